This is an optimization exercise on Yosys and OpenROAD, whose aim is small area, a short achievable clock period and few clock cycles per item, not a production implementation.
Where RTL was checked, it was by simulation tests only, not by an equivalence proof against the original.
Order is by start time. A run may have started before the one above it ended, and the first run may already hold edits.
Not every run is shown, and edits may drop behaviour that the tests do not exercise.
No functional check of the RTL was part of runs 1 and 2.
No activity file was given, so power comes from the tool's default toggle rates.

==> flow/design.v <==
package olte_pkg;
  typedef enum logic [3:0] {
    ActPushFront    = 4'd0,
    ActPushBack     = 4'd1,
    ActPopFront     = 4'd2,
    ActInsertUnique = 4'd3,
    ActRemoveValue  = 4'd4,
    ActExists       = 4'd5,
    ActReadIndex    = 4'd6,
    ActFront        = 4'd7,
    ActBack         = 4'd8,
    ActClear        = 4'd9
  } action_e;
  typedef enum logic [1:0] {
    StOk    = 2'd0,
    StEmpty = 2'd1,
    StRange = 2'd2,
    StFull  = 2'd3
  } status_e;
  typedef struct packed {
    logic [3:0]  action;
    logic [31:0] value;
    logic [5:0]  position;
  } in_item_t;
  typedef struct packed {
    status_e     status;
    logic        found;
    logic [31:0] read_value;
    logic [6:0]  occupancy;
  } out_item_t;
endpackage
module olte_ram #(
  parameter int Width = 32,
  parameter int Depth = 64
) (
  input  logic                     clk_i,
  input  logic                     we_i,
  input  logic [$clog2(Depth)-1:0] waddr_i,
  input  logic [Width-1:0]         wdata_i,
  input  logic                     re_i,
  input  logic [$clog2(Depth)-1:0] raddr_i,
  output logic [Width-1:0]         rdata_o
);
  logic [Width-1:0] mem_q [Depth];
  logic [Width-1:0] rdata_q;
  always_ff @(posedge clk_i) begin
    if (we_i) begin
      mem_q[waddr_i] <= wdata_i;
    end
    if (re_i) begin
      rdata_q <= mem_q[raddr_i];
    end
  end
  assign rdata_o = rdata_q;
endmodule
module olte_seq #(
  parameter int DEPTH  = 64,
  parameter int DATA_W = 32,
  parameter int CNT_W  = $clog2(DEPTH + 1),
  parameter int ADDR_W = $clog2(DEPTH)
) (
  input  logic                 clk_i,
  input  logic                 rst_ni,
  input  logic                 in_valid_i,
  output logic                 in_ready_o,
  input  olte_pkg::in_item_t   in_item_i,
  output logic                 res_valid_o,
  input  logic                 res_ready_i,
  output olte_pkg::out_item_t  res_o,
  output logic [CNT_W-1:0]     count_o,
  output logic                 ram_we_o,
  output logic [ADDR_W-1:0]    ram_waddr_o,
  output logic [DATA_W-1:0]    ram_wdata_o,
  output logic                 ram_re_o,
  output logic [ADDR_W-1:0]    ram_raddr_o,
  input  logic [DATA_W-1:0]    ram_rdata_i
);
  localparam int PosW = (CNT_W > 6) ? CNT_W : 6;
  localparam logic [CNT_W:0]   DepthSum = (CNT_W + 1)'(DEPTH);
  localparam logic [CNT_W-1:0] DepthCnt = CNT_W'(DEPTH);
  localparam logic [CNT_W-1:0] DepthM1  = CNT_W'(DEPTH - 1);
  typedef enum logic [5:0] {
    SIdle = 6'b000001,
    SExec = 6'b000010,
    SSrch = 6'b000100,
    SShft = 6'b001000,
    SRdwt = 6'b010000,
    SResp = 6'b100000
  } state_e;
  state_e                state_q, state_d;
  logic [3:0]            act_q, act_d;
  logic [DATA_W-1:0]     val_q, val_d;
  logic [5:0]            pos_q, pos_d;
  logic [CNT_W-1:0]      count_q, count_d;
  logic [ADDR_W-1:0]     start_q, start_d;
  logic [CNT_W-1:0]      idx_q, idx_d;
  logic                  chk_q, chk_d;
  logic [ADDR_W-1:0]     chk_slot_q, chk_slot_d;
  logic [ADDR_W-1:0]     hole_q, hole_d;
  logic                  pend_q, pend_d;
  logic [ADDR_W-1:0]     pend_slot_q, pend_slot_d;
  olte_pkg::status_e     status_q, status_d;
  logic                  found_q, found_d;
  logic [31:0]           rd_q, rd_d;
  logic [CNT_W-1:0]      offset;
  logic [CNT_W:0]        sum;
  logic [ADDR_W-1:0]     slot;
  logic                  full, empty, pos_oob, match;
  assign full    = (count_q == DepthCnt);
  assign empty   = (count_q == '0);
  assign pos_oob = (PosW'(pos_q) >= PosW'(count_q));
  assign match   = chk_q && (ram_rdata_i == val_q);
  always_comb begin
    offset = '0;
    case (state_q)
      SExec: begin
        case (act_q)
          olte_pkg::ActPushFront: offset = DepthM1;
          olte_pkg::ActPushBack:  offset = count_q;
          olte_pkg::ActReadIndex: offset = CNT_W'(pos_q);
          olte_pkg::ActBack:      offset = count_q - CNT_W'(1);
          default:                offset = '0;
        endcase
      end
      SSrch, SShft: offset = idx_q;
      SRdwt:        offset = CNT_W'(1);
      default:      offset = '0;
    endcase
    sum = (CNT_W + 1)'(start_q) + (CNT_W + 1)'(offset);
    if (sum >= DepthSum) begin
      sum = sum - DepthSum;
    end
    slot = sum[ADDR_W-1:0];
  end
  always_comb begin
    state_d     = state_q;
    act_d       = act_q;
    val_d       = val_q;
    pos_d       = pos_q;
    count_d     = count_q;
    start_d     = start_q;
    idx_d       = idx_q;
    chk_d       = chk_q;
    chk_slot_d  = chk_slot_q;
    hole_d      = hole_q;
    pend_d      = pend_q;
    pend_slot_d = pend_slot_q;
    status_d    = status_q;
    found_d     = found_q;
    rd_d        = rd_q;
    ram_we_o    = 1'b0;
    ram_waddr_o = slot;
    ram_wdata_o = val_q;
    ram_re_o    = 1'b0;
    ram_raddr_o = slot;
    case (state_q)
      SIdle: begin
        if (in_valid_i) begin
          act_d    = in_item_i.action;
          val_d    = DATA_W'(in_item_i.value);
          pos_d    = in_item_i.position;
          status_d = olte_pkg::StOk;
          found_d  = 1'b0;
          rd_d     = '0;
          state_d  = SExec;
        end
      end
      SExec: begin
        state_d = SResp;
        case (act_q)
          olte_pkg::ActPushFront: begin
            if (full) begin
              status_d = olte_pkg::StFull;
            end else begin
              ram_we_o = 1'b1;
              start_d  = slot;
              count_d  = count_q + CNT_W'(1);
              found_d  = 1'b1;
            end
          end
          olte_pkg::ActPushBack: begin
            if (full) begin
              status_d = olte_pkg::StFull;
            end else begin
              ram_we_o = 1'b1;
              count_d  = count_q + CNT_W'(1);
              found_d  = 1'b1;
            end
          end
          olte_pkg::ActPopFront, olte_pkg::ActFront, olte_pkg::ActBack,
          olte_pkg::ActReadIndex: begin
            if (empty) begin
              status_d = olte_pkg::StEmpty;
            end else if ((act_q == olte_pkg::ActReadIndex) && pos_oob) begin
              status_d = olte_pkg::StRange;
            end else begin
              ram_re_o = 1'b1;
              state_d  = SRdwt;
            end
          end
          olte_pkg::ActInsertUnique: begin
            idx_d   = '0;
            chk_d   = 1'b0;
            state_d = SSrch;
          end
          olte_pkg::ActRemoveValue, olte_pkg::ActExists: begin
            if (empty) begin
              status_d = olte_pkg::StEmpty;
            end else begin
              idx_d   = '0;
              chk_d   = 1'b0;
              state_d = SSrch;
            end
          end
          olte_pkg::ActClear: begin
            count_d = '0;
            start_d = '0;
            found_d = 1'b1;
          end
          default: ;
        endcase
      end
      SSrch: begin
        if (match) begin
          case (act_q)
            olte_pkg::ActExists: begin
              found_d = 1'b1;
              state_d = SResp;
            end
            olte_pkg::ActRemoveValue: begin
              hole_d  = chk_slot_q;
              pend_d  = 1'b0;
              state_d = SShft;
            end
            default: state_d = SResp;
          endcase
        end else if (idx_q >= count_q) begin
          state_d = SResp;
          if (act_q == olte_pkg::ActInsertUnique) begin
            if (full) begin
              status_d = olte_pkg::StFull;
            end else begin
              ram_we_o = 1'b1;
              count_d  = count_q + CNT_W'(1);
              found_d  = 1'b1;
            end
          end
        end else begin
          ram_re_o   = 1'b1;
          chk_slot_d = slot;
          chk_d      = 1'b1;
          idx_d      = idx_q + CNT_W'(1);
        end
      end
      SShft: begin
        if (pend_q) begin
          ram_we_o    = 1'b1;
          ram_waddr_o = hole_q;
          ram_wdata_o = ram_rdata_i;
          hole_d      = pend_slot_q;
        end
        if (idx_q < count_q) begin
          ram_re_o    = 1'b1;
          pend_slot_d = slot;
          pend_d      = 1'b1;
          idx_d       = idx_q + CNT_W'(1);
        end else begin
          pend_d = 1'b0;
          if (!pend_q) begin
            count_d = count_q - CNT_W'(1);
            found_d = 1'b1;
            state_d = SResp;
          end
        end
      end
      SRdwt: begin
        rd_d    = 32'(ram_rdata_i);
        found_d = 1'b1;
        if (act_q == olte_pkg::ActPopFront) begin
          start_d = slot;
          count_d = count_q - CNT_W'(1);
        end
        state_d = SResp;
      end
      SResp: begin
        if (res_ready_i) begin
          state_d = SIdle;
        end
      end
      default: state_d = SIdle;
    endcase
  end
  always_ff @(posedge clk_i or negedge rst_ni) begin
    if (!rst_ni) begin
      state_q <= SIdle;
      count_q <= '0;
      start_q <= '0;
      chk_q   <= 1'b0;
      pend_q  <= 1'b0;
    end else begin
      state_q <= state_d;
      count_q <= count_d;
      start_q <= start_d;
      chk_q   <= chk_d;
      pend_q  <= pend_d;
    end
  end
  always_ff @(posedge clk_i) begin
    act_q       <= act_d;
    val_q       <= val_d;
    pos_q       <= pos_d;
    idx_q       <= idx_d;
    chk_slot_q  <= chk_slot_d;
    hole_q      <= hole_d;
    pend_slot_q <= pend_slot_d;
    status_q    <= status_d;
    found_q     <= found_d;
    rd_q        <= rd_d;
  end
  assign in_ready_o       = (state_q == SIdle);
  assign res_valid_o      = (state_q == SResp);
  assign res_o.status     = status_q;
  assign res_o.found      = found_q;
  assign res_o.read_value = rd_q;
  assign res_o.occupancy  = 7'(count_q);
  assign count_o          = count_q;
endmodule
module ordered_list_table_engine #(
  parameter int DEPTH  = 64,
  parameter int DATA_W = 32
) (
  input  logic                clk_i,
  input  logic                rst_ni,
  input  logic                in_valid_i,
  output logic                in_ready_o,
  input  logic [41:0]         in_item_i,
  output logic                out_valid_o,
  input  logic                out_ready_i,
  output logic [41:0]         out_item_o
);
  localparam int CntW  = $clog2(DEPTH + 1);
  localparam int AddrW = $clog2(DEPTH);
  olte_pkg::in_item_t  in_item;
  assign in_item = in_item_i;
  logic                res_valid;
  logic                res_ready;
  olte_pkg::out_item_t res;
  logic [CntW-1:0]     count;
  logic                ram_we;
  logic [AddrW-1:0]    ram_waddr;
  logic [DATA_W-1:0]   ram_wdata;
  logic                ram_re;
  logic [AddrW-1:0]    ram_raddr;
  logic [DATA_W-1:0]   ram_rdata;
  logic                out_valid_q, out_valid_d;
  olte_pkg::out_item_t out_item_q;
  olte_seq #(
    .DEPTH  (DEPTH),
    .DATA_W (DATA_W),
    .CNT_W  (CntW),
    .ADDR_W (AddrW)
  ) u_seq (
    .clk_i       (clk_i),
    .rst_ni      (rst_ni),
    .in_valid_i  (in_valid_i),
    .in_ready_o  (in_ready_o),
    .in_item_i   (in_item),
    .res_valid_o (res_valid),
    .res_ready_i (res_ready),
    .res_o       (res),
    .count_o     (count),
    .ram_we_o    (ram_we),
    .ram_waddr_o (ram_waddr),
    .ram_wdata_o (ram_wdata),
    .ram_re_o    (ram_re),
    .ram_raddr_o (ram_raddr),
    .ram_rdata_i (ram_rdata)
  );
  olte_ram #(
    .Width (DATA_W),
    .Depth (DEPTH)
  ) u_ram (
    .clk_i   (clk_i),
    .we_i    (ram_we),
    .waddr_i (ram_waddr),
    .wdata_i (ram_wdata),
    .re_i    (ram_re),
    .raddr_i (ram_raddr),
    .rdata_o (ram_rdata)
  );
  assign res_ready = !out_valid_q || out_ready_i;
  always_comb begin
    out_valid_d = out_valid_q;
    if (res_valid && res_ready) begin
      out_valid_d = 1'b1;
    end else if (out_ready_i) begin
      out_valid_d = 1'b0;
    end
  end
  always_ff @(posedge clk_i or negedge rst_ni) begin
    if (!rst_ni) begin
      out_valid_q <= 1'b0;
    end else begin
      out_valid_q <= out_valid_d;
    end
  end
  always_ff @(posedge clk_i) begin
    if (res_valid && res_ready) begin
      out_item_q <= res;
    end
  end
  assign out_valid_o = out_valid_q;
  assign out_item_o  = out_item_q;
endmodule
==> flow/run.sh <==
#!/bin/bash
# synth_recipe.tcl (not shown) runs the flow's synth.tcl, then flattens the netlist and writes it again
# the make line also repeats each setting of config.mk as NAME=value (left out here)
make -C /OpenROAD-flow-scripts/flow DESIGN_CONFIG=/design/flow/config.mk WORK_HOME=/design/flow/orfs CLKGATE_MAP_FILE= SYNTH_SCRIPT=/design/flow/synth_recipe.tcl finish
==> flow/config.mk <==
export PLATFORM = sky130hd
export DESIGN_NAME = ordered_list_table_engine
export DESIGN_NICKNAME = ordered_list_table_engine
export VERILOG_FILES = /design/flow/design.v
export SDC_FILE = /design/flow/constraint.sdc
export NUM_CORES = 4
export LEC_CHECK = 0
export CAP_MARGIN = 20
export CORE_MARGIN = 2
export CORE_UTILIZATION = 40
export SLEW_MARGIN = 20
==> flow/constraint.sdc <==
create_clock -name core_clock -period 8.0 [get_ports {clk_i}]
set_input_delay 1.6000 -clock core_clock [delete_from_list [all_inputs] [get_ports {clk_i}]]
set_output_delay 1.6000 -clock core_clock [all_outputs]
set_load 0.01 [all_outputs]
==> summary.md, run 1 <==
| Metric | Value |
|---|---|
| Pleak | `approximately 33 nW` |
| Drt first pass iters | `5` |
| Die Y | `471.6 µm` |
| Dpl cells | `6926` |
| Share of cells above drive strength 1 | `25.87%` |
| Final min period | `6.576 ns` |
| Setup Skew | `~0.063 ns` |
| Post-route DRC | `0` |
| Die ar. | `0.2224 mm²` |
| Beginning of the worst register-to-register path | `u_seq.act_q[0]$_DFFE_PP_` |
| Nets | `4363` |
| Routed via count | `between 40000 and 50000` |
| Largest cells by area after synthesis | `edfxtp_1 (76%), mux4_2 (14%), mux2i_1 (2.6%), nor2_1 (0.77%), nand2_1 (0.65%)` |
| Most frequent cell after synthesis | `edfxtp_1` |
| Clock latency on the worst-skew pair | `around 0.86 ns` |
| Final worst path period share | `roughly 82%` |
| Worst setup EP type | `flip-flop` |
| Placed Instance Area | `0.09325 mm²` |
| Post-route ant nets | `0` |
| FF-to-FF path depth | `14` |
| Synth Warn # | `3` |
| Total Routing Usage GR | `19.97%` |
| Sequential area share after synthesis | `77.00%` |
| Hold Slack | `0.4139 ns` |
| Gate Count Post-Synth | `4036` |
| Relative slew slack | `21.63%` |
| Crit path kind | `reg -> reg` |
| Final Hold Vio Count | `0` |
| Initial core utilization | `approximately two fifths` |
| PortBufs | `a little under 90` |
| Max FO, Critical Path | `24` |
| CTS resizes | `0` |
| Asr flop ratio synth | `less than 1%` |
| Clock transition at path regs | `0.06 ns` |
| Max cap viols | `0` |
| Grt total ovfl | `0` |
| Fmax | `0.1521 GHz` |
| EDFF count, synth | `about 2200` |
| Hold endpoint | `out_item_q[28]$_DFFE_PP_` |
| Routability cong. | `0.8582` |
| Layout Cells excl Fill | `7348` |
| Register area | `0.06734 mm²` |
| WP data arrival | `7.19 ns` |
| Worst setup SP type | `flip-flop` |
| Initial DRC Count | `5013` |
| Rows | `171` |
| First-pass GRT wire length | `316.9 mm` |
| H-tree levels | `4` |
| Area share of the largest cell type after synthesis | `76.37%` |
| HP Start | `u_seq.rd_q[21]$_SDFFCE_PN0P_` |
| PD cells | `264.4 mW/mm²` |
| Multi-input logic area | `0.01980 mm²` |
| Worst-margin pin slew | `1.176 ns` |
| Wire per inst | `between 30 and 40 µm` |
| Predominant post-synthesis flop cell | `edfxtp_1` |
| Vias per Instance | `5.680` |
| Largest net degree at the start of global routing | `129` |
| Setup Fix Bufs, Post-CTS | `0` |
| Mapped Area | `0.08744 mm²` |
| Layout area overhead | `14.90%` |
| R2R setup slack | `1.42 ns` |
| Post-cts hold buffer count | `0` |
| Detailed Route WL | `222.8 mm` |
| VDD IR max | `0.0002190 V` |
| CTS sink cnt | `2246` |
| Count of pins over their slew limit | `0` |
| Required time of the worst setup path | `8.61 ns` |
| Die width | `471.6 µm` |
| Clock buffer depth | `3` |
| Area leader, netlist | `edfxtp_1` |
| Post-synth cell types | `78` |
| Fillers | `17764` |
| RSZ-0062 raised after global routing | `no` |
| Final Cell Area | `around 0.1 mm²` |
| #FFs+latches synth | `2246` |
| Dpl hpwl | `132.3 mm` |
| Tightest Hold Check Type | `reg -> reg` |
| Initial antenna violation count | `13` |
| Number of global-route vias before repair | `41824` |
| I/O Pins | `90` |
| Syn nets | `4104` |
| Crit. Startpoint | `u_seq.act_q[0]$_DFFE_PP_` |
| TNS Setup | `0 ns` |
| Power, Total | `26.56 mW` |
| Setup-failing EPs final | `0` |
| Post-synth top cells | `edfxtp_1 (2224), mux4_2 (544), mux2i_1 (226), nor2_1 (179), nand2_1 (152)` |
| CTS root buf | `clkbuf_16` |
| CTS tree | `done` |
| Total core area | `0.2172 mm²` |
| FF-to-FF End | `u_ram.mem_q[10][28]$_DFFE_PP_` |
| Mapped Avg Cell Area | `21.67 µm²` |
| Status | `no timing/DRC/antenna violations` |
| Hold Path Depth | `0` |
| CTS Buf Count | `221` |
flip-flops by register name, summed over array words and instances, names as in the netlist, 7 cells and up:
name,cells
u_seq.rd_q,32
out_item_q,42
u_ram.mem_q,2048
u_ram.rdata_q,32
u_seq.val_q,32
u_seq.count_q,7
u_seq.idx_q,7
report_power, final:
part	internal, mW	leakage, nW	switching [mW]	total [mW]
Sequential	13.6	20.3	0.145	13.8
Combinational	0.736	8.72	1.74	2.48
Clock	5.84	3.50	4.46	10.3
Total	20.2	32.6	6.35	26.6
cell families after synthesis:
kind of cell	share of synthesized area, %
DFF	77.00
muxes	16.64
and+or+nand+nor	2.405
AOI/OAI and AO/OA	2.000
buffers and inverters	1.162
xor gates and xnor gates	0.4679
adders and majority gates	0.3234
routing by layer:
metal | up-vias | global-route usage [%] | share of wire [%]
met5 | - | 0 | 0
met4 | 0 | 5.941 | 2.9
met3 | 284 | 3.182 | 6.8
met2 | 1589 | 32.73 | 49
met1 | 22479 | 27.63 | 41
li1 | 17388 | - | -
placed cells by master (no fill, tap or decap), types with 5 or more instances in the layout:
cell type           n
a211oi_1            6
a21oi_1            16
a22oi_1             6
a31oi_1            12
and2_1             36
buf_12             29
buf_4             120
bufinv_16          23
clkbuf_1           46
clkbuf_16         221
clkdlybuf4s50_1    89
clkinv_1           52
clkinv_2           45
clkinvlp_4         11
dfrtp_1            21
edfxtp_1         2224
ha_1               20
inv_1              27
inv_6               7
mux2i_1           226
mux4_2            544
nand2_1           121
nand2_2            25
nand2_4             8
nand2b_1           10
nand3_1            10
nor2_1            115
nor2_4             65
nor2b_1             8
nor3_1             13
nor4_1              8
o21ai_0            36
o21ai_1            59
o22ai_1            39
o31ai_1             6
o32ai_1            34
or2_2               5
xnor2_1            13
xor2_1             29
worst max-delay path by stage:
stage,slack (ns),cells after the start,end
2_1_floorplan,2.65,15,u_ram.mem_q[20][0]$_DFFE_PP_
3_3_place_gp,1.60,14,u_ram.mem_q[10][10]$_DFFE_PP_
3_5_place_dp,1.52,14,u_ram.mem_q[10][28]$_DFFE_PP_
4_1_cts,1.50,14,u_ram.mem_q[10][28]$_DFFE_PP_
5_1_grt,1.12,14,u_ram.mem_q[10][28]$_DFFE_PP_
6_report,1.42,14,u_ram.mem_q[10][28]$_DFFE_PP_
metrics by stage:
step | utilization, % | setup WS (ns)
finish | 46.26 | 1.424
global route | 46.26 | 1.125
CTS | 46.26 | 1.500
detailed placement | 42.94 | 1.522
global placement | 42.90 | 1.603
floorplan | - | 2.647
critical path, stage by stage, from the launching register on:
cell      delay [ns]
edfxtp_1        0.67
nand2b_1        0.28
nor2_1          0.39
o21ai_0         0.26
o21ai_0         0.30
ha_1            0.37
nor2_1          0.13
nor2_1          0.08
xnor2_1         0.57
clkinv_2        0.71
nand2b_2        0.67
nor2_1          0.16
a22oi_2         0.98
nor2_4          0.39
buf_4           0.32
area by class of cell:
class	count	share of cell area, %
Clock inverter	152	1.504
Sequential cell	2246	67.02
Inverter	29	0.1096
Clock buffer	267	5.676
Tap cell	2854	3.554
Timing Repair Buffer	240	2.416
Multi-Input combinational cell	1557	19.71
Antenna cell	3	0.007472
==> run 2, diff against run 1 <==
==> flow/design.v (replaced) <==
package olte_pkg;
  typedef enum logic [3:0] {
    ActPushFront    = 4'd0,
    ActPushBack     = 4'd1,
    ActPopFront     = 4'd2,
    ActInsertUnique = 4'd3,
    ActRemoveValue  = 4'd4,
    ActExists       = 4'd5,
    ActReadIndex    = 4'd6,
    ActFront        = 4'd7,
    ActBack         = 4'd8,
    ActClear        = 4'd9
  } action_e;
  typedef enum logic [1:0] {
    StOk    = 2'd0,
    StEmpty = 2'd1,
    StRange = 2'd2,
    StFull  = 2'd3
  } status_e;
  typedef struct packed {
    logic [3:0]  action;
    logic [31:0] value;
    logic [5:0]  position;
  } in_item_t;
  typedef struct packed {
    status_e     status;
    logic        found;
    logic [31:0] read_value;
    logic [6:0]  occupancy;
  } out_item_t;
endpackage
module olte_ram #(
  parameter int Width = 32,
  parameter int Depth = 64
) (
  input  logic                   clk_i,
  input  logic [Depth-1:0]       we_i,      
  input  logic [Depth-1:0]       sh_i,      
  input  logic [Width-1:0]       wdata_i,
  input  logic [Width-1:0]       cmp_i,     
  output logic [Depth-1:0]       eq_o,      
  output logic [Depth*Width-1:0] mem_o
);
  logic [Width-1:0] mem_q [Depth];
  for (genvar j = 0; j < Depth; j++) begin : g_slot
    always_ff @(posedge clk_i) begin
      if (sh_i[j]) begin
        mem_q[j] <= mem_q[(j + 1) % Depth];
      end else if (we_i[j]) begin
        mem_q[j] <= wdata_i;
      end
    end
    assign eq_o[j] = (mem_q[j] == cmp_i);
    assign mem_o[j*Width +: Width] = mem_q[j];
  end
endmodule
module ordered_list_table_engine #(
  parameter int DEPTH  = 64,
  parameter int DATA_W = 32
) (
  input  logic                clk_i,
  input  logic                rst_ni,
  input  logic                in_valid_i,
  output logic                in_ready_o,
  input  logic [41:0]         in_item_i,
  output logic                out_valid_o,
  input  logic                out_ready_i,
  output logic [41:0]         out_item_o
);
  localparam int N  = 64;
  localparam int AW = 6;
  localparam int CW = 7;
  logic              in_rdy_q;
  logic              s0_v_q, s0_v_d;
  olte_pkg::in_item_t s0_q;
  logic              s1_v_q, s1_v_d;
  logic [3:0]        s1_act_q;
  logic [31:0]       s1_val_q;
  logic [5:0]        s1_pos_q;
  logic [N-1:0]      s1_m_q, s1_m_d;
  logic [AW-1:0]     start_q, start_d;
  logic [CW-1:0]     cnt_q, cnt_d;
  logic [N-1:0]      live_q, live_d;
  logic [AW-1:0]     end_q, end_d;       
  logic [N-1:0]      ge_q, ge_d;         
  logic [N-1:0]      s1_rd_q, s1_rd_d;   
  logic [1:0]        fcnt_q, fcnt_d;
  logic              out_v_q;
  logic [41:0]       out_q, sk_q;
  logic              exec, adv, push, pop;
  assign exec = s1_v_q && (fcnt_q != 2'd2);
  assign adv  = s0_v_q && (!s1_v_q || exec);
  assign push = exec;
  assign pop  = out_v_q && out_ready_i;
  logic [N-1:0]      we, sh, eq0;
  logic [N*32-1:0]   mem;
  olte_ram #(
    .Width (32),
    .Depth (N)
  ) u_ram (
    .clk_i   (clk_i),
    .we_i    (we),
    .sh_i    (sh),
    .wdata_i (s1_val_q),
    .cmp_i   (s0_q.value),
    .eq_o    (eq0),
    .mem_o   (mem)
  );
  function automatic logic [N-1:0] pfx_or(input logic [N-1:0] x);
    logic [N-1:0] p;
    p = x;
    for (int k = 1; k < N; k = k * 2) begin
      p = p | (p << k);
    end
    pfx_or = p;
  endfunction
  function automatic logic [N-1:0] dec(input logic [AW-1:0] a);
    logic [N-1:0] o;
    for (int j = 0; j < N; j++) begin
      o[j] = (a == AW'(j));
    end
    dec = o;
  endfunction
  logic is_pf, is_pb, is_pop, is_ins, is_rm, is_ri, is_bk, is_clr;
  logic empty, full, any, oob;
  logic [AW-1:0] front_m1, last, ws;
  logic [N-1:0]  ws_oh, start_oh, last_oh;
  logic [N-1:0]  m_hi, m_lo, po_hi, po_lo;
  logic          any_hi;
  logic          do_write, grow, shrink;
  logic [1:0]    st;
  logic          fnd;
  logic          rd_ok;
  logic [31:0]   rdata, rv;
  logic [41:0]   res;
  assign is_pf  = (s1_act_q == 4'd0);
  assign is_pb  = (s1_act_q == 4'd1);
  assign is_pop = (s1_act_q == 4'd2);
  assign is_ins = (s1_act_q == 4'd3);
  assign is_rm  = (s1_act_q == 4'd4);
  assign is_ri  = (s1_act_q == 4'd6);
  assign is_bk  = (s1_act_q == 4'd8);
  assign is_clr = (s1_act_q == 4'd9);
  assign empty = (cnt_q == '0);
  assign full  = cnt_q[6];
  assign any   = |s1_m_q;
  assign oob   = ({1'b0, s1_pos_q} >= cnt_q);
  assign front_m1 = start_q - AW'(1);
  assign last     = end_q - AW'(1);
  assign ws       = is_pf ? front_m1 : end_q;
  assign ws_oh    = dec(ws);
  assign start_oh = dec(start_q);
  assign last_oh  = dec(last);
  assign m_hi   = s1_m_q & ge_q;
  assign m_lo   = s1_m_q & ~ge_q;
  assign any_hi = |m_hi;
  assign po_hi  = pfx_or(m_hi);
  assign po_lo  = pfx_or(m_lo);
  assign do_write = exec && !full && (is_pf || is_pb || (is_ins && !any));
  assign we = do_write ? ws_oh : '0;
  assign sh = (exec && is_rm) ? ((ge_q & po_hi) | (~ge_q & ({N{any_hi}} | po_lo))) : '0;
  assign grow   = do_write && !is_pf;
  assign shrink = exec && is_rm && any;
  always_comb begin
    live_d  = live_q;
    cnt_d   = cnt_q;
    start_d = start_q;
    end_d   = end_q;
    if (exec) begin
      live_d = live_q | we;
      if (do_write) begin
        cnt_d = cnt_q + CW'(1);
      end
      if (grow) begin
        end_d = end_q + AW'(1);
      end
      if (do_write && is_pf) begin
        start_d = front_m1;
      end
      if (is_pop && !empty) begin
        live_d  = live_q & ~start_oh;
        cnt_d   = cnt_q - CW'(1);
        start_d = start_q + AW'(1);
      end
      if (shrink) begin
        live_d = live_q & ~last_oh;
        cnt_d  = cnt_q - CW'(1);
        end_d  = last;
      end
      if (is_clr) begin
        live_d = '0;
        cnt_d  = '0;
        end_d  = start_q;
      end
    end
  end
  always_comb begin
    rdata = '0;
    for (int j = 0; j < N; j++) begin
      rdata = rdata | (mem[j*32 +: 32] & {32{s1_rd_q[j]}});
    end
  end
  always_comb begin
    st    = olte_pkg::StOk;
    fnd   = 1'b0;
    rd_ok = 1'b0;
    case (s1_act_q)
      4'd0, 4'd1: begin
        if (full) st = olte_pkg::StFull;
        else      fnd = 1'b1;
      end
      4'd2, 4'd7, 4'd8: begin
        if (empty) st = olte_pkg::StEmpty;
        else begin
          fnd   = 1'b1;
          rd_ok = 1'b1;
        end
      end
      4'd3: begin
        if (!any) begin
          if (full) st = olte_pkg::StFull;
          else      fnd = 1'b1;
        end
      end
      4'd4, 4'd5: begin
        if (empty) st = olte_pkg::StEmpty;
        else       fnd = any;
      end
      4'd6: begin
        if (empty)    st = olte_pkg::StEmpty;
        else if (oob) st = olte_pkg::StRange;
        else begin
          fnd   = 1'b1;
          rd_ok = 1'b1;
        end
      end
      4'd9: fnd = 1'b1;
      default: ;
    endcase
  end
  assign rv  = rd_ok ? rdata : '0;
  assign res = {st, fnd, rv, cnt_d};
  logic          eqv;
  logic [AW-1:0] raddr0;
  assign eqv = (s0_q.value == s1_val_q);
  always_comb begin
    for (int j = 0; j < N; j++) begin
      s1_m_d[j] = live_d[j] & (sh[j] ? eq0[(j + 1) % N] : (we[j] ? eqv : eq0[j]));
      ge_d[j]   = (AW'(j) >= start_d);
    end
  end
  always_comb begin
    case (s0_q.action)
      4'd8:    raddr0 = end_d - AW'(1);
      4'd6:    raddr0 = start_d + s0_q.position;
      default: raddr0 = start_d;
    endcase
  end
  assign s1_rd_d = dec(raddr0);
  assign s0_v_d = (in_valid_i && in_rdy_q) || (s0_v_q && !adv);
  assign s1_v_d = adv || (s1_v_q && !exec);
  assign fcnt_d = fcnt_q + {1'b0, push} - {1'b0, pop};
  always_ff @(posedge clk_i or negedge rst_ni) begin
    if (!rst_ni) begin
      in_rdy_q <= 1'b1;
      s0_v_q   <= 1'b0;
      s1_v_q   <= 1'b0;
      fcnt_q   <= '0;
      out_v_q  <= 1'b0;
      start_q  <= '0;
      end_q    <= '0;
      cnt_q    <= '0;
      live_q   <= '0;
    end else begin
      in_rdy_q <= !s0_v_d || !s1_v_d || (fcnt_d != 2'd2);
      s0_v_q   <= s0_v_d;
      s1_v_q   <= s1_v_d;
      fcnt_q   <= fcnt_d;
      out_v_q  <= (fcnt_d != 2'd0);
      start_q  <= start_d;
      end_q    <= end_d;
      cnt_q    <= cnt_d;
      live_q   <= live_d;
    end
  end
  always_ff @(posedge clk_i) begin
    ge_q <= ge_d;
    if (in_rdy_q) begin
      s0_q <= in_item_i;
    end
    if (adv) begin
      s1_act_q <= s0_q.action;
      s1_val_q <= s0_q.value;
      s1_pos_q <= s0_q.position;
      s1_m_q   <= s1_m_d;
      s1_rd_q  <= s1_rd_d;
    end
    if (push) begin
      sk_q <= res;
    end
    if (!out_v_q || out_ready_i) begin
      out_q <= (fcnt_q == 2'd2) ? sk_q : res;
    end
  end
  assign in_ready_o  = in_rdy_q;
  assign out_valid_o = out_v_q;
  assign out_item_o  = out_q;
endmodule
==> run 2 against run 1 <==
The flow now stops in global routing. Area after synthesis up 64%. Synthesized cell count rose to 2.8 times the previous value.
==> summary.md, run 2 <==
| Metric | Value |
|---|---|
| Status | `did not finish` |
| Last flow stage reached | `global routing` |
| Tool error | `[ERROR GRT-0116] Global routing finished with congestion. Check the congestion regions in the DRC Viewer.` |
| Area leader, netlist | `edfxtp_1` |
| Rows | `219 (+28%)` |
| Mapped Avg Cell Area | `12.63 µm² (-42%)` |
| Largest cells by area after synthesis | `edfxtp_1 (49%), mux2_2 (16%), xor2_1 (7.7%), xnor2_1 (5.2%), a221oi_1 (2.3%)` |
| Clock buffer depth | `4 (+1)` |
| Initial core utilization | `40.21% (-0.060 points)` |
| Gate Count Post-Synth | `11333 (+180%)` |
| Number of global-route vias before repair | `149177` |
| Dpl hpwl | `917.7 mm (+590%)` |
| Syn nets | `11407 (+180%)` |
| Grt total ovfl | `~1500` |
| Post-synth cell types | `90 (+15%)` |
| Total Routing Usage GR | `between 70% and 80%` |
| CTS Buf Count | `305 (+38%)` |
| Mapped Area | `0.1431 mm² (+64%)` |
| Placement Setup Slack | `1.702 ns (+0.1802 ns)` |
| Post-cts hold buffer count | `0 (unchanged)` |
| Post-synth top cells | `edfxtp_1 (2344), mux2_2 (2063), xor2_1 (1255), xnor2_1 (842), clkbuf_1 (754)` |
| Placed Instance Area | `0.1522 mm² (+63%)` |
| Routability cong. | `1.572 (+83%)` |
| EDFF count, synth | `2344 (+5.4%)` |
| PortBufs | `89 (unchanged)` |
| I/O Pins | `90 (unchanged)` |
| CTS sink cnt | `2496 (+11%)` |
| Synth Warn # | `3 (unchanged)` |
| Predominant post-synthesis flop cell | `edfxtp_1` |
| Asr flop ratio synth | `3.566% (+2.6 points)` |
| CTS root buf | `clkbuf_16` |
| Setup Fix Bufs, Post-CTS | `0 (unchanged)` |
| H-tree levels | `5 (+1)` |
| Area share of the largest cell type after synthesis | `49.18% (-27 points)` |
| CTS resizes | `0 (unchanged)` |
| Die Y | `602.1 µm (+28%)` |
| Die width | `602.1 µm (+28%)` |
| First-pass GRT wire length | `between 1500 and 2000 mm` |
| #FFs+latches synth | `2496 (+11%)` |
| Most frequent cell after synthesis | `edfxtp_1` |
| Largest net degree at the start of global routing | `between 70 and 80` |
| Sequential area share after synthesis | `51.62% (-25 points)` |
[run 2: changes by cell type after synthesis, moves of 382 or more]
cell,delta
clkbuf_1,+674
mux2_2,+2060
nor4_1,+382
xor2_1,+1224
nand4_1,+393
mux4_2,-544
xnor2_1,+829
[run 2: through the flow]
stage | hold slack [ns] | instances | util (%)
after floorplan | 0.4334 | 11333 | -
after global placement | 0.4710 | 15756 | 42.70
after detailed placement | 0.4836 | 15774 | 42.77
after CTS | 0.4992 | 16324 | 45.54
[run 2: routing by layer]
metal	overflow	GRT usage, %
met1	181	81.98
met2	645	87.29
met3	182	72.35
met4	496	70.29
met5	24	54.96
[run 2: kinds of logic after synthesis]
logic type	share of synthesized area, %
AO/OA/AOI/OAI	9.215
XOR/XNOR	12.83
adder cells (fa/ha/maj)	0.2500
buffers and inverters	2.806
flip-flops	51.62
multiplexers	16.44
AND/OR/NAND/NOR	6.835
[run 2: worst max path at each step]
stage,startpoint,endpoint,slack [ns]
3_5_place_dp,s1_act_q[1]$_DFFE_PP_,s1_rd_q[56]$_DFFE_PP_,1.70
3_3_place_gp,cnt_q[1]$_DFF_PN0_,s1_rd_q[63]$_DFFE_PP_,1.52
4_1_cts,s1_act_q[1]$_DFFE_PP_,s1_rd_q[56]$_DFFE_PP_,1.60
2_1_floorplan,s1_v_q$_DFF_PN0_,s1_act_q[0]$_DFFE_PP_,2.03
[run 2: power groups by stage]
stage / clock, mW / sequential [mW] / combinational [mW]
after global placement: 0 / 20.3 / 19.8
after floorplan: 0 / 18.2 / 9.99
after CTS: 14.3 / 20.0 / 20.1
after detailed placement: 0 / 20.2 / 20.0
==> run 3, diff against run 2 <==
==> flow/design.v (replaced) <==
package olte_pkg;
  typedef enum logic [3:0] {
    ActPushFront    = 4'd0,
    ActPushBack     = 4'd1,
    ActPopFront     = 4'd2,
    ActInsertUnique = 4'd3,
    ActRemoveValue  = 4'd4,
    ActExists       = 4'd5,
    ActReadIndex    = 4'd6,
    ActFront        = 4'd7,
    ActBack         = 4'd8,
    ActClear        = 4'd9
  } action_e;
  typedef enum logic [1:0] {
    StOk    = 2'd0,
    StEmpty = 2'd1,
    StRange = 2'd2,
    StFull  = 2'd3
  } status_e;
  typedef struct packed {
    logic [3:0]  action;
    logic [31:0] value;
    logic [5:0]  position;
  } in_item_t;
  typedef struct packed {
    status_e     status;
    logic        found;
    logic [31:0] read_value;
    logic [6:0]  occupancy;
  } out_item_t;
endpackage
module olte_ram #(
  parameter int Width = 32,
  parameter int Depth = 64
) (
  input  logic                   clk_i,
  input  logic [Depth-1:0]       we_i,      
  input  logic [Depth-1:0]       sh_i,      
  input  logic [Width-1:0]       wdata_i,
  input  logic [Width-1:0]       cmp_i,     
  output logic [Depth-1:0]       eq_o,      
  output logic [Depth*Width-1:0] mem_o
);
  logic [Width-1:0] mem_q [Depth];
  for (genvar j = 0; j < Depth; j++) begin : g_slot
    logic hold;
    assign hold = !(sh_i[j] || we_i[j]);
    always_ff @(posedge clk_i) begin
      mem_q[j] <= ({Width{sh_i[j]}} & mem_q[(j + 1) % Depth])
                | ({Width{we_i[j]}} & wdata_i)
                | ({Width{hold}}    & mem_q[j]);
    end
    assign eq_o[j] = (mem_q[j] == cmp_i);
    assign mem_o[j*Width +: Width] = mem_q[j];
  end
endmodule
module ordered_list_table_engine #(
  parameter int DEPTH  = 64,
  parameter int DATA_W = 32
) (
  input  logic                clk_i,
  input  logic                rst_ni,
  input  logic                in_valid_i,
  output logic                in_ready_o,
  input  logic [41:0]         in_item_i,
  output logic                out_valid_o,
  input  logic                out_ready_i,
  output logic [41:0]         out_item_o
);
  localparam int N  = 64;
  localparam int AW = 6;
  localparam int CW = 7;
  olte_pkg::in_item_t in_q;
  assign in_q = in_item_i;
  logic              in_rdy_q;
  logic              s1_v_q, s1_v_d;
  logic              exec_q;             
  logic              pf_q, pb_q, pop_q, ins_q, rm_q, ex_q, ri_q, fr_q, bk_q, clr_q;
  logic [31:0]       s1_val_q;
  logic [5:0]        s1_pos_q;
  logic [N-1:0]      s1_m_q, s1_m_d;     
  logic [N-1:0]      s1_rd_q, s1_rd_d;   
  logic [AW-1:0]     start_q, start_d;
  logic [AW-1:0]     end_q, end_d;       
  logic [CW-1:0]     cnt_q, cnt_d;
  logic [N-1:0]      live_q, live_d;
  logic [N-1:0]      ge_q, ge_d;         
  logic [1:0]        fcnt_q, fcnt_d;
  logic              out_v_q;
  logic [41:0]       out_q, sk_q;
  logic              adv, pop;
  assign adv = in_valid_i && in_rdy_q;
  assign pop = out_v_q && out_ready_i;
  logic [N-1:0]      we, sh, eq0;
  logic [N*32-1:0]   mem;
  olte_ram #(
    .Width (32),
    .Depth (N)
  ) u_ram (
    .clk_i   (clk_i),
    .we_i    (we),
    .sh_i    (sh),
    .wdata_i (s1_val_q),
    .cmp_i   (in_q.value),
    .eq_o    (eq0),
    .mem_o   (mem)
  );
  function automatic logic [N-1:0] pfx_or(input logic [N-1:0] x);
    logic [N-1:0] p;
    p = x;
    for (int k = 1; k < N; k = k * 2) begin
      p = p | (p << k);
    end
    pfx_or = p;
  endfunction
  function automatic logic [N-1:0] dec(input logic [AW-1:0] a);
    logic [N-1:0] o;
    for (int j = 0; j < N; j++) begin
      o[j] = (a == AW'(j));
    end
    dec = o;
  endfunction
  function automatic logic [N-1:0] up1(input logic [N-1:0] x);
    up1 = {x[N-2:0], x[N-1]};
  endfunction
  function automatic logic [N-1:0] dn1(input logic [N-1:0] x);
    dn1 = {x[0], x[N-1:1]};
  endfunction
  logic          empty, full, any, oob;
  logic [N-1:0]  start_oh, end_oh, front_m1_oh, last_oh, ws_oh;
  logic [N-1:0]  m_hi, m_lo, po_hi, po_lo;
  logic          any_hi;
  logic          do_write, grow, shrink, s_dn, s_up;
  logic [1:0]    st;
  logic          fnd;
  logic          rd_ok;
  logic [31:0]   rdata, rv;
  logic [41:0]   res;
  assign empty = (cnt_q == '0);
  assign full  = cnt_q[6];
  assign any   = |s1_m_q;
  assign oob   = ({1'b0, s1_pos_q} >= cnt_q);
  assign start_oh    = dec(start_q);
  assign end_oh      = dec(end_q);
  assign front_m1_oh = dn1(start_oh);
  assign last_oh     = dn1(end_oh);
  assign ws_oh       = pf_q ? front_m1_oh : end_oh;
  assign m_hi   = s1_m_q & ge_q;
  assign m_lo   = s1_m_q & ~ge_q;
  assign any_hi = |m_hi;
  assign po_hi  = pfx_or(m_hi);
  assign po_lo  = pfx_or(m_lo);
  assign do_write = exec_q && !full && (pf_q || pb_q || (ins_q && !any));
  assign we = do_write ? ws_oh : '0;
  assign sh = (exec_q && rm_q) ? ((ge_q & po_hi) | (~ge_q & ({N{any_hi}} | po_lo))) : '0;
  assign grow   = exec_q && !full && (pb_q || (ins_q && !any));
  assign shrink = exec_q && rm_q && any;
  assign s_dn   = exec_q && pf_q && !full;
  assign s_up   = exec_q && pop_q && !empty;
  always_comb begin
    live_d = live_q | we;
    if (s_up)   live_d = live_q & ~start_oh;
    if (shrink) live_d = live_q & ~last_oh;
    if (exec_q && clr_q) live_d = '0;
  end
  always_comb begin
    cnt_d = cnt_q;
    if (s_dn || grow)    cnt_d = cnt_q + CW'(1);
    if (s_up || shrink)  cnt_d = cnt_q - CW'(1);
    if (exec_q && clr_q) cnt_d = '0;
  end
  always_comb begin
    start_d = start_q;
    if (s_dn) start_d = start_q - AW'(1);
    if (s_up) start_d = start_q + AW'(1);
  end
  always_comb begin
    end_d = end_q;
    if (grow)            end_d = end_q + AW'(1);
    if (shrink)          end_d = end_q - AW'(1);
    if (exec_q && clr_q) end_d = start_q;
  end
  always_comb begin
    rdata = '0;
    for (int j = 0; j < N; j++) begin
      rdata = rdata | (mem[j*32 +: 32] & {32{s1_rd_q[j]}});
    end
  end
  always_comb begin
    st    = olte_pkg::StOk;
    fnd   = 1'b0;
    rd_ok = 1'b0;
    if (pf_q || pb_q) begin
      if (full) st = olte_pkg::StFull;
      else      fnd = 1'b1;
    end
    if (pop_q || fr_q || bk_q) begin
      if (empty) st = olte_pkg::StEmpty;
      else begin
        fnd   = 1'b1;
        rd_ok = 1'b1;
      end
    end
    if (ins_q) begin
      if (!any) begin
        if (full) st = olte_pkg::StFull;
        else      fnd = 1'b1;
      end
    end
    if (rm_q || ex_q) begin
      if (empty) st = olte_pkg::StEmpty;
      else       fnd = any;
    end
    if (ri_q) begin
      if (empty)    st = olte_pkg::StEmpty;
      else if (oob) st = olte_pkg::StRange;
      else begin
        fnd   = 1'b1;
        rd_ok = 1'b1;
      end
    end
    if (clr_q) fnd = 1'b1;
  end
  assign rv  = rd_ok ? rdata : '0;
  assign res = {st, fnd, rv, cnt_d};
  logic          eqv;
  logic [N-1:0]  ri_oh, rd_front, rd_back, rd_idx;
  assign eqv = (in_q.value == s1_val_q);
  assign ri_oh = dec(start_q + in_q.position);
  always_comb begin
    for (int j = 0; j < N; j++) begin
      s1_m_d[j] = live_d[j] & (sh[j] ? eq0[(j + 1) % N] : (we[j] ? eqv : eq0[j]));
      ge_d[j]   = (AW'(j) >= start_d);
    end
  end
  always_comb begin
    rd_front = start_oh;
    rd_idx   = ri_oh;
    if (s_dn) begin
      rd_front = front_m1_oh;
      rd_idx   = dn1(ri_oh);
    end
    if (s_up) begin
      rd_front = up1(start_oh);
      rd_idx   = up1(ri_oh);
    end
    rd_back = last_oh;
    if (grow)            rd_back = end_oh;
    if (shrink)          rd_back = dn1(last_oh);
    if (exec_q && clr_q) rd_back = front_m1_oh;
  end
  always_comb begin
    case (in_q.action)
      4'd8:    s1_rd_d = rd_back;
      4'd6:    s1_rd_d = rd_idx;
      default: s1_rd_d = rd_front;
    endcase
  end
  assign s1_v_d = adv || (s1_v_q && !exec_q);
  assign fcnt_d = fcnt_q + {1'b0, exec_q} - {1'b0, pop};
  always_ff @(posedge clk_i or negedge rst_ni) begin
    if (!rst_ni) begin
      in_rdy_q <= 1'b1;
      s1_v_q   <= 1'b0;
      exec_q   <= 1'b0;
      fcnt_q   <= '0;
      out_v_q  <= 1'b0;
      start_q  <= '0;
      end_q    <= '0;
      cnt_q    <= '0;
      live_q   <= '0;
    end else begin
      in_rdy_q <= !s1_v_d || (fcnt_d != 2'd2);
      s1_v_q   <= s1_v_d;
      exec_q   <= s1_v_d && (fcnt_d != 2'd2);
      fcnt_q   <= fcnt_d;
      out_v_q  <= (fcnt_d != 2'd0);
      start_q  <= start_d;
      end_q    <= end_d;
      cnt_q    <= cnt_d;
      live_q   <= live_d;
    end
  end
  always_ff @(posedge clk_i) begin
    ge_q <= ge_d;
    if (adv) begin
      pf_q     <= (in_q.action == 4'd0);
      pb_q     <= (in_q.action == 4'd1);
      pop_q    <= (in_q.action == 4'd2);
      ins_q    <= (in_q.action == 4'd3);
      rm_q     <= (in_q.action == 4'd4);
      ex_q     <= (in_q.action == 4'd5);
      ri_q     <= (in_q.action == 4'd6);
      fr_q     <= (in_q.action == 4'd7);
      bk_q     <= (in_q.action == 4'd8);
      clr_q    <= (in_q.action == 4'd9);
      s1_val_q <= in_q.value;
      s1_pos_q <= in_q.position;
      s1_m_q   <= s1_m_d;
      s1_rd_q  <= s1_rd_d;
    end
    if (exec_q) begin
      sk_q <= res;
    end
    if (!out_v_q || out_ready_i) begin
      out_q <= (fcnt_q == 2'd2) ? sk_q : res;
    end
  end
  assign in_ready_o  = in_rdy_q;
  assign out_valid_o = out_v_q;
  assign out_item_o  = out_q;
endmodule
--- a/flow/config.mk
+++ b/flow/config.mk
@@ -7,5 +7,6 @@
 export LEC_CHECK = 0
 export CAP_MARGIN = 20
 export CORE_MARGIN = 2
-export CORE_UTILIZATION = 40
+export CORE_UTILIZATION = 25
+export SETUP_SLACK_MARGIN = 4
 export SLEW_MARGIN = 20
==> run 3 against run 2 <==
The run again fails in global routing. Area after synthesis down 4.3%. Synthesized cell count rose by 35%.
==> summary.md, run 3 <==
| Metric | Value |
|---|---|
| Tool error | `[ERROR GRT-0116] Global routing finished with congestion. Check the congestion regions in the DRC Viewer.` |
| Status | `did not finish` |
| H-tree levels | `5 (unchanged)` |
| CTS Buf Count | `299 (-2.0%)` |
| Area leader, netlist | `dfxtp_1` |
| Number of global-route vias before repair | `208645` |
| Syn nets | `15428 (+35%)` |
| Placed Instance Area | `0.1483 mm² (-2.6%)` |
| Area share of the largest cell type after synthesis | `30.86% (-18 points)` |
| First-pass GRT wire length | `2631 mm` |
| #FFs+latches synth | `2460 (-1.4%)` |
| Dpl hpwl | `975.9 mm (+6.3%)` |
| Placement Setup Slack | `1.657 ns (-0.04567 ns)` |
| Asr flop ratio synth | `3.618% (+0.052 points)` |
| CTS sink cnt | `2460 (-1.4%)` |
| Predominant post-synthesis flop cell | `dfxtp_1` |
| Largest cells by area after synthesis | `dfxtp_1 (31%), a22o_1 (11%), xnor2_1 (9.9%), a21o_1 (6.2%), nand2_1 (5.9%)` |
| EDFF count, synth | `260 (-89%)` |
| Routability cong. | `1.635 (+4.0%)` |
| Grt total ovfl | `3707` |
| Rows | `271 (+24%)` |
| Last flow stage reached | `global routing` |
| CTS root buf | `clkbuf_16` |
| Die width | `744.2 µm (+24%)` |
| Gate Count Post-Synth | `15355 (+35%)` |
| Total Routing Usage GR | `a little over two thirds` |
| Largest net degree at the start of global routing | `around 120` |
| Mapped Area | `0.1370 mm² (-4.3%)` |
| Mapped Avg Cell Area | `8.919 µm² (-29%)` |
| Clock buffer depth | `4 (unchanged)` |
| PortBufs | `89 (unchanged)` |
| Initial core utilization | `25.12% (-15 points)` |
| Most frequent cell after synthesis | `nand2_1` |
| Sequential area share after synthesis | `38.18% (-13 points)` |
| Die Y | `744.2 µm (+24%)` |
| Synth Warn # | `3 (unchanged)` |
| Post-synth cell types | `89 (-1.1%)` |
| I/O Pins | `90 (unchanged)` |
| Post-synth top cells | `nand2_1 (2157), dfxtp_1 (2111), a22o_1 (1643), xnor2_1 (1555), clkbuf_1 (1267)` |
-- run 3: changes by cell type after synthesis, sizes merged, moves of 706 or more --
cell    delta
xor2     -706
xnor2    +713
edfxtp  -2084
mux2    -2028
a21o    +1091
a22o    +1286
nand2   +1753
dfxtp   +2048
-- run 3: power groups by stage --
stage / sequential, mW / combinational (mW) / clock, mW
4_1_cts: 31.3 / 28.9 / 14.6
3_3_place_gp: 31.6 / 28.6 / 0
3_5_place_dp: 31.6 / 27.9 / 0
2_1_floorplan: 21.2 / 14.5 / 0
-- run 3: worst min-delay path by stage --
stage,to,startpoint,slack (ns),depth (start not counted)
CTS,end_q[0]$_DFFE_PN0P_,rst_ni,0.47,1
detailed placement,u_ram.mem_q[9][13]$_DFF_P_,u_ram.mem_q[9][13]$_DFF_P_,0.48,2
global placement,u_ram.mem_q[6][7]$_DFF_P_,u_ram.mem_q[6][7]$_DFF_P_,0.49,2
floorplan,u_ram.mem_q[13][7]$_DFF_P_,u_ram.mem_q[13][7]$_DFF_P_,0.46,2
-- run 3: timing repair --
| action | 4_1_cts |
|---|---|
| gates resized for setup | 306 |
| pin swaps | 76 |
| endpoints found under the hold margin | 0 |
| setup buffers | 128 |
| setup endpoints to repair | 2293 |
| hold buffers | 0 |
| gates cloned | 15 |
-- run 3: cells by family after synthesis --
kind of cell	share of synthesized area, %
flops	38.18
mux	0.4065
simple gates	13.52
buf+inv	4.386
fa+ha+maj	0.2521
xor+xnor	13.45
compound gates	29.80
-- run 3: layer usage --
layer	track usage, %	overflow
met1	74.19	667
met5	50.40	94
met3	64.06	669
met2	78.60	1340
met4	58.13	937
-- run 3: through the flow --
stage	std cells	power (mW)
2_1_floorplan	15355	35.68
3_3_place_gp	21822	60.21
3_5_place_dp	21852	59.49
4_1_cts	22539	74.79
Testbench counts for the RTL of run 3, summed over its fixed seeds: cycles 3,216, actions 3,200.
==> run 4, diff against run 3 <==
--- a/flow/design.v
+++ b/flow/design.v
@@ -79,10 +79,12 @@
   logic [31:0]       s1_val_q;
   logic [5:0]        s1_pos_q;
   logic [N-1:0]      s1_m_q, s1_m_d;     
+  logic              any_q, any_d;       
   logic [N-1:0]      s1_rd_q, s1_rd_d;   
   logic [AW-1:0]     start_q, start_d;
   logic [AW-1:0]     end_q, end_d;       
   logic [CW-1:0]     cnt_q, cnt_d;
+  logic              nempty_q;           
   logic [N-1:0]      live_q, live_d;
   logic [N-1:0]      ge_q, ge_d;         
   logic [1:0]        fcnt_q, fcnt_d;
@@ -133,12 +135,11 @@
   logic          do_write, grow, shrink, s_dn, s_up;
   logic [1:0]    st;
   logic          fnd;
-  logic          rd_ok;
   logic [31:0]   rdata, rv;
   logic [41:0]   res;
-  assign empty = (cnt_q == '0);
+  assign empty = !nempty_q;
   assign full  = cnt_q[6];
-  assign any   = |s1_m_q;
+  assign any   = any_q;
   assign oob   = ({1'b0, s1_pos_q} >= cnt_q);
   assign start_oh    = dec(start_q);
   assign end_oh      = dec(end_q);
@@ -189,17 +190,13 @@
   always_comb begin
     st    = olte_pkg::StOk;
     fnd   = 1'b0;
-    rd_ok = 1'b0;
     if (pf_q || pb_q) begin
       if (full) st = olte_pkg::StFull;
       else      fnd = 1'b1;
     end
     if (pop_q || fr_q || bk_q) begin
       if (empty) st = olte_pkg::StEmpty;
-      else begin
-        fnd   = 1'b1;
-        rd_ok = 1'b1;
-      end
+      else fnd = 1'b1;
     end
     if (ins_q) begin
       if (!any) begin
@@ -214,14 +211,11 @@
     if (ri_q) begin
       if (empty)    st = olte_pkg::StEmpty;
       else if (oob) st = olte_pkg::StRange;
-      else begin
-        fnd   = 1'b1;
-        rd_ok = 1'b1;
-      end
+      else fnd = 1'b1;
     end
     if (clr_q) fnd = 1'b1;
   end
-  assign rv  = rd_ok ? rdata : '0;
+  assign rv  = rdata;
   assign res = {st, fnd, rv, cnt_d};
   logic          eqv;
   logic [N-1:0]  ri_oh, rd_front, rd_back, rd_idx;
@@ -249,18 +243,50 @@
     if (shrink)          rd_back = dn1(last_oh);
     if (exec_q && clr_q) rd_back = front_m1_oh;
   end
+  logic rd_en;
+  always_comb begin
+    case (in_q.action)
+      4'd2, 4'd7: rd_en = (cnt_d != '0);
+      4'd8:       rd_en = (cnt_d != '0);
+      4'd6:       rd_en = ({1'b0, in_q.position} < cnt_d);
+      default:    rd_en = 1'b0;
+    endcase
+  end
   always_comb begin
     case (in_q.action)
       4'd8:    s1_rd_d = rd_back;
       4'd6:    s1_rd_d = rd_idx;
       default: s1_rd_d = rd_front;
     endcase
+    if (!rd_en) s1_rd_d = '0;
+  end
+  logic [N-1:0] live_x;
+  logic         base_any, y_multi;
+  logic [N-1:0] t_any, t_multi;
+  assign live_x   = s_up ? (live_q & ~start_oh) : live_q;
+  assign base_any = |(eq0 & live_x);
+  always_comb begin
+    t_any   = s1_m_q;
+    t_multi = '0;
+    for (int w = 1; w < N; w = w * 2) begin
+      for (int j = 0; j < N; j = j + 2 * w) begin
+        t_multi[j] = t_multi[j] | t_multi[j + w] | (t_any[j] & t_any[j + w]);
+        t_any[j]   = t_any[j] | t_any[j + w];
+      end
+    end
+  end
+  assign y_multi = t_multi[0];
+  always_comb begin
+    any_d = base_any;
+    if (do_write) any_d = base_any | eqv;
+    if (shrink)   any_d = eqv ? y_multi : base_any;
+    if (exec_q && clr_q) any_d = 1'b0;
   end
   assign s1_v_d = adv || (s1_v_q && !exec_q);
   assign fcnt_d = fcnt_q + {1'b0, exec_q} - {1'b0, pop};
   always_ff @(posedge clk_i or negedge rst_ni) begin
     if (!rst_ni) begin
-      in_rdy_q <= 1'b1;
+      in_rdy_q <= 1'b0;
       s1_v_q   <= 1'b0;
       exec_q   <= 1'b0;
       fcnt_q   <= '0;
@@ -268,6 +294,7 @@
       start_q  <= '0;
       end_q    <= '0;
       cnt_q    <= '0;
+      nempty_q <= 1'b0;
       live_q   <= '0;
     end else begin
       in_rdy_q <= !s1_v_d || (fcnt_d != 2'd2);
@@ -278,6 +305,7 @@
       start_q  <= start_d;
       end_q    <= end_d;
       cnt_q    <= cnt_d;
+      nempty_q <= (cnt_d != '0);
       live_q   <= live_d;
     end
   end
@@ -297,6 +325,7 @@
       s1_val_q <= in_q.value;
       s1_pos_q <= in_q.position;
       s1_m_q   <= s1_m_d;
+      any_q    <= any_d;
       s1_rd_q  <= s1_rd_d;
     end
     if (exec_q) begin
--- a/flow/config.mk
+++ b/flow/config.mk
@@ -7,6 +7,7 @@
 export LEC_CHECK = 0
 export CAP_MARGIN = 20
 export CORE_MARGIN = 2
-export CORE_UTILIZATION = 25
-export SETUP_SLACK_MARGIN = 4
+export CORE_UTILIZATION = 30
+export PLACE_DENSITY = 0.4
+export SETUP_SLACK_MARGIN = 4.3
 export SLEW_MARGIN = 20
==> run 4 against run 3 <==
The run again fails in global routing. Synthesized cell count up 0.51%. Area after synthesis grew 1.4%.
==> summary.md, run 4 <==
| Metric | Value |
|---|---|
| Mapped Avg Cell Area | `8.996 µm² (+0.86%)` |
| Die width | `684.3 µm (-8.0%)` |
| Clock buffer depth | `4 (unchanged)` |
| Dpl hpwl | `1323 mm (+36%)` |
| I/O Pins | `90 (unchanged)` |
| Post-synth top cells | `dfxtp_1 (2111), nand2_1 (1510), clkbuf_1 (1360), xnor2_1 (1128)` |
| #FFs+latches synth | `2462 (+0.081%)` |
| Largest cells by area after synthesis | `dfxtp_1 (30%), xnor2_1 (7.1%), a22o_1 (6.8%), xor2_1 (6.2%), a22oi_1 (5.8%)` |
| Most frequent cell after synthesis | `dfxtp_1` |
| Rows | `249 (-8.1%)` |
| Grt total ovfl | `8` |
| Placed Instance Area | `0.1544 mm² (+4.1%)` |
| Largest net degree at the start of global routing | `around 110` |
| Gate Count Post-Synth | `15433 (+0.51%)` |
| Total Routing Usage GR | `between 70% and 80%` |
| PortBufs | `89 (unchanged)` |
| CTS Buf Count | `318 (+6.4%)` |
| Dpl cells | `21430 (-1.9%)` |
| First-pass GRT wire length | `2301 mm` |
| Sequential area share after synthesis | `37.71% (-0.48 points)` |
| Mapped Area | `0.1388 mm² (+1.4%)` |
| CTS sink cnt | `2462 (+0.081%)` |
| Initial core utilization | `30.15% (+5.0 points)` |
| Status | `did not finish` |
| Asr flop ratio synth | `3.656% (+0.038 points)` |
| Synth Warn # | `3 (unchanged)` |
| Routability cong. | `1.244 (-24%)` |
| CTS root buf | `clkbuf_16` |
| H-tree levels | `5 (unchanged)` |
| Syn nets | `15510 (+0.53%)` |
| Last flow stage reached | `global routing` |
| EDFF count, synth | `261 (+0.38%)` |
| Area leader, netlist | `dfxtp_1` |
| Area share of the largest cell type after synthesis | `30.44% (-0.42 points)` |
| Post-synth cell types | `96 (+7.9%)` |
| Die Y | `684.3 µm (-8.0%)` |
| Tool error | `[ERROR GRT-0116] Global routing finished with congestion. Check the congestion regions in the DRC Viewer.` |
| Predominant post-synthesis flop cell | `dfxtp_1` |
| Number of global-route vias before repair | `169051` |
==> run 4: metal layers <==
layer / overflow / global-route usage [%]
met1: 0 / 78.54
met2: 5 / 88.17
met3: 0 / 63.99
met4: 3 / 76.33
met5: 0 / 49.55
==> run 4: worst max-delay path by stage <==
stage / endpoint / slack (ns) / cells past startpoint
floorplan: s1_rd_q[21]$_SDFFCE_PN0P_ / 4.27 / 11
global placement: s1_m_q[27]$_DFFE_PP_ / -1.06 / 8
detailed placement: s1_m_q[18]$_DFFE_PP_ / 2.04 / 10
CTS: u_ram.mem_q[56][25]$_DFF_P_ / 3.97 / 12
==> run 4: cells by family after synthesis <==
kind of cell,share of synthesized area (%)
compound gates,28.93
simple gates,14.79
flops,37.71
xor+xnor,13.28
buf+inv,4.523
mux,0.4785
fa+ha+maj,0.2920
==> run 4: power groups by stage <==
stage          clock network, mW  logic [mW]  registers (mW)
2_1_floorplan                  0        14.5            21.2
3_3_place_gp                   0        37.0            30.4
3_5_place_dp                   0        37.0            30.3
4_1_cts                     15.7        41.3            30.4
==> run 4: what timing repair did <==
item                        CTS
setup endpoints to repair  2290
resized for setup          1134
hold buffers                  0
pin swaps                   287
setup buffers               399
cloned                      104
==> run 4: through the flow <==
stage                     worst slack [ns]  setup TNS, ns  hold WS [ns]
after CTS                            3.971              0        0.4566
after detailed placement             2.039              0        0.4420
after global placement              -1.062         -2.166        0.4310
after floorplan                      4.273              0        0.4553
Testbench counts for the RTL of run 4, summed over its fixed seeds: cycles 3,216, actions 3,200.
==> run 5, diff against run 4 <==
--- a/flow/design.v
+++ b/flow/design.v
@@ -42,16 +42,29 @@
   output logic [Depth*Width-1:0] mem_o
 );
   logic [Width-1:0] mem_q [Depth];
+  logic [Width-1:0] cmp_n, wdata_n;
+  assign cmp_n   = ~cmp_i;
+  assign wdata_n = ~wdata_i;
   for (genvar j = 0; j < Depth; j++) begin : g_slot
     logic hold;
     assign hold = !(sh_i[j] || we_i[j]);
-    always_ff @(posedge clk_i) begin
-      mem_q[j] <= ({Width{sh_i[j]}} & mem_q[(j + 1) % Depth])
-                | ({Width{we_i[j]}} & wdata_i)
-                | ({Width{hold}}    & mem_q[j]);
+    if (j % 2 == 0) begin : g_even
+      always_ff @(posedge clk_i) begin
+        mem_q[j] <= ~(({Width{sh_i[j]}} & mem_q[(j + 1) % Depth])
+                    | ({Width{we_i[j]}} & wdata_n)
+                    | ({Width{hold}}    & ~mem_q[j]));
+      end
+      assign eq_o[j] = (mem_q[j] == cmp_i);
+      assign mem_o[j*Width +: Width] = mem_q[j];
+    end else begin : g_odd
+      always_ff @(posedge clk_i) begin
+        mem_q[j] <= ~(({Width{sh_i[j]}} & mem_q[(j + 1) % Depth])
+                    | ({Width{we_i[j]}} & wdata_i)
+                    | ({Width{hold}}    & ~mem_q[j]));
+      end
+      assign eq_o[j] = (mem_q[j] == cmp_n);
+      assign mem_o[j*Width +: Width] = ~mem_q[j];
     end
-    assign eq_o[j] = (mem_q[j] == cmp_i);
-    assign mem_o[j*Width +: Width] = mem_q[j];
   end
 endmodule
 module ordered_list_table_engine #(
--- a/flow/config.mk
+++ b/flow/config.mk
@@ -6,8 +6,13 @@
 export NUM_CORES = 4
 export LEC_CHECK = 0
 export CAP_MARGIN = 20
+export CELL_PAD_IN_SITES_DETAIL_PLACEMENT = 1
+export CELL_PAD_IN_SITES_GLOBAL_PLACEMENT = 2
 export CORE_MARGIN = 2
 export CORE_UTILIZATION = 30
-export PLACE_DENSITY = 0.4
+export CTS_CLUSTER_DIAMETER = 100
+export CTS_CLUSTER_SIZE = 30
+export PLACE_DENSITY = 0.5
 export SETUP_SLACK_MARGIN = 4.3
 export SLEW_MARGIN = 20
+export TNS_END_PERCENT = 5
==> run 5 against run 4 <==
The run again fails in global routing. Area after synthesis fell by 2.4%. Synthesized cell count rose by 3.0%.
==> summary.md, run 5 <==
| Metric | Value |
|---|---|
| Status | `did not finish` |
| Last flow stage reached | `global routing` |
| Tool error | `[ERROR GRT-0116] Global routing finished with congestion. Check the congestion regions in the DRC Viewer.` |
| CTS Buf Count | `157 (-51%)` |
| I/O Pins | `90 (unchanged)` |
| Most frequent cell after synthesis | `dfxtp_1` |
| Largest cells by area after synthesis | `dfxtp_1 (31%), xor2_1 (7.6%), a221oi_1 (7.5%), xnor2_1 (6.0%), edfxtp_1 (5.8%)` |
| Post-synth cell types | `91 (-5.2%)` |
| Area share of the largest cell type after synthesis | `31.19% (+0.75 points)` |
| Die Y | `676.1 µm (-1.2%)` |
| Predominant post-synthesis flop cell | `dfxtp_1` |
| H-tree levels | `4 (-1)` |
| #FFs+latches synth | `2462 (unchanged)` |
| Asr flop ratio synth | `3.656% (unchanged)` |
| Mapped Avg Cell Area | `8.524 µm² (-5.2%)` |
| Clock buffer depth | `4 (unchanged)` |
| Rows | `246 (-1.2%)` |
| First-pass GRT wire length | `2235 mm` |
| PortBufs | `89 (unchanged)` |
| Sequential area share after synthesis | `38.63% (+0.92 points)` |
| Mapped Area | `0.1355 mm² (-2.4%)` |
| Synth Warn # | `3 (unchanged)` |
| Largest net degree at the start of global routing | `95` |
| CTS root buf | `clkbuf_16` |
| Number of global-route vias before repair | `174871` |
| CTS sink cnt | `2462 (unchanged)` |
| Area leader, netlist | `dfxtp_1` |
| Grt total ovfl | `11` |
| Dpl hpwl | `1253 mm (-5.3%)` |
| Total Routing Usage GR | `75.69%` |
| EDFF count, synth | `261 (unchanged)` |
| Post-synth top cells | `dfxtp_1 (2111), nor2_1 (2053), nand2_1 (1461), clkbuf_1 (1384), xor2_1 (1177)` |
| Syn nets | `15973 (+3.0%)` |
| Initial core utilization | `30.16% (about the same)` |
| Die width | `676.1 µm (-1.2%)` |
| Gate Count Post-Synth | `15897 (+3.0%)` |
| Routability cong. | `1.371 (+10%)` |
-- run 5: cell count changes after synthesis, sizes merged, moves of 670 or more --
| cell | change |
|---|---|
| nor2 | +1527 |
| a22o | -983 |
| a221oi | +874 |
| a21o | -829 |
| a22oi | -794 |
| a221o | -670 |
-- run 5: worst max-delay path by stage --
stage / from / to / cells past startpoint / slack, ns
floorplan: in_item_i[34] / s1_m_q[7]$_DFFE_PP_ / 8 / 3.79
CTS: s1_rd_q[11]$_SDFFCE_PN0P_ / out_q[34]$_DFFE_PP_ / 8 / 4.02
detailed placement: in_item_i[30] / s1_m_q[26]$_DFFE_PP_ / 7 / 1.77
global placement: in_item_i[18] / any_q$_SDFFCE_PP0P_ / 11 / 1.24
-- run 5: cells by family after synthesis --
group	Yosys count	synth area share, %
simple gates	4971	16.41
compound gates	4417	25.48
mux	60	0.4561
buf+inv	1853	5.147
flops	2462	38.63
xor+xnor	2103	13.59
fa+ha+maj	31	0.2899
-- run 5: power groups by stage --
stage	Clock, mW	Sequential [mW]	Combinational, mW
4_1_cts	10.5	37.1	43.1
3_5_place_dp	0	37.4	41.2
3_3_place_gp	0	37.2	40.6
2_1_floorplan	0	24.0	18.6
-- run 5: metal layers --
metal,track usage [%],GRT overflow
met4,70.84,4
met1,78.22,0
met5,49.16,0
met3,64.48,3
met2,86.08,4
-- run 5: repair_timing --
action                                  in CTS
endpoints found under the setup margin    2352
setup buffers                              159
gates resized for setup                    592
hold buffers                                 0
cloned                                      36
pin swaps                                   83
-- run 5: through the flow --
step / instance area (µm²) / hold WS, ns / std cells / setup WS [ns]
2_1_floorplan: 135500 / 0.4556 / 15897 / 3.791
3_3_place_gp: 148400 / 0.4474 / 21461 / 1.235
3_5_place_dp: 148900 / 0.4602 / 21489 / 1.774
4_1_cts: 159700 / 0.4746 / 21970 / 4.023
Testbench counts for the RTL of run 5, summed over its fixed seeds: cycles 3,216, actions 3,200.
==> run 6, diff against run 5 <==
==> flow/design.v (replaced) <==
package olte_pkg;
  typedef enum logic [3:0] {
    ActPushFront    = 4'd0,
    ActPushBack     = 4'd1,
    ActPopFront     = 4'd2,
    ActInsertUnique = 4'd3,
    ActRemoveValue  = 4'd4,
    ActExists       = 4'd5,
    ActReadIndex    = 4'd6,
    ActFront        = 4'd7,
    ActBack         = 4'd8,
    ActClear        = 4'd9
  } action_e;
  typedef enum logic [1:0] {
    StOk    = 2'd0,
    StEmpty = 2'd1,
    StRange = 2'd2,
    StFull  = 2'd3
  } status_e;
  typedef struct packed {
    logic [3:0]  action;
    logic [31:0] value;
    logic [5:0]  position;
  } in_item_t;
  typedef struct packed {
    status_e     status;
    logic        found;
    logic [31:0] read_value;
    logic [6:0]  occupancy;
  } out_item_t;
endpackage
module olte_ram #(
  parameter int Width = 32,
  parameter int Depth = 64
) (
  input  logic                     clk_i,
  input  logic                     we_i,
  input  logic [$clog2(Depth)-1:0] waddr_i,
  input  logic [Width-1:0]         wdata_i,
  input  logic                     re_i,
  input  logic [$clog2(Depth)-1:0] raddr_i,
  output logic [Width-1:0]         rdata_o
);
  logic [Width-1:0] mem_q [Depth];
  logic [Width-1:0] rdata_q;
  always_ff @(posedge clk_i) begin
    if (we_i) begin
      mem_q[waddr_i] <= wdata_i;
    end
    if (re_i) begin
      rdata_q <= mem_q[raddr_i];
    end
  end
  assign rdata_o = rdata_q;
endmodule
module olte_seq #(
  parameter int DEPTH  = 64,
  parameter int DATA_W = 32,
  parameter int CNT_W  = $clog2(DEPTH + 1),
  parameter int ADDR_W = $clog2(DEPTH)
) (
  input  logic                 clk_i,
  input  logic                 rst_ni,
  input  logic                 in_valid_i,
  output logic                 in_ready_o,
  input  olte_pkg::in_item_t   in_item_i,
  output logic                 res_valid_o,
  input  logic                 res_ready_i,
  output olte_pkg::out_item_t  res_o,
  output logic [CNT_W-1:0]     count_o,
  output logic                 ram_we_o,
  output logic [ADDR_W-1:0]    ram_waddr_o,
  output logic [DATA_W-1:0]    ram_wdata_o,
  output logic                 ram_re_o,
  output logic [ADDR_W-1:0]    ram_raddr_o,
  input  logic [DATA_W-1:0]    ram_rdata_i
);
  localparam int PosW = (CNT_W > 6) ? CNT_W : 6;
  localparam logic [CNT_W:0]   DepthSum = (CNT_W + 1)'(DEPTH);
  localparam logic [CNT_W-1:0] DepthCnt = CNT_W'(DEPTH);
  localparam logic [CNT_W-1:0] DepthM1  = CNT_W'(DEPTH - 1);
  typedef enum logic [5:0] {
    SIdle = 6'b000001,
    SExec = 6'b000010,
    SSrch = 6'b000100,
    SShft = 6'b001000,
    SRdwt = 6'b010000,
    SResp = 6'b100000
  } state_e;
  state_e                state_q, state_d;
  logic [3:0]            act_q, act_d;
  logic [DATA_W-1:0]     val_q, val_d;
  logic [5:0]            pos_q, pos_d;
  logic [CNT_W-1:0]      count_q, count_d;
  logic [ADDR_W-1:0]     start_q, start_d;
  logic [CNT_W-1:0]      idx_q, idx_d;
  logic                  chk_q, chk_d;
  logic [ADDR_W-1:0]     chk_slot_q, chk_slot_d;
  logic [ADDR_W-1:0]     hole_q, hole_d;
  logic                  pend_q, pend_d;
  logic [ADDR_W-1:0]     pend_slot_q, pend_slot_d;
  olte_pkg::status_e     status_q, status_d;
  logic                  found_q, found_d;
  logic [31:0]           rd_q, rd_d;
  logic [CNT_W-1:0]      offset;
  logic [CNT_W:0]        sum;
  logic [ADDR_W-1:0]     slot;
  logic                  full, empty, pos_oob, match;
  assign full    = (count_q == DepthCnt);
  assign empty   = (count_q == '0);
  assign pos_oob = (PosW'(pos_q) >= PosW'(count_q));
  assign match   = chk_q && (ram_rdata_i == val_q);
  always_comb begin
    offset = '0;
    case (state_q)
      SExec: begin
        case (act_q)
          olte_pkg::ActPushFront: offset = DepthM1;
          olte_pkg::ActPushBack:  offset = count_q;
          olte_pkg::ActReadIndex: offset = CNT_W'(pos_q);
          olte_pkg::ActBack:      offset = count_q - CNT_W'(1);
          default:                offset = '0;
        endcase
      end
      SSrch, SShft: offset = idx_q;
      SRdwt:        offset = CNT_W'(1);
      default:      offset = '0;
    endcase
    sum = (CNT_W + 1)'(start_q) + (CNT_W + 1)'(offset);
    if (sum >= DepthSum) begin
      sum = sum - DepthSum;
    end
    slot = sum[ADDR_W-1:0];
  end
  always_comb begin
    state_d     = state_q;
    act_d       = act_q;
    val_d       = val_q;
    pos_d       = pos_q;
    count_d     = count_q;
    start_d     = start_q;
    idx_d       = idx_q;
    chk_d       = chk_q;
    chk_slot_d  = chk_slot_q;
    hole_d      = hole_q;
    pend_d      = pend_q;
    pend_slot_d = pend_slot_q;
    status_d    = status_q;
    found_d     = found_q;
    rd_d        = rd_q;
    ram_we_o    = 1'b0;
    ram_waddr_o = slot;
    ram_wdata_o = val_q;
    ram_re_o    = 1'b0;
    ram_raddr_o = slot;
    case (state_q)
      SIdle: begin
        if (in_valid_i) begin
          act_d    = in_item_i.action;
          val_d    = DATA_W'(in_item_i.value);
          pos_d    = in_item_i.position;
          status_d = olte_pkg::StOk;
          found_d  = 1'b0;
          rd_d     = '0;
          state_d  = SExec;
        end
      end
      SExec: begin
        state_d = SResp;
        case (act_q)
          olte_pkg::ActPushFront: begin
            if (full) begin
              status_d = olte_pkg::StFull;
            end else begin
              ram_we_o = 1'b1;
              start_d  = slot;
              count_d  = count_q + CNT_W'(1);
              found_d  = 1'b1;
            end
          end
          olte_pkg::ActPushBack: begin
            if (full) begin
              status_d = olte_pkg::StFull;
            end else begin
              ram_we_o = 1'b1;
              count_d  = count_q + CNT_W'(1);
              found_d  = 1'b1;
            end
          end
          olte_pkg::ActPopFront, olte_pkg::ActFront, olte_pkg::ActBack,
          olte_pkg::ActReadIndex: begin
            if (empty) begin
              status_d = olte_pkg::StEmpty;
            end else if ((act_q == olte_pkg::ActReadIndex) && pos_oob) begin
              status_d = olte_pkg::StRange;
            end else begin
              ram_re_o = 1'b1;
              state_d  = SRdwt;
            end
          end
          olte_pkg::ActInsertUnique: begin
            idx_d   = '0;
            chk_d   = 1'b0;
            state_d = SSrch;
          end
          olte_pkg::ActRemoveValue, olte_pkg::ActExists: begin
            if (empty) begin
              status_d = olte_pkg::StEmpty;
            end else begin
              idx_d   = '0;
              chk_d   = 1'b0;
              state_d = SSrch;
            end
          end
          olte_pkg::ActClear: begin
            count_d = '0;
            start_d = '0;
            found_d = 1'b1;
          end
          default: ;
        endcase
      end
      SSrch: begin
        if (match) begin
          case (act_q)
            olte_pkg::ActExists: begin
              found_d = 1'b1;
              state_d = SResp;
            end
            olte_pkg::ActRemoveValue: begin
              hole_d  = chk_slot_q;
              pend_d  = 1'b0;
              state_d = SShft;
            end
            default: state_d = SResp;
          endcase
        end else if (idx_q >= count_q) begin
          state_d = SResp;
          if (act_q == olte_pkg::ActInsertUnique) begin
            if (full) begin
              status_d = olte_pkg::StFull;
            end else begin
              ram_we_o = 1'b1;
              count_d  = count_q + CNT_W'(1);
              found_d  = 1'b1;
            end
          end
        end else begin
          ram_re_o   = 1'b1;
          chk_slot_d = slot;
          chk_d      = 1'b1;
          idx_d      = idx_q + CNT_W'(1);
        end
      end
      SShft: begin
        if (pend_q) begin
          ram_we_o    = 1'b1;
          ram_waddr_o = hole_q;
          ram_wdata_o = ram_rdata_i;
          hole_d      = pend_slot_q;
        end
        if (idx_q < count_q) begin
          ram_re_o    = 1'b1;
          pend_slot_d = slot;
          pend_d      = 1'b1;
          idx_d       = idx_q + CNT_W'(1);
        end else begin
          pend_d = 1'b0;
          if (!pend_q) begin
            count_d = count_q - CNT_W'(1);
            found_d = 1'b1;
            state_d = SResp;
          end
        end
      end
      SRdwt: begin
        rd_d    = 32'(ram_rdata_i);
        found_d = 1'b1;
        if (act_q == olte_pkg::ActPopFront) begin
          start_d = slot;
          count_d = count_q - CNT_W'(1);
        end
        state_d = SResp;
      end
      SResp: begin
        if (res_ready_i) begin
          if (in_valid_i) begin
            act_d    = in_item_i.action;
            val_d    = DATA_W'(in_item_i.value);
            pos_d    = in_item_i.position;
            status_d = olte_pkg::StOk;
            found_d  = 1'b0;
            rd_d     = '0;
            state_d  = SExec;
          end else begin
            state_d = SIdle;
          end
        end
      end
      default: state_d = SIdle;
    endcase
  end
  always_ff @(posedge clk_i or negedge rst_ni) begin
    if (!rst_ni) begin
      state_q <= SIdle;
      count_q <= '0;
      start_q <= '0;
      chk_q   <= 1'b0;
      pend_q  <= 1'b0;
    end else begin
      state_q <= state_d;
      count_q <= count_d;
      start_q <= start_d;
      chk_q   <= chk_d;
      pend_q  <= pend_d;
    end
  end
  always_ff @(posedge clk_i) begin
    act_q       <= act_d;
    val_q       <= val_d;
    pos_q       <= pos_d;
    idx_q       <= idx_d;
    chk_slot_q  <= chk_slot_d;
    hole_q      <= hole_d;
    pend_slot_q <= pend_slot_d;
    status_q    <= status_d;
    found_q     <= found_d;
    rd_q        <= rd_d;
  end
  assign in_ready_o       = (state_q == SIdle) || ((state_q == SResp) && res_ready_i);
  assign res_valid_o      = (state_q == SResp);
  assign res_o.status     = status_q;
  assign res_o.found      = found_q;
  assign res_o.read_value = rd_q;
  assign res_o.occupancy  = 7'(count_q);
  assign count_o          = count_q;
endmodule
module ordered_list_table_engine #(
  parameter int DEPTH  = 64,
  parameter int DATA_W = 32
) (
  input  logic                clk_i,
  input  logic                rst_ni,
  input  logic                in_valid_i,
  output logic                in_ready_o,
  input  logic [41:0]         in_item_i,
  output logic                out_valid_o,
  input  logic                out_ready_i,
  output logic [41:0]         out_item_o
);
  localparam int CntW  = $clog2(DEPTH + 1);
  localparam int AddrW = $clog2(DEPTH);
  olte_pkg::in_item_t  in_item;
  assign in_item = in_item_i;
  logic                res_valid;
  logic                res_ready;
  olte_pkg::out_item_t res;
  logic [CntW-1:0]     count;
  logic                ram_we;
  logic [AddrW-1:0]    ram_waddr;
  logic [DATA_W-1:0]   ram_wdata;
  logic                ram_re;
  logic [AddrW-1:0]    ram_raddr;
  logic [DATA_W-1:0]   ram_rdata;
  logic                out_valid_q, out_valid_d;
  olte_pkg::out_item_t out_item_q;
  olte_seq #(
    .DEPTH  (DEPTH),
    .DATA_W (DATA_W),
    .CNT_W  (CntW),
    .ADDR_W (AddrW)
  ) u_seq (
    .clk_i       (clk_i),
    .rst_ni      (rst_ni),
    .in_valid_i  (in_valid_i),
    .in_ready_o  (in_ready_o),
    .in_item_i   (in_item),
    .res_valid_o (res_valid),
    .res_ready_i (res_ready),
    .res_o       (res),
    .count_o     (count),
    .ram_we_o    (ram_we),
    .ram_waddr_o (ram_waddr),
    .ram_wdata_o (ram_wdata),
    .ram_re_o    (ram_re),
    .ram_raddr_o (ram_raddr),
    .ram_rdata_i (ram_rdata)
  );
  olte_ram #(
    .Width (DATA_W),
    .Depth (DEPTH)
  ) u_ram (
    .clk_i   (clk_i),
    .we_i    (ram_we),
    .waddr_i (ram_waddr),
    .wdata_i (ram_wdata),
    .re_i    (ram_re),
    .raddr_i (ram_raddr),
    .rdata_o (ram_rdata)
  );
  assign res_ready = !out_valid_q || out_ready_i;
  always_comb begin
    out_valid_d = out_valid_q;
    if (res_valid && res_ready) begin
      out_valid_d = 1'b1;
    end else if (out_ready_i) begin
      out_valid_d = 1'b0;
    end
  end
  always_ff @(posedge clk_i or negedge rst_ni) begin
    if (!rst_ni) begin
      out_valid_q <= 1'b0;
    end else begin
      out_valid_q <= out_valid_d;
    end
  end
  always_ff @(posedge clk_i) begin
    if (res_valid && res_ready) begin
      out_item_q <= res;
    end
  end
  assign out_valid_o = out_valid_q;
  assign out_item_o  = out_item_q;
endmodule
==> flow/config.mk (replaced) <==
export PLATFORM = sky130hd
export DESIGN_NAME = ordered_list_table_engine
export DESIGN_NICKNAME = ordered_list_table_engine
export VERILOG_FILES = /design/flow/design.v
export SDC_FILE = /design/flow/constraint.sdc
export NUM_CORES = 4
export LEC_CHECK = 0
export CAP_MARGIN = 20
export CORE_MARGIN = 2
export CORE_UTILIZATION = 40
export SETUP_SLACK_MARGIN = 3.5
export SLEW_MARGIN = 20
export TNS_END_PERCENT = 5
==> run 6 against run 5 <==
Now clean on timing, DRC and antenna. Synthesized cell count shrank 72%. Area after synthesis is 35% lower.
==> summary.md, run 6 <==
| Metric | Value |
|---|---|
| Final Cell Area | `0.1055 mm²` |
| Final worst path period share | `58.60%` |
| Relative slew slack | `between 20% and 30%` |
| Clock buffer depth | `3 (-1)` |
| Total core area | `0.2176 mm²` |
| Count of pins over their slew limit | `0` |
| Flop pwr share | `51.6%` |
| Gate Count Post-Synth | `4501 (-72%)` |
| Biggest regs | `u_ram.mem_q: 2048 flops, out_item_q: 42 flops` |
| Die ar. | `0.2230 mm²` |
| Post-synth cell types | `75 (-18%)` |
| TNS Setup | `0 ns` |
| Required time of the worst setup path | `8.64 ns` |
| Worst setup SP type | `flip-flop` |
| Largest net degree at the start of global routing | `131` |
| Most common cell after layout, fill and taps aside | `edfxtp_1` |
| VDD IR max | `0.0002535 V` |
| Max cap viols | `0` |
| Rows | `171 (-30%)` |
| Initial DRC Count | `7472` |
| Drt first pass iters | `6` |
| Final Hold Vio Count | `0` |
| Crit path kind | `reg -> reg` |
| Routability cong. | `0.8829 (-36%)` |
| Dpl hpwl | `144.2 mm (-88%)` |
| Most frequent cell after synthesis | `edfxtp_1` |
| Most frequent cells in the layout | `edfxtp_1 (2224), nand2_1 (631), mux4_2 (512)` |
| Nets | `roughly 5100` |
| Mapped Avg Cell Area | `19.48 µm² (+130%)` |
| Max reg flops | `2048` |
| Post-synth top cells | `edfxtp_1 (2224), nand2_1 (675), mux4_2 (512), nand3_1 (183), clkbuf_1 (143)` |
| Area leader, netlist | `edfxtp_1` |
| Initial antenna violation count | `15` |
| Wire per inst | `32.43 µm` |
| H-tree levels | `4 (unchanged)` |
| Clk pwr share | `between 30% and 40%` |
| Sequential area share after synthesis | `76.79% (+38 points)` |
| Setup Skew | `0.05856 ns` |
| Fmax | `between 0.2 and 0.25 GHz` |
| Largest cells by area after synthesis | `edfxtp_1 (76%), mux4_2 (13%), nand2_1 (2.9%), nand3_1 (1.0%), a311oi_1 (0.64%)` |
| Post-cts hold buffer count | `0 (unchanged)` |
| CTS root buf | `clkbuf_16` |
| Die width | `472.2 µm (-30%)` |
| Area share of the largest cell type after synthesis | `76.16% (+45 points)` |
| PortBufs | `89 (unchanged)` |
| Post-route DRC | `0` |
| Syn nets | `4569 (-71%)` |
| Detailed Route WL | `260.8 mm` |
| Clock latency on the worst-skew pair | `around 0.90 ns` |
| Placed Instance Area | `0.09307 mm² (-37%)` |
| Max FO, Critical Path | `20` |
| PD cells | `between 200 and 300 mW/mm²` |
| I/O Pins | `90 (unchanged)` |
| Asr flop ratio synth | `0.9795% (-2.7 points)` |
| RSZ-0062 raised after global routing | `yes` |
| Total Routing Usage GR | `between 20% and 30%` |
| Worst setup EP type | `flip-flop` |
| Share of cells above drive strength 1 | `29.00%` |
| Routed via count | `around 48000` |
| EDFF count, synth | `2224 (+750%)` |
| Clock transition at path regs | `approximately 0.060 ns` |
| Number of global-route vias before repair | `45077` |
| CTS Buf Count | `222 (+41%)` |
| First-pass GRT wire length | `354.7 mm` |
| Biggest register | `u_ram.mem_q` |
| P_sw | `6.622 mW` |
| Worst-margin pin slew | `between 1 and 1.5 ns` |
| Layout area overhead | `20.31%` |
| Die Y | `472.2 µm (-30%)` |
| Tightest Hold Check Type | `reg -> reg` |
| Combinational cell fraction of total power | `10.4%` |
| Synth Warn # | `3 (unchanged)` |
| Grt total ovfl | `0` |
| Setup-failing EPs final | `0` |
| Mapped Area | `0.08769 mm² (-35%)` |
| Vias per Instance | `roughly 6` |
| Status | `no timing/DRC/antenna violations` |
| Switching share of power | `about a quarter` |
| Final min period | `between 4 and 5 ns` |
| CTS tree | `done` |
| Initial core utilization | `40.30% (+10 points)` |
| Pleak | `33.92 nW` |
| Predominant post-synthesis flop cell | `edfxtp_1` |
| WP data arrival | `5.32 ns` |
| CTS sink cnt | `2246 (-8.8%)` |
| Post-route ant nets | `0` |
| P_int | `20.20 mW` |
| #FFs+latches synth | `2246 (-8.8%)` |
[run 6: changes by cell type after synthesis, moves of 546 or more]
cell      before   now
a221oi_1    1166     0
clkbuf_1    1384   143
dfxtp_1     2111     0
edfxtp_1     261  2224
nand2_1     1461   675
nor2_1      2053   100
o21ai_0      587    41
o221a_2      603     0
xnor2_1      926    32
xor2_1      1177    13
[run 6: per-layer routing]
metal	GRT usage (%)	vias up	part of all wire, %
met5	0	-	0.0050
met3	5.035	417	11
met2	34.88	2987	47
met4	7.075	2	3.2
met1	32.08	25519	39
li1	-	19314	-
[run 6: path summary, 6_finish.rpt]
check | start | end | slack [ns] | depth (start not counted)
max | u_seq.state_q[5]$_DFFE_PN0P_ | u_ram.rdata_q[6]$_DFFE_PP_ | 3.31 | 18
min | u_seq.rd_q[3]$_SDFFCE_PN0P_ | out_item_q[10]$_DFFE_PP_ | 0.42 | 0
max reg2reg | u_seq.state_q[5]$_DFFE_PN0P_ | u_ram.rdata_q[6]$_DFFE_PP_ | 3.31 | 18
min reg2reg | u_seq.rd_q[3]$_SDFFCE_PN0P_ | out_item_q[10]$_DFFE_PP_ | 0.42 | 0
max in group asynchronous | rst_ni | u_seq.state_q[0]$_DFFE_PN1P_ | 6.56 | 2
min in group asynchronous | rst_ni | out_valid_q$_DFFE_PN0P_ | 1.10 | 2
[run 6: through the flow]
step                      total power, mW  utilization (%)  worst slack (ns)  instances  hold WS [ns]
final                               26.83            48.48             3.312       8043        0.4203
after CTS                           26.84            46.91             2.851       7808        0.4205
after floorplan                     15.39                -             3.500       4501        0.4003
after global routing                27.51            48.48             3.237       8042        0.4302
after global placement              16.58            42.61             1.505       7288        0.4017
after detailed placement            16.62            42.77             1.495       7302        0.4052
[run 6: area by class of cell]
cell class | count | area, µm²
inverters | 21 | 131.4
well taps | 2854 | 3571
clock inverters | 137 | 1270
repair buffers | 497 | 6022
fillers | 17392 | 112100
flip-flops and latches | 2246 | 67340
diodes | 2 | 5.005
clock buffers | 268 | 5792
repair inverters | 1 | 16.27
multi-input cells | 2017 | 21340
[run 6: timing repair]
item	CTS	global route
endpoints found under the setup margin	2081	2078
setup buffers	64	211
pin swaps	41	81
gates cloned	37	14
gates resized for setup	127	138
[run 6: critical path: stages (launching register included)]
cell	delay [ns]
dfrtp_2	0.43
nor4b_4	0.32
and2_4	0.22
o21ai_4	0.07
o221ai_4	0.20
ha_4	0.18
inv_2	0.04
fa_4	0.83
buf_6	0.11
buf_16	0.13
buf_16	0.15
buf_12	0.11
buf_4	0.34
mux4_2	0.42
nand2_1	0.10
and3_1	0.22
a311oi_1	0.08
a311oi_2	0.42
a31oi_1	0.07
[run 6: power groups by stage]
stage	Sequential (mW)	Combinational, mW	Clock (mW)
2_1_floorplan	14.0	1.36	0
3_3_place_gp	14.1	2.49	0
3_5_place_dp	14.1	2.54	0
4_1_cts	13.8	2.69	10.3
5_1_grt	13.9	2.92	10.7
6_report	13.8	2.80	10.2
[run 6: kinds of logic (layout without fill, tap and decap cells)]
| family | after synthesis | count (layout) | share of synthesized area (%) |
|---|---|---|---|
| compound gates | 257 | 260 | 2.220 |
| xor+xnor | 46 | 49 | 0.4766 |
| fa+ha+maj | 22 | 22 | 0.3225 |
| buf+inv | 273 | 924 | 1.301 |
| flops | 2246 | 2246 | 76.79 |
| mux | 514 | 514 | 13.17 |
| other cells | 0 | 2 | 0 |
| simple gates | 1143 | 1172 | 5.712 |
Testbench counts for the RTL of run 6, summed over its fixed seeds: cycles 74,425, actions 3,200.
==> run 7, diff against run 6 <==
--- a/flow/config.mk
+++ b/flow/config.mk
@@ -8,6 +8,6 @@
 export CAP_MARGIN = 20
 export CORE_MARGIN = 2
 export CORE_UTILIZATION = 40
-export SETUP_SLACK_MARGIN = 3.5
+export SETUP_SLACK_MARGIN = 4.5
 export SLEW_MARGIN = 20
 export TNS_END_PERCENT = 5
==> run 7 against run 6 <==
Register-to-register slack improved by 0.16 ns. Critical endpoint is now u_ram.rdata_q[0]$_DFFE_PP_. Largest power group unchanged. Sequential share of layout area decreased by 0.77 points. Critical path type unchanged. Count of clock-buffer cells in the layout increased by 7.
==> summary.md, run 7 <==
| Metric | Value |
|---|---|
| Routability cong. | `0.8765 (-0.72%)` |
| Mapped Area | `0.08769 mm² (unchanged)` |
| Most common cell after layout, fill and taps aside | `edfxtp_1` |
| EDFF count, synth | `2224 (unchanged)` |
| Final core utilization | `49.08% (+0.60 points)` |
| P_int | `20.01 mW (-0.97%)` |
| CTS Buf Count | `222 (unchanged)` |
| Number of global-route vias before repair | `46521 (+3.2%)` |
| Most frequent cell after synthesis | `edfxtp_1` |
| Pleak | `34.21 nW (+0.85%)` |
| Area leader, netlist | `edfxtp_1` |
| Initial antenna violation count | `6 (-9)` |
| Tightest Hold Check Type | `reg -> reg` |
| Post-synth cell types | `75 (unchanged)` |
| Predominant post-synthesis flop cell | `edfxtp_1` |
| Gate Count Post-Synth | `4501 (unchanged)` |
| Max cap viols | `0 (unchanged)` |
| Initial core utilization | `40.30% (unchanged)` |
| Clk pwr share | `37.1% (-0.9 points)` |
| Die ar. | `0.2230 mm² (unchanged)` |
| PD cells | `249.5 mW/mm² (-1.9%)` |
| Crit path kind | `reg -> reg` |
| Setup Skew | `0.04835 ns (-0.01021 ns)` |
| Grt total ovfl | `0 (unchanged)` |
| Syn nets | `4569 (unchanged)` |
| Post-cts hold buffer count | `0 (unchanged)` |
| Status | `no timing/DRC/antenna violations` |
| Final worst path period share | `56.58% (-2.0 points)` |
| CTS sink cnt | `2246 (unchanged)` |
| Relative slew slack | `25.98% (+5.0 points)` |
| Initial DRC Count | `7261 (-2.8%)` |
| Clock transition at path regs | `0.06 ns (about the same)` |
| TNS Setup | `0 ns (unchanged)` |
| Clock latency on the worst-skew pair | `0.88 ns (-0.02 ns)` |
| Required time of the worst setup path | `8.44 ns (-0.20 ns)` |
| Sequential area share after synthesis | `76.79% (unchanged)` |
| Total core area | `0.2176 mm² (unchanged)` |
| WP data arrival | `4.96 ns (-0.36 ns)` |
| H-tree levels | `4 (unchanged)` |
| Nets | `5063 (-0.22%)` |
| Share of cells above drive strength 1 | `29.71% (+0.71 points)` |
| Layout area overhead | `21.79%` |
| Routed via count | `48400 (+0.33%)` |
| P_sw | `6.631 mW (+0.13%)` |
| Vias per Instance | `6.026 (+0.47%)` |
| Worst-margin pin slew | `1.110 ns (-0.07477 ns)` |
| Rows | `171 (unchanged)` |
| Count of pins over their slew limit | `0 (unchanged)` |
| CTS root buf | `clkbuf_16` |
| Post-route ant nets | `0 (unchanged)` |
| VDD IR max | `0.0002034 V (-20%)` |
| Mapped Avg Cell Area | `19.48 µm² (unchanged)` |
| Biggest regs | `u_ram.mem_q: 2048 flops, out_item_q: 42 flops` |
| Post-route DRC | `0 (unchanged)` |
| Largest cells by area after synthesis | `edfxtp_1 (76%), mux4_2 (13%), nand2_1 (2.9%), nand3_1 (1.0%), a311oi_1 (0.64%)` |
| CTS tree | `done` |
| Most frequent cells in the layout | `edfxtp_1 (2224), nand2_1 (620), mux4_2 (512)` |
| R2R setup slack | `3.47 ns (+0.16 ns)` |
| Dpl hpwl | `139.6 mm (-3.2%)` |
| Switching share of power | `24.89% (+0.21 points)` |
| Detailed Route WL | `266.6 mm (+2.2%)` |
| Final Hold Vio Count | `0 (unchanged)` |
| Biggest register | `u_ram.mem_q` |
| Final min period | `4.526 ns (-0.1615 ns)` |
| Die Y | `472.2 µm (unchanged)` |
| Total Routing Usage GR | `23.11% (+0.51 points)` |
| I/O Pins | `90 (unchanged)` |
| Max reg flops | `2048 (unchanged)` |
| Worst setup SP type | `flip-flop` |
| Post-synth top cells | `edfxtp_1 (2224), nand2_1 (675), mux4_2 (512), nand3_1 (183), clkbuf_1 (143)` |
| Wire per inst | `33.19 µm (+2.3%)` |
| Synth Warn # | `3 (unchanged)` |
| Combinational cell fraction of total power | `10.9% (+0.5 points)` |
| Die width | `472.2 µm (unchanged)` |
| RSZ-0062 raised after global routing | `yes` |
| Area share of the largest cell type after synthesis | `76.16% (unchanged)` |
| Largest net degree at the start of global routing | `78 (-40%)` |
| Setup-failing EPs final | `0 (unchanged)` |
| Flop pwr share | `52.1% (+0.5 points)` |
| Drt first pass iters | `6 (unchanged)` |
| Max FO, Critical Path | `32 (+60%)` |
| Clock buffer depth | `3 (unchanged)` |
| Fmax | `0.2209 GHz (+3.6%)` |
| #FFs+latches synth | `2246 (unchanged)` |
| Asr flop ratio synth | `0.9795% (unchanged)` |
| First-pass GRT wire length | `364.0 mm (+2.6%)` |
| Worst setup EP type | `flip-flop` |
| PortBufs | `89 (unchanged)` |
[run 7: cell counts after synthesis]
Identical to the previous run, type by type.
[run 7: cell families (layout without fill, tap and decap cells)]
| logic type | Yosys count | in the layout | share of synthesized area [%] |
|---|---|---|---|
| XOR/XNOR | 46 | 48 | 0.4766 |
| other | 0 | 4 | 0 |
| flip-flops | 2246 | 2246 | 76.79 |
| adder cells (fa/ha/maj) | 22 | 22 | 0.3225 |
| multiplexers | 514 | 514 | 13.17 |
| AND/OR/NAND/NOR | 1143 | 1160 | 5.712 |
| AO/OA/AOI/OAI | 257 | 257 | 2.220 |
| buffers and inverters | 273 | 927 | 1.301 |
[run 7: area by class of cell]
| cell class | instances | area (µm²) |
|---|---|---|
| Antenna cell | 4 | 10.01 |
| Clock buffer | 275 | 5797 |
| Clock inverter | 128 | 977.2 |
| Fill cell | 17234 | 110800 |
| Inverter | 21 | 133.9 |
| Multi-Input combinational cell | 2001 | 21810 |
| Sequential cell | 2246 | 67340 |
| Tap cell | 2854 | 3571 |
| Timing Repair Buffer | 500 | 7104 |
| Timing Repair inverter | 3 | 43.79 |
[run 7: repair_timing]
item / 4_1_cts / 5_1_grt
pin swaps: 112 / 62
resized for setup: 301 / 132
hold endpoints to repair: 0 / 0
setup buffers: 192 / 55
endpoints found under the setup margin: 2204 / 2934
cloned: 46 / 21
[run 7: worst paths after layout]
| path | endpoint | depth (start not counted) | startpoint |
|---|---|---|---|
| hold reg to reg | out_item_q[38]$_DFFE_PP_ | 0 | u_seq.rd_q[31]$_SDFFCE_PN0P_ |
| setup reg to reg | u_ram.rdata_q[0]$_DFFE_PP_ | 7 | u_ram.rdata_q[13]$_DFFE_PP_ |
| min in group asynchronous | out_valid_q$_DFFE_PN0P_ | 2 | rst_ni |
| setup / recovery | u_ram.rdata_q[0]$_DFFE_PP_ | 7 | u_ram.rdata_q[13]$_DFFE_PP_ |
| hold / removal | out_item_q[38]$_DFFE_PP_ | 0 | u_seq.rd_q[31]$_SDFFCE_PN0P_ |
| max in group asynchronous | u_seq.state_q[0]$_DFFE_PN1P_ | 2 | rst_ni |
[run 7: layer usage]
| layer | share of wire (%) | global-route usage [%] | routed length, µm | vias up |
|---|---|---|---|---|
| met5 | 0.0041 | 0 | 11 | - |
| met4 | 4.1 | 8.582 | 10900 | 2 |
| met3 | 11 | 4.560 | 29080 | 433 |
| met2 | 46 | 35.29 | 122300 | 2883 |
| met1 | 39 | 32.98 | 104200 | 25791 |
| li1 | - | - | - | 19291 |
[run 7: critical path, cell delays in order (launching register included)]
cell and delay (ns):
edfxtp_1 0.49, xnor2_2 0.53, nand4_1 0.61, nor4_1 0.53, nand4_1 0.36, nand3_1 0.29
inv_1 0.25, or3_2 0.97
[run 7: stage by stage]
step / total power, mW / instance area (µm²) / setup WS [ns] / cells / hold WS, ns
finish: 26.64 / 106800 / 3.474 / 8032 / 0.4187
global route: 27.31 / 106800 / 3.522 / 8029 / 0.4264
CTS: 26.66 / 105100 / 3.577 / 7952 / 0.4194
detailed placement: 16.67 / 93600 / 2.114 / 7311 / 0.4045
global placement: 16.61 / 92870 / 1.970 / 7281 / 0.4004
floorplan: 15.41 / 88490 / 3.844 / 4501 / 0.4003
[run 7: power by group through the flow]
stage	combinational, mW	sequential, mW	clock [mW]
6_report	2.90	13.9	9.87
5_1_grt	3.02	13.9	10.4
4_1_cts	2.81	13.9	9.99
3_5_place_dp	2.55	14.1	0
3_3_place_gp	2.49	14.1	0
2_1_floorplan	1.38	14.0	0

==> separate check: timing with driven ports <==
Ports are ideal in the flow. The routed layouts listed here were re-timed in OpenROAD.
Step 1 (the two cells are an assumption about what drives the block):
set clk [get_ports {clk_i}]
set_driving_cell -lib_cell sky130_fd_sc_hd__clkbuf_16 $clk
set_driving_cell -lib_cell sky130_fd_sc_hd__buf_2 [delete_from_list [all_inputs] $clk]
Step 2 times the ports against the registers' clock, not the clock port: input delays grow and output delays shrink by t, the midpoint of the rising clock arrivals with the driver on.
Three values: ideal, step 1, step 2; two values: the first two.
| run | shift t [ns] | setup slack, ns | hold slack, ns | worst setup path after step 2 | cell pins on the clock port's net |
|---|---|---|---|---|---|
| run 1 | 0.914 | 1.424 / 1.424 / 1.424 | 0.414 / 0.414 / 0.414 | register to register | 1 |
| run 6 | 0.965 | 3.312 / 3.312 / 3.312 | 0.420 / 0.420 / 0.420 | register to register | 1 |
| run 7 | 0.943 | 3.474 / 3.474 / 3.474 | 0.419 / 0.419 / 0.419 | register to register | 1 |
After both steps setup and hold are still met in every run listed.
